This is an optimization exercise on Yosys and OpenROAD, whose aim is small area and a short achievable clock period, not a production implementation.
Where RTL was checked, it was by simulation tests only, not by an equivalence proof against the original.
Order is by start time. A run may have started before the one above it ended, and the first run may already hold edits.
The series may have gaps, and a smaller design here may also do less where the tests do not look.
Only the layout flow was run in runs 3 to 14; the RTL was not checked for function there. No driver is modelled on the clock port, so clocking that relies on it looks cheaper here than on a real chip.

File: flow/config.mk
export PLATFORM = sky130hd
export DESIGN_NAME = letter_tx_queue
export DESIGN_NICKNAME = letter_tx_queue
export VERILOG_FILES = /design/flow/design.v
export SDC_FILE = /design/flow/constraint.sdc
export NUM_CORES = 4
export LEC_CHECK = 0
export CAP_MARGIN = 20
export CORE_MARGIN = 2
export CORE_UTILIZATION = 40
export SLEW_MARGIN = 20
export SYNTH_MEMORY_MAX_BITS = 8192
File: flow/constraint.sdc
create_clock -name core_clock -period 5.8 [get_ports {clk_in}]
set_input_delay 1.1600 -clock core_clock [delete_from_list [all_inputs] [get_ports {clk_in}]]
set_output_delay 1.1600 -clock core_clock [all_outputs]
set_load 0.01 [all_outputs]
File: flow/design.v
module letter_tx_queue #(
    parameter int unsigned WIDTH        = 5,
    parameter int unsigned DEPTH        = 1000,
    parameter int unsigned OVERWRITE    = 0,
    parameter int unsigned BUSY_TIMEOUT = 1000
) (
    input  logic                       clk_in,
    input  logic                       rst_in,
    input  logic                       flush_in,
    input  logic                       data_valid_in,
    input  logic [WIDTH-1:0]           data_in,
    input  logic                       tx_busy_in,
    output logic                       tx_valid_out,
    output logic [WIDTH-1:0]           tx_data_out,
    output logic                       full_out,
    output logic                       empty_out,
    output logic [$clog2(DEPTH+1)-1:0] count_out,
    output logic                       overflow_out,
    output logic                       timeout_out
);
    localparam int unsigned PTR_W = (DEPTH > 1) ? $clog2(DEPTH) : 1;
    localparam int unsigned CNT_W = $clog2(DEPTH + 1);
    localparam int unsigned TMR_W = $clog2(BUSY_TIMEOUT + 1);
    typedef enum logic [2:0] {IDLE, FETCH, ISSUE, WAIT_BUSY, WAIT_DONE} state_t;
    state_t           state_q, state_next;
    logic [WIDTH-1:0] mem [DEPTH];
    logic [PTR_W-1:0] wr_ptr_q, rd_ptr_q;
    logic [TMR_W-1:0] timer_q;
    logic [CNT_W-1:0] count_next;
    logic             pop_c, push_c, overwrite_c, drop_c, timeout_c, can_overwrite_c;
    function automatic logic [PTR_W-1:0] ptr_inc(input logic [PTR_W-1:0] p);
        ptr_inc = (p == PTR_W'(DEPTH - 1)) ? {PTR_W{1'b0}} : p + PTR_W'(1);
    endfunction
    always_comb begin
        state_next      = state_q;
        timeout_c       = 1'b0;
        pop_c           = 1'b0;
        push_c          = 1'b0;
        overwrite_c     = 1'b0;
        drop_c          = 1'b0;
        can_overwrite_c = 1'b0;
        count_next      = count_out;
        unique case (state_q)
            IDLE:      if (count_out != '0) state_next = FETCH;
            FETCH:     state_next = ISSUE;
            ISSUE: begin
                pop_c      = 1'b1;
                state_next = WAIT_BUSY;
            end
            WAIT_BUSY: begin
                if (tx_busy_in) begin
                    state_next = WAIT_DONE;
                end else if (timer_q >= TMR_W'(BUSY_TIMEOUT - 1)) begin
                    timeout_c  = 1'b1;
                    state_next = IDLE;
                end
            end
            WAIT_DONE: if (!tx_busy_in) state_next = IDLE;
            default:   state_next = IDLE;
        endcase
        can_overwrite_c = (OVERWRITE != 0) &&
                          (state_q == IDLE || state_q == WAIT_BUSY || state_q == WAIT_DONE);
        if (data_valid_in) begin
            if (!full_out || pop_c) push_c = 1'b1;
            else if (can_overwrite_c) overwrite_c = 1'b1;
            else drop_c = 1'b1;
        end
        if (push_c && !pop_c) count_next = count_out + CNT_W'(1);
        else if (!push_c && pop_c) count_next = count_out - CNT_W'(1);
    end
    always_ff @(posedge clk_in or negedge rst_in) begin
        if (!rst_in) begin
            state_q      <= IDLE;
            wr_ptr_q     <= '0;
            rd_ptr_q     <= '0;
            timer_q      <= '0;
            count_out    <= '0;
            full_out     <= 1'b0;
            empty_out    <= 1'b1;
            tx_valid_out <= 1'b0;
            tx_data_out  <= '0;
            overflow_out <= 1'b0;
            timeout_out  <= 1'b0;
        end else if (flush_in) begin
            state_q      <= IDLE;
            wr_ptr_q     <= '0;
            rd_ptr_q     <= '0;
            timer_q      <= '0;
            count_out    <= '0;
            full_out     <= 1'b0;
            empty_out    <= 1'b1;
            tx_valid_out <= 1'b0;
            overflow_out <= 1'b0;
            timeout_out  <= 1'b0;
        end else begin
            state_q <= state_next;
            if (push_c || overwrite_c) wr_ptr_q <= ptr_inc(wr_ptr_q);
            if (pop_c || overwrite_c)  rd_ptr_q <= ptr_inc(rd_ptr_q);
            timer_q      <= (state_q == ISSUE || state_q == WAIT_BUSY) ? timer_q + TMR_W'(1) : '0;
            count_out    <= count_next;
            full_out     <= (count_next == CNT_W'(DEPTH));
            empty_out    <= (count_next == '0);
            tx_valid_out <= (state_q == FETCH);
            if (state_q == FETCH) tx_data_out <= mem[rd_ptr_q];
            if (drop_c || overwrite_c) overflow_out <= 1'b1;
            timeout_out  <= timeout_c;
        end
    end
    always_ff @(posedge clk_in) begin
        if ((push_c || overwrite_c) && !flush_in) mem[wr_ptr_q] <= data_in;
    end
endmodule
File: flow/run.sh
#!/bin/bash
# synth_recipe.tcl (not shown) runs the flow's synth.tcl, then flattens the netlist and writes it again
# the make line also repeats each setting of config.mk as NAME=value (left out here)
make -C /OpenROAD-flow-scripts/flow DESIGN_CONFIG=/design/flow/config.mk WORK_HOME=/design/flow/orfs CLKGATE_MAP_FILE= SYNTH_SCRIPT=/design/flow/synth_recipe.tcl finish
==> reports/qor.txt, run 1 <==
Status: no timing/DRC/antenna violations
Area growth, synth to finish: 13.08%
Dominant synthesized flop cell: edfxtp_1
Syn Inst Count: 10160
#FFs+latches synth: 5053
Post-synthesis compound-gate area fraction: 3.439%
CP delay by family, top: compound AO/OA/AOI/OAI gates
Setup crit start kind: flop
Share of post-route cells with drive strength above 1: 21.51%
Grt total ovfl: 0
Slowest CP cell: dfrtp_4
Syn Area/Cell: 19.70 um^2
Post-route DRC: 0
IO Port Bufs: 29
Synth cell types: 85
Routed via count: 108000
Slew margin rel.: 10.59%
Antenna violations before repair: 67
Fin crit share: 86.03%
Max clock buf depth: 4
Hold slack final: 0.2827 ns
Dpl ws: 0.5934 ns
Routed WL per cell: 35.64 um
Synth area leader: edfxtp_1
Main combinational cell family by area after synthesis: multiplexers
Row cnt: 259
# nets final: 10470
Full die area: 505800 um^2
Global-route wire length before repair: 863.1 mm
Synth warn: 1
Largest net degree at the start of global routing: 210
Number of DRC markers in iteration 0: 16980
Ports: 30
Total wire length: 625.3 mm
PostCTS Resize Cnt: 0
Synth Net Count: 10170
All-layer global routing usage: 24.10%
Critical path type: reg -> reg
Achievable Freq: 0.2004 GHz
Placer Congestion: 0.8959
CP peak stage delay: 1.04 ns
Worst Setup End Kind: flop
Post-synth EDFFs: 5000
PnR worst setup slack: 0.8105 ns
Postcts setup bufs: 0
Post-layout min period: 4.990 ns
Setup TNS: 0 ns
Core Area: 497800 um^2
CTS tree: done
RSZ-0062 raised after global routing: false
Required time of the critical path: 6.71 ns
Post-synthesis adder-cell area fraction: 0.05629%
DPL Wire Length: 376.5 mm
Root Buffer Master: clkbuf_16
Die X: 711.2 um
Cts bufs inserted: 523
Clk sink count: 5053
Skew final: 0.06045 ns
Die height: 711.2 um
Endpoints failing setup: 0
Pin slew with the least headroom to its limit: 1.341 ns
Post-synth top area share: 75.05%
# Max-Cap Violations: 0
Reg2reg path depth: 10
Post-synthesis xor/xnor area fraction: 0.07880%
Count leader, synth: edfxtp_1
Post-synthesis mux area share: 15.01%
HP Class: in -> async
Post-route ant nets: 0
Skew-Pair Late Insertion Delay: 1.07 ns
Initial Util: 40.19%
Synth cell count leaders: edfxtp_1, nor2_1, mux4_2, mux2i_1, clkbuf_1
Seq/Total Area, Yosys: 75.71%
Vias per cell: 6.158
Most used cell, CP: buf_12
Initial DRT Pass Iterations: 6
H-tree depth: 6
Worst Path Arrival: 5.90 ns
Number of global-route vias before repair: 106700
Slew Viols, Final: 0
Top post-synthesis cells by area: edfxtp_1, mux4_2, mux2i_1
Crit-path max FO: 24
Simple-gate share of the synthesized area: 3.492%
CTS clk-pin slew, worst paths: 0.07 ns
Async S/R FF share, synth: 1.049%
Cell Area, Synth: 200100 um^2
Levels on crit path: 10
Worst path cell trace: buf_12, buf_12, buf_4, mux4_1, mux4_2, a22oi_2, o211ai_1, a2111oi_1, a221o_1, a41oi_2
CP bufs+invs: 3
Fin. Hold Viols: 0
Hold Buf Count CTS: 0
## registers in the layout, summed over array words and instances, names as in the netlist
signal / cells
mem: 5000
timer_q: 10
tx_valid_out: 1
wr_ptr_q: 10
tx_data_out: 5
full_out: 1
count_out: 10
rd_ptr_q: 10
empty_out: 1
overflow_out: 1
timeout_out: 1
state_q: 3
## layout by cell type, fill, tap and decap left out, types with 34 or more instances in the layout
master        n
a211oi_1     35
a21oi_1     173
a22oi_1      52
buf_12      115
buf_4       337
bufinv_16    34
clkbuf_1    118
clkbuf_16   531
clkinv_1    105
clkinv_2     71
dfrtp_1      44
diode_2      38
edfxtp_1   5000
mux2_2       40
mux2i_1     596
mux4_2     1023
nand2_1     229
nand3_1      65
nor2_1     1127
nor3_1       58
o21ai_0     107
o221ai_1    202
o22ai_1     143
## final cells by class
| type | instances | area (um^2) |
|---|---|---|
| inverter | 17 | 82.58 |
| sequential | 5053 | 151500 |
| fill | 41500 | 271500 |
| clock buffer | 649 | 13730 |
| tap | 6655 | 8327 |
| clock inverter | 279 | 2648 |
| timing repair buffer | 484 | 5192 |
| antenna | 38 | 95.09 |
| multi-input combinational | 4371 | 44650 |
## final timing paths
| kind | slack (ns) | from | end |
|---|---|---|---|
| max in group asynchronous | 4.82 | rst_in | rd_ptr_q[3] |
| worst min register to register | 0.49 | timer_q[0] | timer_q[0] |
| worst max-delay path | 0.81 | rd_ptr_q[0] | tx_data_out[2] |
| min in group core_clock | 0.49 | timer_q[0] | timer_q[0] |
| worst min-delay path | 0.28 | rst_in | state_q[1] |
| worst max register to register | 0.81 | rd_ptr_q[0] | tx_data_out[2] |
## per-layer routing
| layer | up-vias | track usage (%) | routed length (um) |
|---|---|---|---|
| li1 | 42340 | - | - |
| met1 | 56790 | 32.65 | 234600 |
| met2 | 7639 | 36.73 | 284900 |
| met3 | 1246 | 6.716 | 77110 |
| met4 | 22 | 10.26 | 28490 |
| met5 | - | 0 | 148 |
## kinds of logic (layout without fill, tap and decap cells)
logic type	Yosys count	in the layout
DFF	5053	5053
and+or+nand+nor	1694	1694
muxes	1681	1681
AOI/OAI and AO/OA	969	969
buffers and inverters	731	1429
xor gates and xnor gates	18	18
adders and majority gates	9	9
other	0	38
## metrics by stage
step           instances  util, %  area [um^2]
2_1_floorplan      10160        -       200100
3_3_place_gp       16580    42.12       209600
3_5_place_dp       16580    42.13       209700
4_1_cts            17510    45.42       226100
5_1_grt            17510    45.43       226100
6_report           17550    45.45       226200
Power of run 1 is not shown: the default activity estimate is doubtful for this run.
==> run 2: changes to the inputs <==
==> flow/design.v (replaced) <==
module letter_tx_queue #(
    parameter int unsigned WIDTH        = 5,
    parameter int unsigned DEPTH        = 1000,
    parameter int unsigned OVERWRITE    = 0,
    parameter int unsigned BUSY_TIMEOUT = 1000
) (
    input  logic                       clk_in,
    input  logic                       rst_in,
    input  logic                       flush_in,
    input  logic                       data_valid_in,
    input  logic [WIDTH-1:0]           data_in,
    input  logic                       tx_busy_in,
    output logic                       tx_valid_out,
    output logic [WIDTH-1:0]           tx_data_out,
    output logic                       full_out,
    output logic                       empty_out,
    output logic [$clog2(DEPTH+1)-1:0] count_out,
    output logic                       overflow_out,
    output logic                       timeout_out
);
    localparam int unsigned CNT_W = $clog2(DEPTH + 1);
    localparam int unsigned TMR_W = $clog2(BUSY_TIMEOUT + 1);
    localparam int unsigned RL    = 8;               
    localparam int unsigned TS    = 4;               
    localparam int unsigned NT    = RL / TS;         
    localparam int unsigned NR    = DEPTH / RL;      
    localparam int unsigned SW    = $clog2(RL);
    localparam int unsigned GW    = (NR > 1) ? $clog2(NR) : 1;
    localparam int unsigned TW    = (NT > 1) ? $clog2(NT) : 1;
    typedef enum logic [2:0] {IDLE, FETCH, ISSUE, WAIT_BUSY, WAIT_DONE} state_t;
    state_t           state_q, state_next;
    logic [TMR_W-1:0] timer_q;
    logic [CNT_W-1:0] count_next;
    logic             pop_c, push_c, drop_c, timeout_c;
    logic [GW-1:0]    wr_g_q, rd_g_q, wp_g_q;
    logic [SW-1:0]    wr_s_q, rd_s_q;
    logic [SW-1:0]    ph_q;                          
    logic [SW-1:0]    rel_q;                         
    logic [RL-1:0][WIDTH-1:0] pb_q;
    logic [RL-1:0]            pv_q;
    logic [RL-1:0][NR-1:0][WIDTH-1:0] ring_q;
    logic [WIDTH-1:0] hd_q, hd_c, wdata_c, tap_c;
    logic             we_c, head_pend_c, vis_c;
    logic [TW-1:0]    tap_sel_c;
    localparam int unsigned LW = TW + GW;             
    logic [WIDTH-1:0] tree_c [2**(LW+1)];
    logic [LW-1:0]    tsel_c;
    always_comb begin
        tsel_c = {tap_sel_c, rd_g_q};
        for (int i = 0; i < 2**LW; i++)
            tree_c[2**LW + i] = (i % (2**GW) < NR) ? taps_c[i / (2**GW)][i % (2**GW)] : '0;
        for (int l = LW - 1; l >= 0; l--)
            for (int i = 2**l; i < 2**(l+1); i++)
                tree_c[i] = tsel_c[LW-1-l] ? tree_c[2*i+1] : tree_c[2*i];
    end
    logic [NT-1:0][NR-1:0][WIDTH-1:0] taps_c;
    for (genvar t = 0; t < NT; t++) begin : g_taps
        assign taps_c[t] = ring_q[t * TS];
    end
    always_comb begin
        state_next = state_q;
        timeout_c  = 1'b0;
        pop_c      = 1'b0;
        count_next = count_out;
        unique case (state_q)
            IDLE:      if (count_out != '0) state_next = FETCH;
            FETCH:     state_next = ISSUE;
            ISSUE: begin
                pop_c      = 1'b1;
                state_next = WAIT_BUSY;
            end
            WAIT_BUSY: begin
                if (tx_busy_in) begin
                    state_next = WAIT_DONE;
                end else if (timer_q >= TMR_W'(BUSY_TIMEOUT - 1)) begin
                    timeout_c  = 1'b1;
                    state_next = IDLE;
                end
            end
            WAIT_DONE: if (!tx_busy_in) state_next = IDLE;
            default:   state_next = IDLE;
        endcase
        push_c = data_valid_in && (!full_out || pop_c);
        drop_c = data_valid_in && full_out && !pop_c;
        if (push_c && !pop_c) count_next = count_out + CNT_W'(1);
        else if (!push_c && pop_c) count_next = count_out - CNT_W'(1);
    end
    always_comb begin
        wdata_c = pb_q[ph_q];
        we_c    = pv_q[ph_q];
    end
    always_comb begin
        head_pend_c = pv_q[rd_s_q] && (count_out <= CNT_W'(RL));
        vis_c       = (rel_q % SW'(TS)) == '0;
        tap_sel_c   = TW'(rel_q / SW'(TS));
        tap_c       = tree_c[1];
        if (head_pend_c)  hd_c = pb_q[rd_s_q];
        else if (vis_c)   hd_c = tap_c;
        else              hd_c = hd_q;
    end
    always_ff @(posedge clk_in or negedge rst_in) begin
        if (!rst_in) begin
            state_q      <= IDLE;
            wr_g_q       <= '0;
            wr_s_q       <= '0;
            rd_g_q       <= '0;
            rd_s_q       <= '0;
            wp_g_q       <= '0;
            ph_q         <= '0;
            rel_q        <= SW'(RL - 1);
            pv_q         <= '0;
            timer_q      <= '0;
            count_out    <= '0;
            full_out     <= 1'b0;
            empty_out    <= 1'b1;
            tx_valid_out <= 1'b0;
            tx_data_out  <= '0;
            overflow_out <= 1'b0;
            timeout_out  <= 1'b0;
        end else begin
            ph_q <= (ph_q == SW'(RL - 1)) ? '0 : ph_q + SW'(1);
            if (flush_in) begin
                state_q      <= IDLE;
                wr_g_q       <= '0;
                wr_s_q       <= '0;
                rd_g_q       <= '0;
                rd_s_q       <= '0;
                wp_g_q       <= '0;
                rel_q        <= ph_q;
                pv_q         <= '0;
                timer_q      <= '0;
                count_out    <= '0;
                full_out     <= 1'b0;
                empty_out    <= 1'b1;
                tx_valid_out <= 1'b0;
                overflow_out <= 1'b0;
                timeout_out  <= 1'b0;
            end else begin
                state_q <= state_next;
                for (int k = 0; k < RL; k++) begin
                    if (push_c && wr_s_q == SW'(k)) pv_q[k] <= 1'b1;
                    else if (we_c && ph_q == SW'(k)) pv_q[k] <= 1'b0;
                end
                if (we_c && ph_q == SW'(RL - 1))
                    wp_g_q <= (wp_g_q == GW'(NR - 1)) ? '0 : wp_g_q + GW'(1);
                if (push_c) begin
                    if (wr_s_q == SW'(RL - 1)) begin
                        wr_s_q <= '0;
                        wr_g_q <= (wr_g_q == GW'(NR - 1)) ? '0 : wr_g_q + GW'(1);
                    end else begin
                        wr_s_q <= wr_s_q + SW'(1);
                    end
                end
                if (pop_c) begin
                    if (rd_s_q == SW'(RL - 1)) begin
                        rd_s_q <= '0;
                        rd_g_q <= (rd_g_q == GW'(NR - 1)) ? '0 : rd_g_q + GW'(1);
                    end else begin
                        rd_s_q <= rd_s_q + SW'(1);
                    end
                end else begin
                    rel_q <= (rel_q == SW'(RL - 1)) ? '0 : rel_q + SW'(1);
                end
                timer_q      <= (state_q == ISSUE || state_q == WAIT_BUSY) ? timer_q + TMR_W'(1) : '0;
                count_out    <= count_next;
                full_out     <= (count_next == CNT_W'(DEPTH));
                empty_out    <= (count_next == '0);
                tx_valid_out <= (state_q == FETCH);
                if (state_q == FETCH) tx_data_out <= hd_c;
                if (drop_c) overflow_out <= 1'b1;
                timeout_out  <= timeout_c;
            end
        end
    end
    always_ff @(posedge clk_in) begin
        for (int k = 0; k < RL; k++)
            if (wr_s_q == SW'(k)) pb_q[k] <= data_in;
        hd_q <= hd_c;
    end
    always_ff @(posedge clk_in) begin
        for (int g = 0; g < NR; g++) begin
            ring_q[0][g] <= (we_c && wp_g_q == GW'(g)) ? wdata_c : ring_q[RL-1][g];
            for (int k = 1; k < RL; k++) ring_q[k][g] <= ring_q[k-1][g];
        end
    end
endmodule
==> reports/qor.txt, run 2 <==
Most common library cell in the layout ignoring fill and taps: dfxtp_1
# Max-Cap Violations: 0
Dominant synthesized flop cell: dfxtp_1
R2R Setup Slk: 1.06 ns
Largest net degree at the start of global routing: 88
Ports: 30
Hold Buf Count CTS: 0
Cts bufs inserted: 451
CP delay by family, top: simple AND/OR/NAND/NOR gates
Cell Area, Synth: 123400 um^2
Reg-to-Reg Start: ph_q[0]
Synth cell types: 89
Endpoints failing setup: 0
# nets final: 8284
Share of post-route cells with drive strength above 1: 14.17%
Most used cell, CP: nor2_1
Async S/R FF share, synth: 1.311%
Row cnt: 203
Registers with the most flip-flops: ring_q x5000, pb_q x40
Full die area: 312900 um^2
Synth warn: 2
Slew margin rel.: 21.89%
Biggest register: ring_q
Max clock buf depth: 4
PnR worst setup slack: 1.061 ns
Worst Path Arrival: 5.56 ns
CTS tree: done
Slowest CP cell: nor2_1
Routed WL per cell: 20.44 um
Placed cell count: 11890
Top post-synthesis cells by area: dfxtp_1, mux4_2, a21oi_1
Skew-Pair Late Insertion Delay: 0.91 ns
Synth area leader: dfxtp_1
Root Buffer Master: clkbuf_16
Die height: 559.4 um
Global-route wire length before repair: 383.4 mm
Achievable Freq: 0.2110 GHz
Filler cells: 26220
DPL Wire Length: 161.8 mm
Synth Net Count: 7937
Fin. Hold Viols: 0
Post-route DRC: 0
Routed via count: 57680
Crit-path max FO: 19
Pin slew with the least headroom to its limit: 1.172 ns
Total wire length: 260.2 mm
Setup TNS: 0 ns
Post-DP Area: 128400 um^2
Core Area: 306300 um^2
CP bufs+invs: 0
Post-layout min period: 4.739 ns
Reg2reg path depth: 7
Seq/Total Area, Yosys: 83.55%
IO Port Bufs: 29
Required time of the critical path: 6.62 ns
Die X: 559.4 um
CP peak stage delay: 1.15 ns
#FFs+latches synth: 5112
Worst path cell trace: mux4_2, and2_1, or2_1, nand4_1, nor2_1, nor2_1, a21oi_1
Postcts setup bufs: 0
Critical path type: reg -> reg
Number of global-route vias before repair: 59000
Status: no timing/DRC/antenna violations
HP Class: in -> async
Grt total ovfl: 0
Antenna violations before repair: 9
Max reg flops: 5000
All-layer global routing usage: 16.29%
Most frequent cells in the layout: dfxtp_1, nor2_1, a21oi_1, clkbuf_16, mux4_2
Synth cell count leaders: dfxtp_1, nor2_1, a21oi_1, mux4_2, mux2i_1
Post-synth top area share: 81.22%
Number of DRC markers in iteration 0: 3929
Post-route ant nets: 0
CTS clk-pin slew, worst paths: 0.07 ns
Setup crit start kind: flop
Dpl ws: 1.148 ns
Vias per cell: 4.531
Post-Layout Inst Area: 144300 um^2
Initial DRT Pass Iterations: 6
Syn Inst Count: 7900
Syn Area/Cell: 15.62 um^2
Final non-filler cell total: 12730
Clk sink count: 5112
Initial Util: 40.27%
PostCTS Resize Cnt: 0
RSZ-0062 raised after global routing: false
Slew Viols, Final: 0
Area growth, synth to finish: 17.00%
R2r endpoint: ring_q[147]
Levels on crit path: 7
Count leader, synth: dfxtp_1
Placer Congestion: 0.8413
Worst Setup End Kind: flop
Skew final: 0.04947 ns
Post-synth EDFFs: 40
Fin crit share: 81.70%
H-tree depth: 5
## run 2: per-layer routing
layer	track usage, %	vias to the layer above	wire, um
li1	-	27260	-
met1	23.68	28740	127300
met2	24.99	1309	114600
met3	2.655	365	12170
met4	4.706	0	6192
met5	0	-	0
## run 2: kinds of logic (layout without fill, tap and decap cells)
family | after synthesis | count (layout) | synth area share [%]
adder cells (fa/ha/maj) | 27 | 27 | 0.2738
AND/OR/NAND/NOR | 1108 | 1108 | 3.848
flip-flops | 5112 | 5112 | 83.55
AO/OA/AOI/OAI | 926 | 926 | 4.222
multiplexers | 452 | 452 | 6.743
other | 0 | 5 | 0
XOR/XNOR | 16 | 16 | 0.1136
buffers and inverters | 259 | 985 | 1.245
## run 2: final cells by class
type	instances	area [um^2]	share of cell area, %
clock buffer	639	13300	9.216
timing repair buffer	127	1206	0.8357
inverter	26	100.1	0.06935
clock inverter	193	2621	1.816
sequential	5112	103100	71.43
antenna	5	12.51	0.008669
multi-input combinational	2529	18870	13.08
tap	4100	5130	3.554
## run 2: worst reg2reg max path: stages, from the launching register on
cell,delay [ns]
dfrtp_1,0.92
mux4_2,0.36
and2_1,0.18
or2_1,0.88
nand4_1,0.87
nor2_1,1.15
nor2_1,0.13
a21oi_1,0.16
## run 2: how the worst max path moves through the flow
stage,slack [ns],to,from
3_3_place_gp,0.98,ring_q[224],ph_q[0]
3_5_place_dp,1.15,ring_q[145],ph_q[0]
4_1_cts,1.06,ring_q[147],ph_q[0]
6_report,1.06,ring_q[147],ph_q[0]
5_1_grt,0.85,ring_q[146],ph_q[0]
2_1_floorplan,2.80,empty_out,data_valid_in
## run 2: metrics by stage
step / hold slack, ns / utilization (%)
after floorplan: 0.3096 / -
after global routing: 0.1564 / 47.12
after global placement: 0.3095 / 41.91
final: 0.1708 / 47.12
after detailed placement: 0.3121 / 41.92
after CTS: 0.1095 / 47.11
Power of run 2 is not shown: the default activity estimate is doubtful for this run.
==> run 3: changes to the inputs <==
--- a/flow/design.v
+++ b/flow/design.v
@@ -20,42 +20,41 @@
 );
     localparam int unsigned CNT_W = $clog2(DEPTH + 1);
     localparam int unsigned TMR_W = $clog2(BUSY_TIMEOUT + 1);
-    localparam int unsigned RL    = 8;               
-    localparam int unsigned TS    = 4;               
-    localparam int unsigned NT    = RL / TS;         
+    localparam int unsigned RL    = 20;              
+    localparam int unsigned PD    = 5;               
     localparam int unsigned NR    = DEPTH / RL;      
     localparam int unsigned SW    = $clog2(RL);
     localparam int unsigned GW    = (NR > 1) ? $clog2(NR) : 1;
-    localparam int unsigned TW    = (NT > 1) ? $clog2(NT) : 1;
+    localparam int unsigned MW    = (PD > 1) ? $clog2(PD) : 1;
+    localparam int unsigned NW    = $clog2(PD + 1);
     typedef enum logic [2:0] {IDLE, FETCH, ISSUE, WAIT_BUSY, WAIT_DONE} state_t;
     state_t           state_q, state_next;
     logic [TMR_W-1:0] timer_q;
     logic [CNT_W-1:0] count_next;
     logic             pop_c, push_c, drop_c, timeout_c;
-    logic [GW-1:0]    wr_g_q, rd_g_q, wp_g_q;
-    logic [SW-1:0]    wr_s_q, rd_s_q;
-    logic [SW-1:0]    ph_q;                          
-    logic [SW-1:0]    rel_q;                         
-    logic [RL-1:0][WIDTH-1:0] pb_q;
-    logic [RL-1:0]            pv_q;
+    logic [SW-1:0]    ph_q;                  
+    logic [GW-1:0]    wr_g_q;                
+    logic [SW-1:0]    wr_s_q;
+    logic [GW-1:0]    wp_g_q;                
+    logic [GW-1:0]    fp_g_q;                
+    logic [SW-1:0]    fp_s_q;
+    logic [MW-1:0]    rd_m_q;                
+    logic [NW-1:0]    npf_q;                 
+    logic [CNT_W-1:0] nf_q;                  
+    logic [RL-1:0][WIDTH-1:0] pb_q;          
+    logic [RL-1:0]            pv_q;          
+    logic [PD-1:0][WIDTH-1:0] pf_q;          
     logic [RL-1:0][NR-1:0][WIDTH-1:0] ring_q;
-    logic [WIDTH-1:0] hd_q, hd_c, wdata_c, tap_c;
-    logic             we_c, head_pend_c, vis_c;
-    logic [TW-1:0]    tap_sel_c;
-    localparam int unsigned LW = TW + GW;             
-    logic [WIDTH-1:0] tree_c [2**(LW+1)];
-    logic [LW-1:0]    tsel_c;
+    logic             we_c, fpend_c, fvis_c, fetch_c;
+    logic [WIDTH-1:0] wdata_c, fdata_c;
+    logic [MW-1:0]    fp_m_c;
+    logic [WIDTH-1:0] tree_c [2**(GW+1)];
     always_comb begin
-        tsel_c = {tap_sel_c, rd_g_q};
-        for (int i = 0; i < 2**LW; i++)
-            tree_c[2**LW + i] = (i % (2**GW) < NR) ? taps_c[i / (2**GW)][i % (2**GW)] : '0;
-        for (int l = LW - 1; l >= 0; l--)
+        for (int i = 0; i < 2**GW; i++)
+            tree_c[2**GW + i] = (i < NR) ? ring_q[0][i] : '0;
+        for (int l = GW - 1; l >= 0; l--)
             for (int i = 2**l; i < 2**(l+1); i++)
-                tree_c[i] = tsel_c[LW-1-l] ? tree_c[2*i+1] : tree_c[2*i];
-    end
-    logic [NT-1:0][NR-1:0][WIDTH-1:0] taps_c;
-    for (genvar t = 0; t < NT; t++) begin : g_taps
-        assign taps_c[t] = ring_q[t * TS];
+                tree_c[i] = fp_g_q[GW-1-l] ? tree_c[2*i+1] : tree_c[2*i];
     end
     always_comb begin
         state_next = state_q;
@@ -90,24 +89,24 @@
         we_c    = pv_q[ph_q];
     end
     always_comb begin
-        head_pend_c = pv_q[rd_s_q] && (count_out <= CNT_W'(RL));
-        vis_c       = (rel_q % SW'(TS)) == '0;
-        tap_sel_c   = TW'(rel_q / SW'(TS));
-        tap_c       = tree_c[1];
-        if (head_pend_c)  hd_c = pb_q[rd_s_q];
-        else if (vis_c)   hd_c = tap_c;
-        else              hd_c = hd_q;
+        fpend_c = pv_q[fp_s_q] && (nf_q <= CNT_W'(RL));
+        fvis_c  = ((fp_s_q == SW'(RL - 1)) ? '0 : fp_s_q + SW'(1)) == ph_q;
+        fetch_c = (npf_q < NW'(PD)) && (nf_q != '0) && (fpend_c || fvis_c);
+        fdata_c = fpend_c ? pb_q[fp_s_q] : tree_c[1];
+        fp_m_c  = MW'(fp_s_q % SW'(PD));
     end
     always_ff @(posedge clk_in or negedge rst_in) begin
         if (!rst_in) begin
             state_q      <= IDLE;
+            ph_q         <= '0;
             wr_g_q       <= '0;
             wr_s_q       <= '0;
-            rd_g_q       <= '0;
-            rd_s_q       <= '0;
             wp_g_q       <= '0;
-            ph_q         <= '0;
-            rel_q        <= SW'(RL - 1);
+            fp_g_q       <= '0;
+            fp_s_q       <= '0;
+            rd_m_q       <= '0;
+            npf_q        <= '0;
+            nf_q         <= '0;
             pv_q         <= '0;
             timer_q      <= '0;
             count_out    <= '0;
@@ -123,10 +122,12 @@
                 state_q      <= IDLE;
                 wr_g_q       <= '0;
                 wr_s_q       <= '0;
-                rd_g_q       <= '0;
-                rd_s_q       <= '0;
                 wp_g_q       <= '0;
-                rel_q        <= ph_q;
+                fp_g_q       <= '0;
+                fp_s_q       <= '0;
+                rd_m_q       <= '0;
+                npf_q        <= '0;
+                nf_q         <= '0;
                 pv_q         <= '0;
                 timer_q      <= '0;
                 count_out    <= '0;
@@ -151,22 +152,23 @@
                         wr_s_q <= wr_s_q + SW'(1);
                     end
                 end
-                if (pop_c) begin
-                    if (rd_s_q == SW'(RL - 1)) begin
-                        rd_s_q <= '0;
-                        rd_g_q <= (rd_g_q == GW'(NR - 1)) ? '0 : rd_g_q + GW'(1);
+                if (fetch_c) begin
+                    if (fp_s_q == SW'(RL - 1)) begin
+                        fp_s_q <= '0;
+                        fp_g_q <= (fp_g_q == GW'(NR - 1)) ? '0 : fp_g_q + GW'(1);
                     end else begin
-                        rd_s_q <= rd_s_q + SW'(1);
+                        fp_s_q <= fp_s_q + SW'(1);
                     end
-                end else begin
-                    rel_q <= (rel_q == SW'(RL - 1)) ? '0 : rel_q + SW'(1);
                 end
+                if (pop_c) rd_m_q <= (rd_m_q == MW'(PD - 1)) ? '0 : rd_m_q + MW'(1);
+                npf_q <= npf_q + NW'(fetch_c) - NW'(pop_c);
+                nf_q  <= nf_q + CNT_W'(push_c) - CNT_W'(fetch_c);
                 timer_q      <= (state_q == ISSUE || state_q == WAIT_BUSY) ? timer_q + TMR_W'(1) : '0;
                 count_out    <= count_next;
                 full_out     <= (count_next == CNT_W'(DEPTH));
                 empty_out    <= (count_next == '0);
                 tx_valid_out <= (state_q == FETCH);
-                if (state_q == FETCH) tx_data_out <= hd_c;
+                if (state_q == FETCH) tx_data_out <= pf_q[rd_m_q];
                 if (drop_c) overflow_out <= 1'b1;
                 timeout_out  <= timeout_c;
             end
@@ -175,7 +177,8 @@
     always_ff @(posedge clk_in) begin
         for (int k = 0; k < RL; k++)
             if (wr_s_q == SW'(k)) pb_q[k] <= data_in;
-        hd_q <= hd_c;
+        for (int m = 0; m < PD; m++)
+            if (fetch_c && fp_m_c == MW'(m)) pf_q[m] <= fdata_c;
     end
     always_ff @(posedge clk_in) begin
         for (int g = 0; g < NR; g++) begin
--- a/flow/config.mk
+++ b/flow/config.mk
@@ -5,8 +5,12 @@
 export SDC_FILE = /design/flow/constraint.sdc
 export NUM_CORES = 4
 export LEC_CHECK = 0
+export ABC_CLOCK_PERIOD_IN_PS = 2800
 export CAP_MARGIN = 20
 export CORE_MARGIN = 2
-export CORE_UTILIZATION = 40
+export CORE_UTILIZATION = 55
+export CTS_BUF_LIST = sky130_fd_sc_hd__clkbuf_8
+export CTS_CLUSTER_SIZE = 24
+export SETUP_SLACK_MARGIN = 3.0
 export SLEW_MARGIN = 20
 export SYNTH_MEMORY_MAX_BITS = 8192
==> reports/qor.txt, run 3 <==
Async S/R FF share, synth: 1.839%
Setup crit start kind: flop
Number of global-route vias before repair: 48710
Global-route wire length before repair: 274.1 mm
All-layer global routing usage: 16.66%
Post-synth top area share: 85.81%
Post-DP Area: 120400 um^2
Synth cell types: 69
Post-Layout Inst Area: 140900 um^2
Pin slew with the least headroom to its limit: 1.621 ns
Seq/Total Area, Yosys: 91.09%
Initial DRT Pass Iterations: 6
Fin crit share: 61.02%
R2r endpoint: nf_q[8]
Post-layout min period: 3.539 ns
Endpoints failing setup: 0
Post-synth EDFFs: 125
#FFs+latches synth: 5221
Worst Setup End Kind: flop
Core Area: 211500 um^2
# nets final: 7702
Worst Path Arrival: 4.47 ns
Slew Viols, Final: 7
Count leader, synth: dfxtp_1
Achievable Freq: 0.2826 GHz
Registers with the most flip-flops: ring_q x5000, pb_q x100, pf_q x25
Fin. Hold Viols: 0
Reg2reg path depth: 19
Most common library cell in the layout ignoring fill and taps: dfxtp_1
Post-synthesis mux area share: 2.834%
Most frequent cells in the layout: dfxtp_1, clkbuf_8, inv_1, nand2_1, mux4_2
Slowest CP cell: dfrtp_2
CP peak stage delay: 0.46 ns
CTS tree: done
R2R Setup Slk: 2.26 ns
Skew final: 0.07453 ns
Crit-path max FO: 4
H-tree depth: 6
Clk sink count: 5221
Layout check failures: capacitance limit, slew limit
Placer Congestion: 0.7598
Row cnt: 169
Ports: 30
Main combinational cell family by area after synthesis: multiplexers
Cell Area, Synth: 116600 um^2
Largest net degree at the start of global routing: 60
Total wire length: 196.9 mm
Die X: 464.5 um
IO Port Bufs: 29
Slew margin rel.: -8.093%
Post-route DRC: 0
CP delay by family, top: compound AO/OA/AOI/OAI gates
Critical path type: reg -> reg
Hold Buf Count CTS: 0
# Max-Cap Violations: 1
Post-synthesis adder-cell area fraction: 0.5277%
Full die area: 215800 um^2
Reg-to-Reg Start: fp_s_q[0]
Share of post-route cells with drive strength above 1: 23.11%
Initial Util: 55.17%
Post-route ant nets: 0
Area growth, synth to finish: 20.80%
Post-synthesis compound-gate area fraction: 2.274%
Routed WL per cell: 17.87 um
Number of DRC markers in iteration 0: 2637
CTS clk-pin slew, worst paths: 0.06 ns
Most used cell, CP: ha_4
RSZ-0062 raised after global routing: true
Required time of the critical path: 6.73 ns
Antenna violations before repair: 19
Syn Inst Count: 6710
Top post-synthesis cells by area: dfxtp_1, edfxtp_1, mux4_2
CP bufs+invs: 3
HP Class: in -> async
Biggest register: ring_q
Synth cell count leaders: dfxtp_1, nand2_1, o21ai_0, mux4_2, edfxtp_1
Post-synthesis xor/xnor area fraction: 0.2252%
Cts bufs inserted: 735
Dominant synthesized flop cell: dfxtp_1
Setup TNS: 0 ns
Vias per cell: 4.472
Routed via count: 49280
Skew-Pair Late Insertion Delay: 1.07 ns
Status: complete, but fails checks
Synth area leader: dfxtp_1
Root Buffer Master: clkbuf_8
Max clock buf depth: 4
Die height: 464.5 um
Synth Net Count: 6768
Synth warn: 2
Max reg flops: 5000
Syn Area/Cell: 17.38 um^2
Simple-gate share of the synthesized area: 2.448%
DPL Wire Length: 99.26 mm
Worst path cell trace: ha_4, nor4bb_4, buf_4, o21a_1, nor4_2, o211ai_1, a21o_4, inv_8, ha_4, inv_2, ha_4, fa_2, a21oi_2, o21bai_2, a21oi_2, o21bai_2, a31o_4, xnor2_2, nor2_1
Grt total ovfl: 0
[run 3: layout make-up]
| type | count | area, um^2 |
|---|---|---|
| Sequential cell | 5221 | 106300 |
| Fill cell | 14550 | 70540 |
| Clock buffer | 930 | 12800 |
| Multi-Input combinational cell | 1364 | 12450 |
| Timing Repair Buffer | 278 | 3717 |
| Tap cell | 2821 | 3530 |
| Clock inverter | 356 | 1929 |
| Inverter | 44 | 185.2 |
| Antenna cell | 6 | 15.01 |
[run 3: stage by stage]
| step | util (%) | hold slack, ns | std cells | setup slack [ns] |
|---|---|---|---|---|
| floorplan | - | 0.3096 | 6710 | 2.077 |
| global placement | 56.91 | 0.3096 | 9472 | 1.304 |
| detailed placement | 56.92 | 0.3121 | 9472 | 1.348 |
| CTS | 64.52 | 0.08575 | 10830 | 2.143 |
| global route | 66.64 | 0.1929 | 11020 | 2.103 |
| finish | 66.64 | 0.2120 | 11020 | 2.261 |
[run 3: worst max-delay path by stage]
stage | from | cells past startpoint | slack (ns) | to
after floorplan | fp_s_q[0] | 22 | 2.08 | nf_q[8]
final | fp_s_q[0] | 19 | 2.26 | nf_q[8]
after global placement | fp_s_q[0] | 19 | 1.30 | nf_q[8]
after global routing | fp_s_q[0] | 18 | 2.10 | nf_q[9]
after detailed placement | fp_s_q[1] | 19 | 1.35 | nf_q[8]
after CTS | fp_s_q[0] | 19 | 2.14 | nf_q[9]
[run 3: kinds of logic (layout without fill, tap and decap cells)]
group	Yosys count	in the layout
XOR/XNOR	30	30
AND/OR/NAND/NOR	622	661
adder cells (fa/ha/maj)	48	48
flip-flops	5221	5221
multiplexers	161	161
other	0	6
buffers and inverters	165	1608
AO/OA/AOI/OAI	463	464
[run 3: routing by layer]
metal	track usage, %	part of all wire (%)
met1	23.57	48
met2	24.21	44
met3	4.479	5.0
met4	7.222	3.2
met5	0	0.011
[run 3: what timing repair did]
action | CTS | global route
cloned | 5 | 71
endpoints found under the setup margin | 359 | 326
pin swaps | 40 | 201
setup buffers | 67 | 113
resized for setup | 238 | 680
Power of run 3 is not shown: the default activity estimate is doubtful for this run.
==> run 4: changes to the inputs <==
==> flow/config.mk (replaced) <==
export PLATFORM = sky130hd
export DESIGN_NAME = letter_tx_queue
export DESIGN_NICKNAME = letter_tx_queue
export VERILOG_FILES = /design/flow/design.v
export SDC_FILE = /design/flow/constraint.sdc
export NUM_CORES = 4
export LEC_CHECK = 0
export CAP_MARGIN = 20
export CORE_MARGIN = 2
export CORE_UTILIZATION = 40
export SLEW_MARGIN = 20
export SYNTH_MEMORY_MAX_BITS = 8192
==> reports/qor.txt, run 4 <==
Post-route DRC: 0
Grt total ovfl: 0
Fin crit share: 84.52%
Biggest register: ring_q
RSZ-0062 raised after global routing: false
Core Area: 290600 um^2
Achievable Freq: 0.2040 GHz
Synth cell types: 69
Reg2reg path depth: 18
Most frequent cells in the layout: dfxtp_1, clkbuf_16, nand2_1, o21ai_0, mux4_2
Cts bufs inserted: 442
Routed via count: 45670
Skew final: 0.05698 ns
#FFs+latches synth: 5221
Filler cells: 24260
Post-synthesis compound-gate area fraction: 2.274%
Synth area leader: dfxtp_1
Largest net degree at the start of global routing: 69
Fin. Hold Viols: 0
CTS clk-pin slew, worst paths: 0.06 ns
Worst Path Arrival: 5.65 ns
HP Class: reg -> reg
Initial Util: 40.14%
Most common library cell in the layout ignoring fill and taps: dfxtp_1
Syn Inst Count: 6710
Number of DRC markers in iteration 0: 2240
Count leader, synth: dfxtp_1
Seq/Total Area, Yosys: 91.09%
Slew margin rel.: 28.27%
PostCTS Resize Cnt: 0
Setup TNS: 0 ns
Ports: 30
Vias per cell: 4.016
CTS tree: done
Simple-gate share of the synthesized area: 2.448%
Global-route wire length before repair: 266.3 mm
Status: no timing/DRC/antenna violations
Post-synthesis xor/xnor area fraction: 0.2252%
Main combinational cell family by area after synthesis: multiplexers
Dominant synthesized flop cell: dfxtp_1
Row cnt: 198
Post-route ant nets: 0
Hold path startpoint: ring_q[1549]
Reg-to-Reg Start: fp_s_q[0]
Async S/R FF share, synth: 1.839%
R2r endpoint: nf_q[9]
Worst Setup End Kind: flop
Top post-synthesis cells by area: dfxtp_1, edfxtp_1, mux4_2
Syn Area/Cell: 17.38 um^2
Synth Net Count: 6768
Post-synth EDFFs: 125
IO Port Bufs: 29
Required time of the critical path: 6.55 ns
Critical path type: reg -> reg
H-tree depth: 5
Cell Area, Synth: 116600 um^2
Routed WL per cell: 15.06 um
Number of global-route vias before repair: 46440
All-layer global routing usage: 11.59%
Max reg flops: 5000
Total wire length: 171.2 mm
Full die area: 296000 um^2
Slew Viols, Final: 0
Die height: 544.0 um
Antenna violations before repair: 12
Share of post-route cells with drive strength above 1: 13.04%
Clk sink count: 5221
Initial DRT Pass Iterations: 5
Postcts setup bufs: 0
Max clock buf depth: 4
Worst Hold End: ring_q[1799]
Placer Congestion: 0.7922
Setup crit start kind: flop
Crit-path max FO: 17
Root Buffer Master: clkbuf_16
Endpoints failing setup: 0
Area growth, synth to finish: 17.18%
Post-synthesis mux area share: 2.834%
Hold Buf Count CTS: 0
Dpl ws: 0.9599 ns
Die X: 544.0 um
Post-synth top area share: 85.81%
Pin slew with the least headroom to its limit: 1.075 ns
# nets final: 7153
PnR worst setup slack: 0.8980 ns
Worst hold path depth: 0
Synth warn: 2
DPL Wire Length: 99.24 mm
R2R Setup Slk: 0.90 ns
Skew-Pair Late Insertion Delay: 0.90 ns
Post-layout min period: 4.902 ns
Registers with the most flip-flops: ring_q x5000, pb_q x100, pf_q x25
# Max-Cap Violations: 0
Synth cell count leaders: dfxtp_1, nand2_1, o21ai_0, mux4_2, edfxtp_1
Post-synthesis adder-cell area fraction: 0.5277%
## run 4: cell types whose count changed in the layout (fill, tap and decap cells not counted), sizes merged, moves of 28 or more
cell    change
clkbuf    -325
inv       -245
buf       -214
clkinv     +39
bufinv     +28
nand2      -28
## run 4: cell type report
cell class	instances	area [um^2]	share of cell area (%)
antenna	9	22.52	0.01648
clock buffer	626	12850	9.405
clock inverter	184	2238	1.638
inverter	44	165.2	0.1208
multi-input combinational	1324	9731	7.119
sequential	5221	106300	77.74
tap	3900	4880	3.570
timing repair buffer	62	530.5	0.3881
## run 4: worst max path at each step
stage | startpoint | to | slack [ns] | depth (start not counted)
2_1_floorplan | fp_s_q[0] | nf_q[9] | 1.01 | 21
3_3_place_gp | fp_s_q[0] | nf_q[9] | 0.85 | 18
3_5_place_dp | fp_s_q[0] | nf_q[9] | 0.96 | 18
4_1_cts | fp_s_q[0] | nf_q[9] | 0.94 | 18
5_1_grt | fp_s_q[0] | nf_q[9] | 0.40 | 18
6_report | fp_s_q[0] | nf_q[9] | 0.90 | 18
## run 4: stage by stage
step / utilization [%] / cell area (um^2) / cells / hold slack [ns]
2_1_floorplan: - / 116600 / 6710 / 0.3096
3_3_place_gp: 41.83 / 121600 / 10550 / 0.3095
3_5_place_dp: 41.83 / 121600 / 10550 / 0.3121
4_1_cts: 47.03 / 136700 / 11360 / 0.2584
5_1_grt: 47.03 / 136700 / 11360 / 0.2669
6_report: 47.04 / 136700 / 11370 / 0.2708
## run 4: cells by family (layout without fill, tap and decap cells)
group,count (synthesis),after routing
buf+inv,165,916
other cells,0,9
xor+xnor,30,30
compound gates,463,463
mux,161,161
flops,5221,5221
simple gates,622,622
fa+ha+maj,48,48
## run 4: critical path: stages, from the launching register on
cell and delay, ns:
dfrtp_2 0.63, ha_1 0.39, nor4bb_1 0.36, buf_4 0.21
nor3_1 0.05, nor4_1 0.20, o211ai_1 0.23, a21o_1 0.32
inv_2 0.20, ha_1 0.19, inv_1 0.07, ha_1 0.28
a21o_1 0.17, a21oi_1 0.22, o21bai_1 0.12, a2111oi_0 0.74
o41ai_1 0.18, xor2_1 0.17, nor2_1 0.05
## run 4: per-layer routing
metal | up-vias | routed length (um) | global-route usage (%)
met5 | - | 0 | 0
met4 | 0 | 4098 | 3.973
met3 | 311 | 7733 | 2.610
met2 | 816 | 74420 | 17.54
met1 | 21950 | 84970 | 16.37
li1 | 22590 | - | -
Power of run 4 is not shown: the default activity estimate is doubtful for this run.
==> run 5: changes to the inputs <==
--- a/flow/design.v
+++ b/flow/design.v
@@ -27,10 +27,18 @@
     localparam int unsigned GW    = (NR > 1) ? $clog2(NR) : 1;
     localparam int unsigned MW    = (PD > 1) ? $clog2(PD) : 1;
     localparam int unsigned NW    = $clog2(PD + 1);
+    localparam int unsigned TGW   = (GW > 4) ? 4 : GW;
+    localparam int unsigned TG    = 2 ** TGW;
+    localparam int unsigned NTG   = (NR + TG - 1) / TG;
+    localparam int unsigned THW   = (NTG > 1) ? $clog2(NTG) : 1;
+    localparam int unsigned WLW   = GW / 2;
+    localparam int unsigned WL    = 2 ** WLW;
+    localparam int unsigned NWH   = (NR + WL - 1) / WL;
     typedef enum logic [2:0] {IDLE, FETCH, ISSUE, WAIT_BUSY, WAIT_DONE} state_t;
     state_t           state_q, state_next;
     logic [TMR_W-1:0] timer_q;
     logic [CNT_W-1:0] count_next;
+    logic             full_next, empty_next;
     logic             pop_c, push_c, drop_c, timeout_c;
     logic [SW-1:0]    ph_q;                  
     logic [GW-1:0]    wr_g_q;                
@@ -38,31 +46,32 @@
     logic [GW-1:0]    wp_g_q;                
     logic [GW-1:0]    fp_g_q;                
     logic [SW-1:0]    fp_s_q;
+    logic             fvis_q;                
     logic [MW-1:0]    rd_m_q;                
     logic [NW-1:0]    npf_q;                 
-    logic [CNT_W-1:0] nf_q;                  
     logic [RL-1:0][WIDTH-1:0] pb_q;          
     logic [RL-1:0]            pv_q;          
     logic [PD-1:0][WIDTH-1:0] pf_q;          
+    logic [NWH-1:0]   wsh_q;                 
+    logic [WL-1:0]    wsl_q;                 
+    logic [WIDTH-1:0] wd_q;
+    logic                       tv_q;
+    logic [MW-1:0]              tm_q;
+    logic [THW-1:0]             th_q;
+    logic [NTG-1:0][WIDTH-1:0]  tp_q;
     logic [RL-1:0][NR-1:0][WIDTH-1:0] ring_q;
-    logic             we_c, fpend_c, fvis_c, fetch_c;
-    logic [WIDTH-1:0] wdata_c, fdata_c;
+    logic [SW-1:0]    ph_next;
+    logic [RL-1:0]    pv_next;
+    logic [GW-1:0]    wp_g_next;
+    logic             fpend_c, fetch_c, tfetch_c, pfetch_c;
     logic [MW-1:0]    fp_m_c;
-    logic [WIDTH-1:0] tree_c [2**(GW+1)];
-    always_comb begin
-        for (int i = 0; i < 2**GW; i++)
-            tree_c[2**GW + i] = (i < NR) ? ring_q[0][i] : '0;
-        for (int l = GW - 1; l >= 0; l--)
-            for (int i = 2**l; i < 2**(l+1); i++)
-                tree_c[i] = fp_g_q[GW-1-l] ? tree_c[2*i+1] : tree_c[2*i];
-    end
+    logic [NTG-1:0][WIDTH-1:0] tp_c;
     always_comb begin
         state_next = state_q;
         timeout_c  = 1'b0;
         pop_c      = 1'b0;
-        count_next = count_out;
         unique case (state_q)
-            IDLE:      if (count_out != '0) state_next = FETCH;
+            IDLE:      if (!empty_out) state_next = FETCH;
             FETCH:     state_next = ISSUE;
             ISSUE: begin
                 pop_c      = 1'b1;
@@ -81,19 +90,46 @@
         endcase
         push_c = data_valid_in && (!full_out || pop_c);
         drop_c = data_valid_in && full_out && !pop_c;
-        if (push_c && !pop_c) count_next = count_out + CNT_W'(1);
-        else if (!push_c && pop_c) count_next = count_out - CNT_W'(1);
+        if (push_c && !pop_c) begin
+            count_next = count_out + CNT_W'(1);
+            full_next  = (count_out == CNT_W'(DEPTH - 1));
+            empty_next = 1'b0;
+        end else if (!push_c && pop_c) begin
+            count_next = count_out - CNT_W'(1);
+            full_next  = 1'b0;
+            empty_next = (count_out == CNT_W'(1));
+        end else begin
+            count_next = count_out;
+            full_next  = full_out;
+            empty_next = empty_out;
+        end
     end
     always_comb begin
-        wdata_c = pb_q[ph_q];
-        we_c    = pv_q[ph_q];
+        ph_next   = (ph_q == SW'(RL - 1)) ? '0 : ph_q + SW'(1);
+        pv_next   = pv_q;
+        wp_g_next = wp_g_q;
+        for (int k = 0; k < RL; k++) begin
+            if (push_c && wr_s_q == SW'(k)) pv_next[k] = 1'b1;
+            else if (wsh_q != '0 && ph_q == SW'(k)) pv_next[k] = 1'b0;
+        end
+        if (wsh_q != '0 && ph_q == SW'(RL - 1))
+            wp_g_next = (wp_g_q == GW'(NR - 1)) ? '0 : wp_g_q + GW'(1);
+        if (flush_in) begin
+            pv_next   = '0;
+            wp_g_next = '0;
+        end
     end
     always_comb begin
-        fpend_c = pv_q[fp_s_q] && (nf_q <= CNT_W'(RL));
-        fvis_c  = ((fp_s_q == SW'(RL - 1)) ? '0 : fp_s_q + SW'(1)) == ph_q;
-        fetch_c = (npf_q < NW'(PD)) && (nf_q != '0) && (fpend_c || fvis_c);
-        fdata_c = fpend_c ? pb_q[fp_s_q] : tree_c[1];
-        fp_m_c  = MW'(fp_s_q % SW'(PD));
+        fpend_c  = pv_q[fp_s_q] && (count_out <= CNT_W'(RL) + CNT_W'(npf_q));
+        fetch_c  = (npf_q < NW'(PD)) && (count_out != CNT_W'(npf_q)) && (fpend_c || fvis_q);
+        pfetch_c = fetch_c && fpend_c;
+        tfetch_c = fetch_c && !fpend_c;
+        fp_m_c   = MW'(fp_s_q % SW'(PD));
+        for (int h = 0; h < NTG; h++) begin
+            tp_c[h] = '0;
+            for (int i = 0; i < TG; i++)
+                if (h * TG + i < NR && fp_g_q[TGW-1:0] == TGW'(i)) tp_c[h] = ring_q[0][h * TG + i];
+        end
     end
     always_ff @(posedge clk_in or negedge rst_in) begin
         if (!rst_in) begin
@@ -104,10 +140,13 @@
             wp_g_q       <= '0;
             fp_g_q       <= '0;
             fp_s_q       <= '0;
+            fvis_q       <= 1'b0;
             rd_m_q       <= '0;
             npf_q        <= '0;
-            nf_q         <= '0;
             pv_q         <= '0;
+            wsh_q        <= '0;
+            wsl_q        <= '0;
+            tv_q         <= 1'b0;
             timer_q      <= '0;
             count_out    <= '0;
             full_out     <= 1'b0;
@@ -117,18 +156,23 @@
             overflow_out <= 1'b0;
             timeout_out  <= 1'b0;
         end else begin
-            ph_q <= (ph_q == SW'(RL - 1)) ? '0 : ph_q + SW'(1);
+            ph_q   <= ph_next;
+            pv_q   <= pv_next;
+            wp_g_q <= wp_g_next;
+            for (int h = 0; h < NWH; h++)
+                wsh_q[h] <= pv_next[ph_next] && (wp_g_next / GW'(WL) == GW'(h));
+            for (int l = 0; l < WL; l++)
+                wsl_q[l] <= (wp_g_next % GW'(WL) == GW'(l));
+            tv_q <= tfetch_c && !flush_in;
             if (flush_in) begin
                 state_q      <= IDLE;
                 wr_g_q       <= '0;
                 wr_s_q       <= '0;
-                wp_g_q       <= '0;
                 fp_g_q       <= '0;
                 fp_s_q       <= '0;
+                fvis_q       <= (ph_q == '0);
                 rd_m_q       <= '0;
                 npf_q        <= '0;
-                nf_q         <= '0;
-                pv_q         <= '0;
                 timer_q      <= '0;
                 count_out    <= '0;
                 full_out     <= 1'b0;
@@ -138,12 +182,6 @@
                 timeout_out  <= 1'b0;
             end else begin
                 state_q <= state_next;
-                for (int k = 0; k < RL; k++) begin
-                    if (push_c && wr_s_q == SW'(k)) pv_q[k] <= 1'b1;
-                    else if (we_c && ph_q == SW'(k)) pv_q[k] <= 1'b0;
-                end
-                if (we_c && ph_q == SW'(RL - 1))
-                    wp_g_q <= (wp_g_q == GW'(NR - 1)) ? '0 : wp_g_q + GW'(1);
                 if (push_c) begin
                     if (wr_s_q == SW'(RL - 1)) begin
                         wr_s_q <= '0;
@@ -159,14 +197,15 @@
                     end else begin
                         fp_s_q <= fp_s_q + SW'(1);
                     end
+                end else begin
+                    fvis_q <= (fp_s_q == ph_q);
                 end
                 if (pop_c) rd_m_q <= (rd_m_q == MW'(PD - 1)) ? '0 : rd_m_q + MW'(1);
                 npf_q <= npf_q + NW'(fetch_c) - NW'(pop_c);
-                nf_q  <= nf_q + CNT_W'(push_c) - CNT_W'(fetch_c);
                 timer_q      <= (state_q == ISSUE || state_q == WAIT_BUSY) ? timer_q + TMR_W'(1) : '0;
                 count_out    <= count_next;
-                full_out     <= (count_next == CNT_W'(DEPTH));
-                empty_out    <= (count_next == '0);
+                full_out     <= full_next;
+                empty_out    <= empty_next;
                 tx_valid_out <= (state_q == FETCH);
                 if (state_q == FETCH) tx_data_out <= pf_q[rd_m_q];
                 if (drop_c) overflow_out <= 1'b1;
@@ -177,12 +216,18 @@
     always_ff @(posedge clk_in) begin
         for (int k = 0; k < RL; k++)
             if (wr_s_q == SW'(k)) pb_q[k] <= data_in;
-        for (int m = 0; m < PD; m++)
-            if (fetch_c && fp_m_c == MW'(m)) pf_q[m] <= fdata_c;
+        wd_q <= (wr_s_q == ph_next) ? data_in : pb_q[ph_next];
+        tm_q <= fp_m_c;
+        th_q <= THW'(fp_g_q >> TGW);
+        tp_q <= tp_c;
+        for (int m = 0; m < PD; m++) begin
+            if (pfetch_c && fp_m_c == MW'(m)) pf_q[m] <= pb_q[fp_s_q];
+            else if (tv_q && tm_q == MW'(m)) pf_q[m] <= tp_q[th_q];
+        end
     end
     always_ff @(posedge clk_in) begin
         for (int g = 0; g < NR; g++) begin
-            ring_q[0][g] <= (we_c && wp_g_q == GW'(g)) ? wdata_c : ring_q[RL-1][g];
+            ring_q[0][g] <= (wsh_q[g / WL] && wsl_q[g % WL]) ? wd_q : ring_q[RL-1][g];
             for (int k = 1; k < RL; k++) ring_q[k][g] <= ring_q[k-1][g];
         end
     end
--- a/flow/config.mk
+++ b/flow/config.mk
@@ -7,6 +7,7 @@
 export LEC_CHECK = 0
 export CAP_MARGIN = 20
 export CORE_MARGIN = 2
-export CORE_UTILIZATION = 40
+export CORE_UTILIZATION = 55
+export SETUP_SLACK_MARGIN = 2.7
 export SLEW_MARGIN = 20
 export SYNTH_MEMORY_MAX_BITS = 8192
==> reports/qor.txt, run 5 <==
Initial DRT Pass Iterations: 6
R2R Setup Slk: 2.62 ns
All-layer global routing usage: 18.25%
Syn Inst Count: 6693
Row cnt: 170
Seq/Total Area, Yosys: 90.60%
Worst hold path depth: 0
Max clock buf depth: 4
R2r endpoint: pf_q[8]
DPL Wire Length: 119.3 mm
Reg2reg path depth: 15
# Max-Cap Violations: 0
Most frequent cells in the layout: dfxtp_1, clkbuf_16, mux2_2, nand2_1, edfxtp_1
Clk sink count: 5258
Total wire length: 198.7 mm
Achievable Freq: 0.3149 GHz
Die X: 467.4 um
Grt total ovfl: 0
Core Area: 214000 um^2
Setup crit start kind: flop
Max reg flops: 5000
Slew margin rel.: 35.40%
Root Buffer Master: clkbuf_16
Worst Hold End: ring_q[3878]
Hold Buf Count CTS: 0
Slew Viols, Final: 0
Initial Util: 55.21%
Setup TNS: 0 ns
Post-Layout Inst Area: 138900 um^2
Most common library cell in the layout ignoring fill and taps: dfxtp_1
Top post-synthesis cells by area: dfxtp_1, edfxtp_1, mux2_2
Filler cells: 14940
Share of post-route cells with drive strength above 1: 17.54%
Reg-to-Reg Start: fp_s_q[0]
Vias per cell: 4.570
HP Class: reg -> reg
Number of DRC markers in iteration 0: 2674
Registers with the most flip-flops: ring_q x5000, pb_q x100, pf_q x25
CTS tree: done
Post-route DRC: 0
Synth Net Count: 6739
Post-layout util: 64.92%
Async S/R FF share, synth: 1.959%
Number of global-route vias before repair: 47520
Dominant synthesized flop cell: dfxtp_1
Global-route wire length before repair: 295.6 mm
Critical path type: reg -> reg
Routed WL per cell: 19.14 um
Fin. Hold Viols: 0
Post-synth EDFFs: 125
Skew-Pair Late Insertion Delay: 1.01 ns
Synth cell count leaders: dfxtp_1, mux2_2, nand2_1, edfxtp_1, nor2_1
Antenna violations before repair: 23
Pin slew with the least headroom to its limit: 0.9690 ns
Synth area leader: dfxtp_1
IO Port Bufs: 29
Fin crit share: 54.75%
Full die area: 218500 um^2
Skew final: 0.08772 ns
Synth warn: 1
Ports: 30
Cts bufs inserted: 465
CTS clk-pin slew, worst paths: 0.06 ns
Synth cell types: 81
Post-route ant nets: 0
#FFs+latches synth: 5258
Area growth, synth to finish: 17.59%
Count leader, synth: dfxtp_1
Largest net degree at the start of global routing: 66
Placer Congestion: 0.8371
Endpoints failing setup: 0
Syn Area/Cell: 17.65 um^2
Post-DP Area: 122000 um^2
Cell Area, Synth: 118100 um^2
Die height: 467.4 um
Worst Path Arrival: 3.85 ns
Worst Setup End Kind: flop
Biggest register: ring_q
Post-layout min period: 3.175 ns
# nets final: 7206
Required time of the critical path: 6.47 ns
Hold path startpoint: ring_q[3628]
Crit-path max FO: 6
RSZ-0062 raised after global routing: true
Post-synth top area share: 85.24%
H-tree depth: 5
Status: no timing/DRC/antenna violations
Routed via count: 47430
-- run 5: cell types whose count changed after synthesis, moves of 18 or more --
| cell | change |
|---|---|
| mux2_2 | +274 |
| o22ai_1 | +34 |
| o21ai_0 | -218 |
| a21oi_1 | -21 |
| clkbuf_1 | +28 |
| nor3_1 | +22 |
| dfxtp_1 | +30 |
| a221oi_1 | +18 |
| a22oi_1 | +26 |
| a211oi_1 | -27 |
| mux4_2 | -73 |
| nand2_2 | -30 |
| nand2_1 | -135 |
-- run 5: layer usage --
layer  up-vias  global-route usage [%]  wire [um]
li1      22950                       -          -
met1     23110                   26.29      96720
met2       999                   27.53      86680
met3       378                   3.657       9326
met4         0                   6.564       5965
met5         -                       0          0
-- run 5: layout make-up --
class                           count  area [um^2]  area share, %
Multi-Input combinational cell   1262        11100          7.994
Timing Repair Buffer              130         1100         0.7917
Clock inverter                    158         2044          1.472
Sequential cell                  5258       107100          77.08
Clock buffer                      680        13820          9.948
Tap cell                         2838         3551          2.556
Antenna cell                       10        25.02        0.01801
Inverter                           42        192.7         0.1387
Timing Repair inverter              1        8.758       0.006305
-- run 5: kinds of logic after synthesis --
kind of cell    Yosys count  share of synthesized area, %
compound gates          340                         1.983
xor+xnor                 33                        0.2447
fa+ha+maj                37                        0.3961
buf+inv                 173                        0.6154
flops                  5258                         90.60
mux                     364                         4.172
simple gates            488                         1.985
-- run 5: worst max path at each step --
stage / end / slack, ns / from / cells after the start
6_report: pf_q[8] / 2.62 / fp_s_q[0] / 15
5_1_grt: pf_q[8] / 2.48 / fp_s_q[0] / 15
2_1_floorplan: pf_q[5] / 2.47 / fp_s_q[0] / 16
4_1_cts: pf_q[8] / 2.59 / fp_s_q[0] / 15
3_5_place_dp: tp_q[12] / 1.50 / fp_g_q[1] / 11
3_3_place_gp: tp_q[10] / 1.0 / fp_g_q[1] / 11
-- run 5: through the flow --
stage | hold WS, ns | cells | worst slack (ns)
2_1_floorplan | 0.3096 | 6693 | 2.466
3_3_place_gp | 0.3095 | 9473 | 0.9982
3_5_place_dp | 0.3121 | 9479 | 1.504
4_1_cts | 0.2542 | 10350 | 2.592
5_1_grt | 0.2680 | 10370 | 2.479
6_report | 0.2498 | 10380 | 2.625
-- run 5: worst max-delay path, cell delays in order (launching register included) --
cell,delay [ns]
dfrtp_4,0.51
buf_6,0.14
inv_8,0.05
ha_4,0.12
nand3b_1,0.09
a21oi_2,0.19
a221oi_4,0.05
ha_2,0.18
or2_4,0.24
a31oi_4,0.16
and3_4,0.25
mux2i_4,0.32
inv_1,0.07
nand4_1,0.10
buf_6,0.15
mux2_4,0.30
-- run 5: timing repair --
item                       in CTS  in global routing
gates cloned                    2                  0
setup buffers                  34                 16
gates resized for setup       113                 49
hold endpoints to repair        0                  0
pin swaps                      20                 17
setup endpoints to repair     107                 82
Power of run 5 is not shown: the default activity estimate is doubtful for this run.
==> run 6: changes to the inputs <==
--- a/flow/config.mk
+++ b/flow/config.mk
@@ -5,9 +5,10 @@
 export SDC_FILE = /design/flow/constraint.sdc
 export NUM_CORES = 4
 export LEC_CHECK = 0
+export ABC_CLOCK_PERIOD_IN_PS = 2800
 export CAP_MARGIN = 20
 export CORE_MARGIN = 2
 export CORE_UTILIZATION = 55
-export SETUP_SLACK_MARGIN = 2.7
+export SETUP_SLACK_MARGIN = 3.0
 export SLEW_MARGIN = 20
 export SYNTH_MEMORY_MAX_BITS = 8192
==> reports/qor.txt, run 6 <==
Number of global-route vias before repair: 47400
Crit-path max FO: 6
CP bufs+invs: 8
CP peak stage delay: 0.51 ns
Setup crit start kind: flop
Registers with the most flip-flops: ring_q x5000, pb_q x100, pf_q x25
Clk sink count: 5258
Routed via count: 47900
Worst setup path endpoint: pf_q[7]
# Max-Cap Violations: 0
Biggest register: ring_q
Post-route ant nets: 0
Die height: 467.4 um
CTS tree: done
Final non-filler cell total: 10430
Post-synth top area share: 85.24%
Slowest CP cell: dfrtp_4
Worst Setup End Kind: flop
Share of post-route cells with drive strength above 1: 18.69%
Dominant synthesized flop cell: dfxtp_1
Skew-Pair Late Insertion Delay: 1.00 ns
CP startpoint: fp_s_q[0]
Status: no timing/DRC/antenna violations
Synth area leader: dfxtp_1
Count leader, synth: dfxtp_1
Required time of the critical path: 6.48 ns
Max clock buf depth: 4
IO Port Bufs: 29
Full die area: 218500 um^2
Vias per cell: 4.592
Slew Viols, Final: 0
CTS clk-pin slew, worst paths: 0.07 ns
Slew margin rel.: 43.01%
Synth cell types: 81
Achievable Freq: 0.3172 GHz
Async S/R FF share, synth: 1.959%
Levels on crit path: 14
Root Buffer Master: clkbuf_16
Area growth, synth to finish: 17.81%
Synth cell count leaders: dfxtp_1, mux2_2, nand2_1, edfxtp_1, nor2_1
Post-synth EDFFs: 125
Max reg flops: 5000
Placer Congestion: 0.8452
HP Class: in -> async
Cell Area, Synth: 118100 um^2
Ports: 30
Endpoints failing setup: 0
H-tree depth: 5
Syn Inst Count: 6693
Synth Net Count: 6739
Largest net degree at the start of global routing: 58
Placed cell count: 9472
Antenna violations before repair: 27
Post-layout min period: 3.153 ns
Global-route wire length before repair: 297.3 mm
Critical path type: reg -> reg
Number of DRC markers in iteration 0: 3092
Seq/Total Area, Yosys: 90.60%
R2r endpoint: pf_q[7]
# nets final: 7259
R2R Setup Slk: 2.65 ns
Worst path cell trace: buf_12, buf_4, buf_4, mux4_2, and2_4, a31oi_4, buf_4, buf_4, buf_4, a2111oi_4, buf_4, nand4_1, buf_6, mux2_4
Skew final: 0.06901 ns
Most used cell, CP: buf_4
Grt total ovfl: 0
Setup TNS: 0 ns
Post-route DRC: 0
Core Area: 214000 um^2
Routed WL per cell: 19.36 um
Fin. Hold Viols: 0
Fin crit share: 54.35%
Die X: 467.4 um
Initial DRT Pass Iterations: 6
Top post-synthesis cells by area: dfxtp_1, edfxtp_1, mux2_2
Row cnt: 170
#FFs+latches synth: 5258
RSZ-0062 raised after global routing: true
Worst Path Arrival: 3.84 ns
Synth warn: 1
Hold Buf Count CTS: 0
DPL Wire Length: 120.6 mm
Syn Area/Cell: 17.65 um^2
CP delay by family, top: buffers and inverters
Cts bufs inserted: 465
Reg-to-Reg Start: fp_s_q[0]
Total wire length: 201.9 mm
Most common library cell in the layout ignoring fill and taps: dfxtp_1
All-layer global routing usage: 18.39%
Pin slew with the least headroom to its limit: 0.8549 ns
Initial Util: 55.21%
Reg2reg path depth: 14
Most frequent cells in the layout: dfxtp_1, clkbuf_16, mux2_2, nand2_1, edfxtp_1
-- run 6: cells by family after synthesis --
logic type	Yosys count	synth area share, %
flops	5258	90.60
simple gates	488	1.985
mux	364	4.172
compound gates	340	1.983
buf+inv	173	0.6154
fa+ha+maj	37	0.3961
xor+xnor	33	0.2447
-- run 6: how the worst min path moves through the flow --
| stage | endpoint | slack [ns] |
|---|---|---|
| after floorplan | ring_q[1000] | 0.31 |
| after global placement | ring_q[4679] | 0.31 |
| after detailed placement | ring_q[1078] | 0.31 |
| after CTS | count_out[0] | 0.16 |
| after global routing | tx_valid_out | 0.20 |
| final | tx_valid_out | 0.21 |
-- run 6: metal layers --
metal	GRT usage (%)	vias up	wire, um
li1	-	23020	-
met1	26.49	23450	97420
met2	27.79	1071	89240
met3	3.988	355	10470
met4	6.017	2	4773
met5	0	-	13
-- run 6: cell type report --
type / instances / area [um^2]
Timing Repair inverter: 3 / 37.54
Timing Repair Buffer: 181 / 1643
Fill cell: 14840 / 74810
Inverter: 42 / 205.2
Clock inverter: 180 / 2133
Clock buffer: 655 / 13320
Sequential cell: 5258 / 107100
Multi-Input combinational cell: 1262 / 11170
Tap cell: 2838 / 3551
Antenna cell: 13 / 32.53
-- run 6: what timing repair did --
action / in CTS / in global routing
setup buffers: 69 / 37
pin swaps: 25 / 31
gates resized for setup: 194 / 86
gates cloned: 5 / 1
endpoints found under the setup margin: 136 / 96
-- run 6: per-stage QoR --
stage / instance area (um^2) / utilization, % / hold slack (ns) / setup WS, ns
floorplan: 118300 / - / 0.3096 / 2.466
global route: 139100 / 65.03 / 0.1951 / 2.522
detailed placement: 121900 / 56.95 / 0.3121 / 1.787
CTS: 138400 / 64.70 / 0.1566 / 2.647
finish: 139200 / 65.04 / 0.2066 / 2.647
global placement: 121800 / 56.91 / 0.3095 / 1.413
Power of run 6 is not shown: the default activity estimate is doubtful for this run.
==> run 7: changes to the inputs <==
--- a/flow/design.v
+++ b/flow/design.v
@@ -25,8 +25,6 @@
     localparam int unsigned NR    = DEPTH / RL;      
     localparam int unsigned SW    = $clog2(RL);
     localparam int unsigned GW    = (NR > 1) ? $clog2(NR) : 1;
-    localparam int unsigned MW    = (PD > 1) ? $clog2(PD) : 1;
-    localparam int unsigned NW    = $clog2(PD + 1);
     localparam int unsigned TGW   = (GW > 4) ? 4 : GW;
     localparam int unsigned TG    = 2 ** TGW;
     localparam int unsigned NTG   = (NR + TG - 1) / TG;
@@ -46,9 +44,14 @@
     logic [GW-1:0]    wp_g_q;                
     logic [GW-1:0]    fp_g_q;                
     logic [SW-1:0]    fp_s_q;
+    logic [PD-1:0]    fp_m_q;                
+    logic [PD-1:0]    rd_m_q;                
+    logic [PD-1:0]    npf_q;                 
+    logic [CNT_W-1:0] nf_q;                  
+    logic             nfz_q;                 
+    logic             nfl_q;                 
+    logic             fpv_q;                 
     logic             fvis_q;                
-    logic [MW-1:0]    rd_m_q;                
-    logic [NW-1:0]    npf_q;                 
     logic [RL-1:0][WIDTH-1:0] pb_q;          
     logic [RL-1:0]            pv_q;          
     logic [PD-1:0][WIDTH-1:0] pf_q;          
@@ -56,15 +59,13 @@
     logic [WL-1:0]    wsl_q;                 
     logic [WIDTH-1:0] wd_q;
     logic                       tv_q;
-    logic [MW-1:0]              tm_q;
+    logic [PD-1:0]              tm_q;
     logic [THW-1:0]             th_q;
     logic [NTG-1:0][WIDTH-1:0]  tp_q;
     logic [RL-1:0][NR-1:0][WIDTH-1:0] ring_q;
-    logic [SW-1:0]    ph_next;
-    logic [RL-1:0]    pv_next;
+    logic [SW-1:0]    ph_next, fp_s_inc, fp_s_next;
     logic [GW-1:0]    wp_g_next;
-    logic             fpend_c, fetch_c, tfetch_c, pfetch_c;
-    logic [MW-1:0]    fp_m_c;
+    logic             we_c, fetch_c, tfetch_c, pfetch_c, wv_next;
     logic [NTG-1:0][WIDTH-1:0] tp_c;
     always_comb begin
         state_next = state_q;
@@ -105,26 +106,23 @@
         end
     end
     always_comb begin
+        we_c      = wsh_q != '0;
         ph_next   = (ph_q == SW'(RL - 1)) ? '0 : ph_q + SW'(1);
-        pv_next   = pv_q;
         wp_g_next = wp_g_q;
-        for (int k = 0; k < RL; k++) begin
-            if (push_c && wr_s_q == SW'(k)) pv_next[k] = 1'b1;
-            else if (wsh_q != '0 && ph_q == SW'(k)) pv_next[k] = 1'b0;
-        end
-        if (wsh_q != '0 && ph_q == SW'(RL - 1))
+        if (we_c && ph_q == SW'(RL - 1))
             wp_g_next = (wp_g_q == GW'(NR - 1)) ? '0 : wp_g_q + GW'(1);
+        wv_next   = pv_q[ph_next] || (push_c && wr_s_q == ph_next);
         if (flush_in) begin
-            pv_next   = '0;
             wp_g_next = '0;
+            wv_next   = 1'b0;
         end
     end
     always_comb begin
-        fpend_c  = pv_q[fp_s_q] && (count_out <= CNT_W'(RL) + CNT_W'(npf_q));
-        fetch_c  = (npf_q < NW'(PD)) && (count_out != CNT_W'(npf_q)) && (fpend_c || fvis_q);
-        pfetch_c = fetch_c && fpend_c;
-        tfetch_c = fetch_c && !fpend_c;
-        fp_m_c   = MW'(fp_s_q % SW'(PD));
+        fetch_c  = !npf_q[PD-1] && nfz_q && ((fpv_q && nfl_q) || fvis_q);
+        pfetch_c = fetch_c && fpv_q && nfl_q;
+        tfetch_c = fetch_c && !(fpv_q && nfl_q);
+        fp_s_inc = (fp_s_q == SW'(RL - 1)) ? '0 : fp_s_q + SW'(1);
+        fp_s_next = fetch_c ? fp_s_inc : fp_s_q;
         for (int h = 0; h < NTG; h++) begin
             tp_c[h] = '0;
             for (int i = 0; i < TG; i++)
@@ -140,9 +138,14 @@
             wp_g_q       <= '0;
             fp_g_q       <= '0;
             fp_s_q       <= '0;
+            fp_m_q       <= PD'(1);
+            rd_m_q       <= PD'(1);
+            npf_q        <= '0;
+            nf_q         <= '0;
+            nfz_q        <= 1'b0;
+            nfl_q        <= 1'b1;
+            fpv_q        <= 1'b0;
             fvis_q       <= 1'b0;
-            rd_m_q       <= '0;
-            npf_q        <= '0;
             pv_q         <= '0;
             wsh_q        <= '0;
             wsl_q        <= '0;
@@ -157,10 +160,9 @@
             timeout_out  <= 1'b0;
         end else begin
             ph_q   <= ph_next;
-            pv_q   <= pv_next;
             wp_g_q <= wp_g_next;
             for (int h = 0; h < NWH; h++)
-                wsh_q[h] <= pv_next[ph_next] && (wp_g_next / GW'(WL) == GW'(h));
+                wsh_q[h] <= wv_next && (wp_g_next / GW'(WL) == GW'(h));
             for (int l = 0; l < WL; l++)
                 wsl_q[l] <= (wp_g_next % GW'(WL) == GW'(l));
             tv_q <= tfetch_c && !flush_in;
@@ -170,9 +172,15 @@
                 wr_s_q       <= '0;
                 fp_g_q       <= '0;
                 fp_s_q       <= '0;
+                fp_m_q       <= PD'(1);
+                rd_m_q       <= PD'(1);
+                npf_q        <= '0;
+                nf_q         <= '0;
+                nfz_q        <= 1'b0;
+                nfl_q        <= 1'b1;
+                fpv_q        <= 1'b0;
                 fvis_q       <= (ph_q == '0);
-                rd_m_q       <= '0;
-                npf_q        <= '0;
+                pv_q         <= '0;
                 timer_q      <= '0;
                 count_out    <= '0;
                 full_out     <= 1'b0;
@@ -182,6 +190,12 @@
                 timeout_out  <= 1'b0;
             end else begin
                 state_q <= state_next;
+                for (int k = 0; k < RL; k++) begin
+                    if (push_c && wr_s_q == SW'(k)) pv_q[k] <= 1'b1;
+                    else if (we_c && ph_q == SW'(k)) pv_q[k] <= 1'b0;
+                end
+                fpv_q <= (push_c && wr_s_q == fp_s_next) ||
+                         (pv_q[fp_s_next] && !(we_c && ph_q == fp_s_next));
                 if (push_c) begin
                     if (wr_s_q == SW'(RL - 1)) begin
                         wr_s_q <= '0;
@@ -191,23 +205,33 @@
                     end
                 end
                 if (fetch_c) begin
-                    if (fp_s_q == SW'(RL - 1)) begin
-                        fp_s_q <= '0;
+                    fp_s_q <= fp_s_inc;
+                    if (fp_s_q == SW'(RL - 1))
                         fp_g_q <= (fp_g_q == GW'(NR - 1)) ? '0 : fp_g_q + GW'(1);
-                    end else begin
-                        fp_s_q <= fp_s_q + SW'(1);
-                    end
+                    fp_m_q <= {fp_m_q[PD-2:0], fp_m_q[PD-1]};
                 end else begin
                     fvis_q <= (fp_s_q == ph_q);
                 end
-                if (pop_c) rd_m_q <= (rd_m_q == MW'(PD - 1)) ? '0 : rd_m_q + MW'(1);
-                npf_q <= npf_q + NW'(fetch_c) - NW'(pop_c);
+                if (pop_c) rd_m_q <= {rd_m_q[PD-2:0], rd_m_q[PD-1]};
+                if (fetch_c && !pop_c)      npf_q <= {npf_q[PD-2:0], 1'b1};
+                else if (!fetch_c && pop_c) npf_q <= {1'b0, npf_q[PD-1:1]};
+                if (push_c && !fetch_c) begin
+                    nf_q  <= nf_q + CNT_W'(1);
+                    nfz_q <= 1'b1;
+                    nfl_q <= (nf_q < CNT_W'(RL));
+                end else if (!push_c && fetch_c) begin
+                    nf_q  <= nf_q - CNT_W'(1);
+                    nfz_q <= (nf_q != CNT_W'(1));
+                    nfl_q <= (nf_q <= CNT_W'(RL + 1));
+                end
                 timer_q      <= (state_q == ISSUE || state_q == WAIT_BUSY) ? timer_q + TMR_W'(1) : '0;
                 count_out    <= count_next;
                 full_out     <= full_next;
                 empty_out    <= empty_next;
                 tx_valid_out <= (state_q == FETCH);
-                if (state_q == FETCH) tx_data_out <= pf_q[rd_m_q];
+                if (state_q == FETCH)
+                    for (int m = 0; m < PD; m++)
+                        if (rd_m_q[m]) tx_data_out <= pf_q[m];
                 if (drop_c) overflow_out <= 1'b1;
                 timeout_out  <= timeout_c;
             end
@@ -217,12 +241,12 @@
         for (int k = 0; k < RL; k++)
             if (wr_s_q == SW'(k)) pb_q[k] <= data_in;
         wd_q <= (wr_s_q == ph_next) ? data_in : pb_q[ph_next];
-        tm_q <= fp_m_c;
+        tm_q <= fp_m_q;
         th_q <= THW'(fp_g_q >> TGW);
         tp_q <= tp_c;
         for (int m = 0; m < PD; m++) begin
-            if (pfetch_c && fp_m_c == MW'(m)) pf_q[m] <= pb_q[fp_s_q];
-            else if (tv_q && tm_q == MW'(m)) pf_q[m] <= tp_q[th_q];
+            if (pfetch_c && fp_m_q[m]) pf_q[m] <= pb_q[fp_s_q];
+            else if (tv_q && tm_q[m])  pf_q[m] <= tp_q[th_q];
         end
     end
     always_ff @(posedge clk_in) begin
==> flow/flow/run.sh (new file) <==
#!/bin/bash
set -euo pipefail
cd "$(dirname "$0")/.."
export CTS_ARGS="$(cat flow/cts_args.txt)"
echo "CTS_ARGS=$CTS_ARGS" > flow_cts_args.log
bash standard.sh > flow_standard.log 2>&1
==> flow/flow/cts_args.txt (new file) <==
-sink_clustering_enable -repair_clock_nets -dont_use_dummy_load
==> flow/standard.sh (new file) <==
#!/bin/bash
# synth_recipe.tcl (not shown) runs the flow's synth.tcl, then flattens the netlist and writes it again
# the make line also repeats each setting of config.mk as NAME=value (left out here)
make -C /OpenROAD-flow-scripts/flow DESIGN_CONFIG=/design/flow/config.mk WORK_HOME=/design/flow/orfs CLKGATE_MAP_FILE= SYNTH_SCRIPT=/design/flow/synth_recipe.tcl "${@:-finish}"
removed: flow/run.sh
==> reports/qor.txt, run 7 <==
Status: no timing/DRC/antenna violations
Endpoints failing setup: 0
Post-synthesis xor/xnor area fraction: 0.3705%
# Max-Cap Violations: 0
Crit-path max FO: 27
Hold slack final: 0.2344 ns
Biggest register: ring_q
Post-synthesis mux area share: 4.336%
Worst Path Arrival: 3.56 ns
Worst Setup End Kind: flop
Max clock buf depth: 4
CTS tree: done
Routed WL per cell: 19.02 um
Area growth, synth to finish: 13.32%
Row cnt: 170
# nets final: 7202
Hold Buf Count CTS: 0
Skew-Pair Late Insertion Delay: 0.97 ns
Die height: 468.9 um
Number of DRC markers in iteration 0: 2922
Setup crit start kind: flop
Cts bufs inserted: 464
Antenna violations before repair: 22
Synth warn: 1
Total wire length: 190.5 mm
Full die area: 219900 um^2
Most frequent cells in the layout: dfxtp_1, clkbuf_16, mux2_2, nand2_1, edfxtp_1
Filler cells: 15160
Post-layout util: 62.76%
Main combinational cell family by area after synthesis: multiplexers
Initial DRT Pass Iterations: 5
Post-synthesis compound-gate area fraction: 1.977%
#FFs+latches synth: 5282
Placer Congestion: 0.8612
Post-route ant nets: 0
Dominant synthesized flop cell: dfxtp_1
Global-route wire length before repair: 284.0 mm
Slew Viols, Final: 0
Core Area: 214600 um^2
CTS clk-pin slew, worst paths: 0.06 ns
Seq/Total Area, Yosys: 90.54%
Setup TNS: 0 ns
Syn Area/Cell: 17.64 um^2
Top post-synthesis cells by area: dfxtp_1, edfxtp_1, mux2_2
All-layer global routing usage: 17.41%
Required time of the critical path: 6.62 ns
HP Class: reg -> reg
Post-synth top area share: 84.75%
Share of post-route cells with drive strength above 1: 13.66%
Critical path type: reg -> reg
Synth cell types: 85
Syn Inst Count: 6737
Vias per cell: 4.688
Post-synth EDFFs: 125
Async S/R FF share, synth: 2.367%
IO Port Bufs: 29
Slew margin rel.: 23.49%
Max reg flops: 5000
Post-synthesis adder-cell area fraction: 0.2526%
Synth cell count leaders: dfxtp_1, mux2_2, nand2_1, edfxtp_1, dfrtp_1
Simple-gate share of the synthesized area: 1.989%
Grt total ovfl: 0
RSZ-0062 raised after global routing: true
Initial Util: 55.38%
Number of global-route vias before repair: 46560
Skew final: 0.1057 ns
Clk sink count: 5282
Fin. Hold Viols: 0
DPL Wire Length: 117.4 mm
Post-layout min period: 2.737 ns
Synth area leader: dfxtp_1
Pin slew with the least headroom to its limit: 1.148 ns
H-tree depth: 5
Root Buffer Master: clkbuf_16
Count leader, synth: dfxtp_1
Routed via count: 46960
Die X: 468.9 um
Cell Area, Synth: 118900 um^2
Registers with the most flip-flops: ring_q x5000, pb_q x100, pf_q x25
Most common library cell in the layout ignoring fill and taps: dfxtp_1
Largest net degree at the start of global routing: 59
Fin crit share: 47.19%
Synth Net Count: 6771
Ports: 30
Post-route DRC: 0
Achievable Freq: 0.3654 GHz
==> run 7: changes by cell type in the layout (fill, tap and decap cells not counted), moves of 23 or more <==
cell       previous run  this run
a211oi_1              2        26
buf_4               115        46
bufinv_16            43         0
clkbuf_1             99         0
clkbuf_8             86         0
clkinv_2            104         0
dfrtp_1              75        98
nand2_1             154       193
o21ai_0              31        92
==> run 7: timing repair <==
action / in CTS / in global routing
setup endpoints to repair: 75 / 27
pin swaps: 1 / 6
resized for setup: 103 / 44
hold endpoints to repair: 0 / 0
cloned: 2 / 1
setup buffers: 29 / 6
==> run 7: worst max-delay path, cell delays in order (launching register included) <==
cell and delay [ns]:
dfrtp_2 0.45, buf_4 0.16, ha_4 0.19, buf_6 0.21, a22oi_1 0.18, o21ai_0 0.25
mux4_2 0.53, a21oi_1 0.29, a211oi_1 0.09, a221o_1 0.30
==> run 7: area by class of cell <==
class	instances	area [um^2]	share of cell area, %
antenna	12	30.03	0.02229
multi-input combinational	1303	10920	8.104
tap	2838	3551	2.636
timing repair buffer	87	809.5	0.6010
inverter	30	112.6	0.08360
clock buffer	464	11610	8.620
sequential	5282	107700	79.93
==> run 7: kinds of logic after synthesis <==
kind of cell / count (synthesis)
buffers and inverters: 154
AOI/OAI and AO/OA: 350
muxes: 373
and+or+nand+nor: 507
adders and majority gates: 24
xor gates and xnor gates: 47
DFF: 5282
==> run 7: layer usage <==
layer | part of all wire (%) | GRT usage (%) | up-vias
li1 | - | - | 22640
met1 | 48 | 24.62 | 22890
met2 | 44 | 26.58 | 1005
met3 | 4.5 | 3.401 | 424
met4 | 3.5 | 6.840 | 0
met5 | 0 | 0 | -
==> run 7: metrics by stage <==
step	cell area, um^2	setup WS, ns	std cells
final	134700	3.063	10020
after global routing	134700	2.926	10010
after CTS	134400	2.793	9997
after detailed placement	122400	2.225	9502
after global placement	122400	2.206	9502
after floorplan	118900	3.030	6737
==> run 7: final timing paths <==
kind / to / slack, ns / from / depth (start not counted)
setup / recovery: tp_q[2] / 3.06 / fp_g_q[0] / 9
hold / removal: ring_q[1120] / 0.23 / ring_q[870] / 0
setup reg to reg: tp_q[2] / 3.06 / fp_g_q[0] / 9
hold reg to reg: ring_q[1120] / 0.23 / ring_q[870] / 0
max in group asynchronous: ph_q[2] / 4.22 / rst_in / 2
min in group asynchronous: timer_q[8] / 0.30 / rst_in / 1
Power of run 7 is not shown: the default activity estimate is doubtful for this run.
==> run 8: changes to the inputs <==
==> flow/run.sh (new file) <==
#!/bin/bash
# synth_recipe.tcl (not shown) runs the flow's synth.tcl, then flattens the netlist and writes it again
# the make line also repeats each setting of config.mk as NAME=value (left out here)
make -C /OpenROAD-flow-scripts/flow DESIGN_CONFIG=/design/flow/config.mk WORK_HOME=/design/flow/orfs CLKGATE_MAP_FILE= SYNTH_SCRIPT=/design/flow/synth_recipe.tcl finish
removed: flow/flow/run.sh
removed: flow/flow/cts_args.txt
removed: flow/standard.sh
==> reports/qor.txt, run 8 <==
R2r endpoint: wsh_q[1]
Syn Area/Cell: 17.64 um^2
Required time of the critical path: 6.59 ns
Initial DRT Pass Iterations: 5
Die X: 468.9 um
Worst Path Arrival: 3.52 ns
H-tree depth: 5
# Max-Cap Violations: 0
Post-synth EDFFs: 125
#FFs+latches synth: 5282
Synth cell count leaders: dfxtp_1, mux2_2, nand2_1, edfxtp_1, dfrtp_1
Sequential Area: 107700 um^2
Ports: 30
Worst hold path depth: 0
Worst Setup End Kind: flop
Most frequent cells in the layout: dfxtp_1, clkbuf_16, mux2_2, nand2_1, edfxtp_1
Full die area: 219900 um^2
Seq/Total Area, Yosys: 90.54%
Number of global-route vias before repair: 47000
R2R Setup Slk: 3.06 ns
Final non-filler cell total: 10400
RSZ-0062 raised after global routing: true
Dominant synthesized flop cell: dfxtp_1
Placer Congestion: 0.8612
Number of DRC markers in iteration 0: 2762
Async S/R FF share, synth: 2.367%
Post-route ant nets: 0
Max reg flops: 5000
Slew Viols, Final: 0
Fin. Hold Viols: 0
Max clock buf depth: 4
Routed WL per cell: 18.52 um
Multi-input logic area: 10870 um^2
Root Buffer Master: clkbuf_16
Synth Net Count: 6771
Top post-synthesis cells by area: dfxtp_1, edfxtp_1, mux2_2
Antenna violations before repair: 28
Setup crit start kind: flop
Critical path type: reg -> reg
IO Port Bufs: 29
Syn Inst Count: 6737
Pin slew with the least headroom to its limit: 1.152 ns
Clk sink count: 5282
Slew margin rel.: 23.19%
Skew final: 0.08190 ns
Most common library cell in the layout ignoring fill and taps: dfxtp_1
Grt total ovfl: 0
Synth warn: 1
Post-synth top area share: 84.75%
HP Class: reg -> reg
Largest net degree at the start of global routing: 59
DPL Wire Length: 117.4 mm
Routed via count: 47570
Biggest register: ring_q
Fin crit share: 47.23%
Achievable Freq: 0.3650 GHz
Endpoints failing setup: 0
All-layer global routing usage: 17.54%
Synth cell types: 85
# nets final: 7208
Area growth, synth to finish: 16.56%
Initial Util: 55.38%
Cell Area, Synth: 118900 um^2
Cts bufs inserted: 464
CP startpoint: ph_q[1]
Filler cells: 14800
Die height: 468.9 um
Share of post-route cells with drive strength above 1: 16.56%
Reg-to-Reg Start: ph_q[1]
Hold path startpoint: ring_q[870]
Synth area leader: dfxtp_1
Post-layout min period: 2.740 ns
Post-route DRC: 0
Setup TNS: 0 ns
Row cnt: 170
Registers with the most flip-flops: ring_q x5000, pb_q x100, pf_q x25
CTS tree: done
Reg2reg path depth: 9
Skew-Pair Late Insertion Delay: 0.97 ns
CTS clk-pin slew, worst paths: 0.06 ns
Placed cell count: 9502
Count leader, synth: dfxtp_1
Global-route wire length before repair: 286.8 mm
Vias per cell: 4.575
Worst Hold End: ring_q[1120]
Total wire length: 192.5 mm
Crit-path max FO: 7
Status: no timing/DRC/antenna violations
Core Area: 214600 um^2
==> run 8: cell types whose count changed in the layout (fill, tap and decap cells not counted), moves of 7 or more <==
cell        change
bufinv_16      +39
clkbuf_1      +112
clkbuf_16       +7
clkbuf_8       +94
clkinv_2       +86
clkinv_4        +8
clkinvlp_4      +9
inv_4           +7
==> run 8: worst max path at each step <==
| stage | end | cells past startpoint | slack [ns] |
|---|---|---|---|
| after detailed placement | fpv_q | 8 | 2.22 |
| after floorplan | wd_q[4] | 9 | 3.03 |
| after global placement | fpv_q | 8 | 2.21 |
| after CTS | fpv_q | 7 | 2.84 |
| after global routing | fpv_q | 5 | 2.95 |
| final | wsh_q[1] | 9 | 3.06 |
==> run 8: layout make-up <==
type	instances	area share, %
clock inverter	165	1.438
inverter	30	0.08127
timing repair buffer	94	0.6258
multi-input combinational	1302	7.845
antenna	10	0.01806
clock buffer	676	9.726
tap	2838	2.563
sequential	5282	77.70
==> run 8: critical path, stage by stage (launching register included) <==
cell and delay, ns:
dfrtp_2 0.44, ha_4 0.21, and4bb_4 0.22, nor2_4 0.13, buf_6 0.15, mux4_1 0.55
mux4_2 0.46, and2_4 0.19, o21ai_4 0.16, nor2_1 0.08
==> run 8: cell families after synthesis <==
kind of cell	synth area share [%]
AND/OR/NAND/NOR	1.989
XOR/XNOR	0.3705
buffers and inverters	0.5326
AO/OA/AOI/OAI	1.977
adder cells (fa/ha/maj)	0.2526
flip-flops	90.54
multiplexers	4.336
==> run 8: timing repair <==
| item | CTS | global route |
|---|---|---|
| pin swaps | 2 | 4 |
| setup buffers | 29 | 12 |
| hold buffers | 0 | 0 |
| endpoints found under the setup margin | 75 | 28 |
| gates resized for setup | 112 | 41 |
| gates cloned | 2 | 1 |
==> run 8: layer usage <==
metal | vias to the layer above | track usage [%] | share of wire, %
met5 | - | 0 | 0.0036
met4 | 2 | 6.733 | 3.4
met3 | 440 | 3.357 | 4.8
met2 | 994 | 26.90 | 44
met1 | 23090 | 24.82 | 48
li1 | 23040 | - | -
==> run 8: stage by stage <==
stage	instance area [um^2]	hold WS (ns)	utilization (%)	setup WS, ns
after CTS	138300	0.2430	64.43	2.838
after global routing	138500	0.2475	64.55	2.954
after floorplan	118900	0.3096	-	3.030
after detailed placement	122400	0.3121	57.02	2.225
final	138600	0.2428	64.56	3.060
after global placement	122400	0.3095	57.02	2.206
Power of run 8 is not shown: the default activity estimate is doubtful for this run.
==> run 9: changes to the inputs <==
==> flow/flow/run.sh (new file) <==
#!/bin/bash
set -euo pipefail
cd "$(dirname "$0")/.."
export CTS_ARGS="$(cat flow/cts_args.txt)"
echo "CTS_ARGS=$CTS_ARGS" > flow_cts_args.log
bash standard.sh > flow_standard.log 2>&1
==> flow/flow/cts_args.txt (new file) <==
-sink_clustering_enable -repair_clock_nets -dont_use_dummy_load -sink_clustering_size 28 -sink_clustering_max_diameter 60
==> flow/standard.sh (new file) <==
#!/bin/bash
# synth_recipe.tcl (not shown) runs the flow's synth.tcl, then flattens the netlist and writes it again
# the make line also repeats each setting of config.mk as NAME=value (left out here)
make -C /OpenROAD-flow-scripts/flow DESIGN_CONFIG=/design/flow/config.mk WORK_HOME=/design/flow/orfs CLKGATE_MAP_FILE= SYNTH_SCRIPT=/design/flow/synth_recipe.tcl "${@:-finish}"
removed: flow/run.sh
==> reports/qor.txt, run 9 <==
Worst Path Arrival: 3.45 ns
Endpoints failing setup: 0
Fin. Hold Viols: 0
CP peak stage delay: 0.54 ns
Grt total ovfl: 0
CP startpoint: ph_q[1]
Area growth, synth to finish: 8.284%
# Max-Cap Violations: 0
Synth warn: 1
Synth Net Count: 6771
Synth area leader: dfxtp_1
Fin crit share: 47.29%
IO Port Bufs: 29
Routed via count: 45140
Skew final: 0.09435 ns
Root Buffer Master: clkbuf_16
Syn Area/Cell: 17.64 um^2
Total wire length: 184.9 mm
Crit-path max FO: 7
Final non-filler cell total: 9775
Number of DRC markers in iteration 0: 2956
Die height: 468.9 um
Skew-Pair Late Insertion Delay: 0.86 ns
Max reg flops: 5000
Reg-to-Reg Start: ph_q[1]
Syn Inst Count: 6737
Antenna violations before repair: 25
Top post-synthesis cells by area: dfxtp_1, edfxtp_1, mux2_2
Cts bufs inserted: 225
Post-layout min period: 2.743 ns
Initial Util: 55.38%
Status: no timing/DRC/antenna violations
All-layer global routing usage: 16.75%
Critical path type: reg -> reg
Most frequent cells in the layout: dfxtp_1, mux2_2, clkbuf_16, nand2_1, edfxtp_1
Slowest CP cell: mux4_1
Cell Area, Synth: 118900 um^2
Pin slew with the least headroom to its limit: 1.162 ns
Dominant synthesized flop cell: dfxtp_1
Post-layout util: 59.97%
Worst Setup End Kind: flop
Core Area: 214600 um^2
Clk sink count: 5282
H-tree depth: 4
Async S/R FF share, synth: 2.367%
Max clock buf depth: 3
CTS clk-pin slew, worst paths: 0.10 ns
Slew margin rel.: 22.52%
Post-synth EDFFs: 125
Worst setup path endpoint: wsh_q[1]
Initial DRT Pass Iterations: 7
Full die area: 219900 um^2
CTS tree: done
#FFs+latches synth: 5282
Synth cell types: 85
Hold slack final: 0.2329 ns
Die X: 468.9 um
Registers with the most flip-flops: ring_q x5000, pb_q x100, pf_q x25
Number of global-route vias before repair: 43540
Required time of the critical path: 6.51 ns
# nets final: 6964
Count leader, synth: dfxtp_1
R2r endpoint: wsh_q[1]
RSZ-0062 raised after global routing: true
Setup TNS: 0 ns
Post-route DRC: 0
Placer Congestion: 0.8612
Row cnt: 170
Largest net degree at the start of global routing: 59
Synth cell count leaders: dfxtp_1, mux2_2, nand2_1, edfxtp_1, dfrtp_1
HP Class: reg -> reg
Vias per cell: 4.618
Worst path cell trace: ha_4, and4bb_4, nor2_4, buf_12, mux4_1, mux4_2, and2_4, o21ai_2, nor2_1
Share of post-route cells with drive strength above 1: 10.57%
Routed WL per cell: 18.91 um
Ports: 30
Biggest register: ring_q
Post-route ant nets: 0
Reg2reg path depth: 9
Most common library cell in the layout ignoring fill and taps: dfxtp_1
Slew Viols, Final: 0
Global-route wire length before repair: 272.1 mm
Achievable Freq: 0.3646 GHz
Placed cell count: 9502
Setup crit start kind: flop
DPL Wire Length: 117.4 mm
Seq/Total Area, Yosys: 90.54%
Post-synth top area share: 84.75%
R2R Setup Slk: 3.06 ns
run 9: cell counts after synthesis:
No cell type changed its count.
run 9: routing by layer:
metal / vias up / GRT usage [%] / wire length, um
met1: 21980 / 24.43 / 91040
met4: 0 / 5.291 / 5659
li1: 22120 / - / -
met5: - / 0 / 0
met2: 737 / 25.68 / 80630
met3: 314 / 2.833 / 7545
run 9: how the worst min path moves through the flow:
| stage | slack, ns | depth (start not counted) | to | from |
|---|---|---|---|---|
| 2_1_floorplan | 0.31 | 0 | ring_q[1000] | ring_q[750] |
| 6_report | 0.23 | 0 | ring_q[3472] | ring_q[3222] |
| 5_1_grt | 0.25 | 0 | ring_q[3472] | ring_q[3222] |
| 3_5_place_dp | 0.31 | 0 | ring_q[1037] | ring_q[787] |
| 4_1_cts | 0.25 | 0 | ring_q[3472] | ring_q[3222] |
| 3_3_place_gp | 0.31 | 0 | ring_q[2919] | ring_q[2669] |
run 9: logic make-up after synthesis:
| group | count (synthesis) | share of synthesized area (%) |
|---|---|---|
| simple gates | 507 | 1.989 |
| xor+xnor | 47 | 0.3705 |
| flops | 5282 | 90.54 |
| fa+ha+maj | 24 | 0.2526 |
| compound gates | 350 | 1.977 |
| buf+inv | 154 | 0.5326 |
| mux | 373 | 4.336 |
run 9: final cells by class:
class                      count  area, um^2
sequential                  5282      107700
fill                       15750       85910
multi-input combinational   1302       10900
clock buffer                 225        5630
tap                         2838        3551
timing repair buffer          89       829.5
inverter                      30       112.6
antenna                        9       22.52
run 9: repair_timing:
item                       in CTS  in global routing
pin swaps                       1                  7
hold buffers                    0                  0
setup endpoints to repair      74                 30
cloned                          2                  0
gates resized for setup        75                 51
setup buffers                  25                 12
run 9: critical path: cells and delay by family, from the launching register on:
family / cells / cell delay (ns)
muxes: 2 / 1.00
and+or+nand+nor: 4 / 0.66
DFF: 1 / 0.43
AOI/OAI and AO/OA: 1 / 0.22
adders and majority gates: 1 / 0.20
buffers and inverters: 1 / 0.15
run 9: metrics by stage:
| step | worst slack [ns] | instance area (um^2) |
|---|---|---|
| 3_5_place_dp | 2.225 | 122400 |
| 5_1_grt | 2.939 | 128700 |
| 6_report | 3.057 | 128700 |
| 2_1_floorplan | 3.030 | 118900 |
| 3_3_place_gp | 2.206 | 122400 |
| 4_1_cts | 2.774 | 128400 |
Power of run 9 is not shown: the default activity estimate is doubtful for this run.
==> run 10: changes to the inputs <==
==> flow/flow/cts_args.txt (replaced) <==
-sink_clustering_enable -repair_clock_nets -dont_use_dummy_load -sink_clustering_size 32 -sink_clustering_max_diameter 45
==> reports/qor.txt, run 10 <==
Post-route ant nets: 0
Dominant synthesized flop cell: dfxtp_1
Area growth, synth to finish: 12.15%
Most frequent cells in the layout: dfxtp_1, clkbuf_16, mux2_2, nand2_1, edfxtp_1
Row cnt: 170
Global-route wire length before repair: 280.1 mm
Skew-Pair Late Insertion Delay: 0.98 ns
Seq/Total Area, Yosys: 90.54%
Setup crit start kind: flop
Initial DRT Pass Iterations: 7
Count leader, synth: dfxtp_1
Root Buffer Master: clkbuf_16
H-tree depth: 5
Fin. Hold Viols: 0
Max clock buf depth: 4
Slew Viols, Final: 0
Syn Area/Cell: 17.64 um^2
CTS tree: done
R2r endpoint: tp_q[2]
Number of DRC markers in iteration 0: 2967
Worst Setup End Kind: flop
Top post-synthesis cells by area: dfxtp_1, edfxtp_1, mux2_2
#FFs+latches synth: 5282
Post-route DRC: 0
Pin slew with the least headroom to its limit: 1.083 ns
HP Class: reg -> reg
Largest net degree at the start of global routing: 59
CP startpoint: fp_g_q[0]
Synth Net Count: 6771
Reg-to-Reg Start: fp_g_q[0]
Synth warn: 1
Placer Congestion: 0.8612
Setup TNS: 0 ns
Final non-filler cell total: 9960
Syn Inst Count: 6737
# Max-Cap Violations: 0
All-layer global routing usage: 17.23%
RSZ-0062 raised after global routing: true
Fin crit share: 47.43%
R2R Setup Slk: 3.05 ns
IO Port Bufs: 29
Placed cell count: 9502
Initial Util: 55.38%
Synth area leader: dfxtp_1
Routed WL per cell: 19.02 um
Clk sink count: 5282
Status: no timing/DRC/antenna violations
Skew final: 0.1214 ns
Ports: 30
Achievable Freq: 0.3635 GHz
Registers with the most flip-flops: ring_q x5000, pb_q x100, pf_q x25
Reg2reg path depth: 10
Number of global-route vias before repair: 45590
Crit-path max FO: 9
Hold path startpoint: ring_q[2350]
Worst Path Arrival: 3.62 ns
Synth cell types: 85
Synth cell count leaders: dfxtp_1, mux2_2, nand2_1, edfxtp_1, dfrtp_1
CTS clk-pin slew, worst paths: 0.08 ns
Worst Hold End: ring_q[2600]
Cell Area, Synth: 118900 um^2
Async S/R FF share, synth: 2.367%
Biggest register: ring_q
Total wire length: 189.4 mm
Full die area: 219900 um^2
Vias per cell: 4.663
Antenna violations before repair: 22
Endpoints failing setup: 0
Hold Buf Count CTS: 0
Die X: 468.9 um
Dpl ws: 2.225 ns
Max reg flops: 5000
Post-synth EDFFs: 125
Routed via count: 46440
Core Area: 214600 um^2
Grt total ovfl: 0
Post-layout min period: 2.751 ns
Slew margin rel.: 27.82%
Worst hold path depth: 0
Critical path type: reg -> reg
Required time of the critical path: 6.67 ns
Cts bufs inserted: 406
# nets final: 7148
Most common library cell in the layout ignoring fill and taps: dfxtp_1
Post-synth top area share: 84.75%
PnR worst setup slack: 3.049 ns
Share of post-route cells with drive strength above 1: 13.05%
DPL Wire Length: 117.4 mm
Die height: 468.9 um
-- run 10: how the worst max path moves through the flow --
stage                    to  slack [ns]  cells past startpoint
floorplan           wd_q[4]        3.03                      9
global placement      fpv_q        2.21                      8
detailed placement    fpv_q        2.22                      8
CTS                   fpv_q        2.80                      7
global route          fpv_q        2.96                     10
finish              tp_q[2]        3.05                     10
-- run 10: area by class of cell --
cell class,instances,area [um^2]
sequential,5282,107700
fill,15270,81310
multi-input combinational,1303,10910
clock buffer,406,10160
tap,2838,3551
timing repair buffer,91,878.3
inverter,30,112.6
antenna,10,25.02
-- run 10: logic make-up (layout without fill, tap and decap cells) --
| kind of cell | Yosys count | count (layout) | synth area share [%] |
|---|---|---|---|
| AOI/OAI and AO/OA | 350 | 350 | 1.977 |
| xor gates and xnor gates | 47 | 47 | 0.3705 |
| adders and majority gates | 24 | 24 | 0.2526 |
| buffers and inverters | 154 | 527 | 0.5326 |
| DFF | 5282 | 5282 | 90.54 |
| muxes | 373 | 373 | 4.336 |
| other | 0 | 10 | 0 |
| and+or+nand+nor | 507 | 509 | 1.989 |
-- run 10: through the flow --
| stage | area (um^2) | hold slack (ns) | util [%] |
|---|---|---|---|
| floorplan | 118900 | 0.3096 | - |
| global placement | 122400 | 0.3095 | 57.02 |
| detailed placement | 122400 | 0.3121 | 57.02 |
| CTS | 133000 | 0.2423 | 61.96 |
| global route | 133300 | 0.2405 | 62.10 |
| finish | 133300 | 0.2483 | 62.11 |
-- run 10: worst max-delay path, cell delays in order, from the launching register on --
cell and delay, ns:
dfrtp_2 0.44, inv_1 0.18, ha_4 0.25, nor2b_4 0.21
buf_12 0.15, a22oi_1 0.06, o21ai_0 0.51, mux4_2 0.35
a21oi_1 0.11, a211oi_1 0.30, a221o_1 0.14
-- run 10: metal layers --
metal	up-vias	GRT usage [%]	wire, um
met5	-	0	0
met4	0	6.791	6421
met3	383	3.145	8781
met2	1010	26.18	82910
met1	22520	24.63	91320
li1	22530	-	-
-- run 10: what timing repair did --
item,in CTS,in global routing
endpoints found under the setup margin,74,29
gates resized for setup,105,51
setup buffers,26,12
pin swaps,1,7
gates cloned,2,2
Power of run 10 is not shown: the default activity estimate is doubtful for this run.
==> run 11: changes to the inputs <==
==> flow/flow/cts_args.txt (replaced) <==
-sink_clustering_enable -repair_clock_nets -dont_use_dummy_load -sink_clustering_size 36 -sink_clustering_max_diameter 50
==> reports/qor.txt, run 11 <==
Synth warn: 1
Die X: 468.9 um
Syn Inst Count: 6737
Crit-path max FO: 13
Cell Area, Synth: 118900 um^2
IO Port Bufs: 29
# Max-Cap Violations: 0
R2r endpoint: wd_q[3]
Post-route DRC: 0
Number of global-route vias before repair: 44140
Post-route ant nets: 0
Reg-to-Reg Start: ph_q[0]
Final non-filler cell total: 9863
Synth cell types: 85
Post-layout min period: 2.729 ns
Skew-Pair Late Insertion Delay: 0.96 ns
Global-route wire length before repair: 274.7 mm
Hold path startpoint: ring_q[4223]
CTS tree: done
Most frequent cells in the layout: dfxtp_1, clkbuf_16, mux2_2, nand2_1, edfxtp_1
Syn Area/Cell: 17.64 um^2
Dpl ws: 2.225 ns
Cts bufs inserted: 305
Row cnt: 170
Root Buffer Master: clkbuf_16
Initial Util: 55.38%
Endpoints failing setup: 0
H-tree depth: 5
Number of DRC markers in iteration 0: 2810
Dominant synthesized flop cell: dfxtp_1
Pin slew with the least headroom to its limit: 1.160 ns
Setup crit start kind: flop
Async S/R FF share, synth: 2.367%
R2R Setup Slk: 3.07 ns
Placed cell count: 9502
Post-synth EDFFs: 125
Fin. Hold Viols: 0
CP startpoint: ph_q[0]
Top post-synthesis cells by area: dfxtp_1, edfxtp_1, mux2_2
Reg2reg path depth: 9
Share of post-route cells with drive strength above 1: 11.79%
Initial DRT Pass Iterations: 6
Sequential Area: 107700 um^2
Count leader, synth: dfxtp_1
Worst hold path depth: 0
Synth area leader: dfxtp_1
Core Area: 214600 um^2
Synth cell count leaders: dfxtp_1, mux2_2, nand2_1, edfxtp_1, dfrtp_1
Biggest register: ring_q
Ports: 30
Seq/Total Area, Yosys: 90.54%
Worst path cell trace: ha_4, and4bb_4, nor2_4, buf_12, buf_12, mux4_2, mux4_2, a22oi_1, o21ai_0
Achievable Freq: 0.3665 GHz
Status: no timing/DRC/antenna violations
Post-DP Area: 122400 um^2
DPL Wire Length: 117.4 mm
Antenna violations before repair: 25
Full die area: 219900 um^2
CP peak stage delay: 0.54 ns
Routed via count: 45840
Worst Hold End: ring_q[4473]
Most common library cell in the layout ignoring fill and taps: dfxtp_1
Slowest CP cell: mux4_2
CTS clk-pin slew, worst paths: 0.08 ns
#FFs+latches synth: 5282
Largest net degree at the start of global routing: 59
Multi-input logic area: 10870 um^2
Required time of the critical path: 6.55 ns
Clk sink count: 5282
PnR worst setup slack: 3.071 ns
Total wire length: 186.7 mm
RSZ-0062 raised after global routing: true
Slew margin rel.: 22.69%
Max reg flops: 5000
Post-synth top area share: 84.75%
Grt total ovfl: 0
Max clock buf depth: 4
Synth Net Count: 6771
Slew Viols, Final: 0
Fin crit share: 47.05%
All-layer global routing usage: 16.93%
# nets final: 7052
Vias per cell: 4.648
HP Class: reg -> reg
Die height: 468.9 um
Routed WL per cell: 18.93 um
Post-Layout Inst Area: 130700 um^2
Skew final: 0.09959 ns
Area growth, synth to finish: 9.993%
Worst Setup End Kind: flop
Worst Path Arrival: 3.47 ns
Filler cells: 15550
Critical path type: reg -> reg
Registers with the most flip-flops: ring_q x5000, pb_q x100, pf_q x25
Setup TNS: 0 ns
Placer Congestion: 0.8612
run 11: cell counts after synthesis:
No cell type changed its count.
run 11: logic make-up after synthesis:
kind of cell	after synthesis	synth area share, %
AOI/OAI and AO/OA	350	1.977
xor gates and xnor gates	47	0.3705
adders and majority gates	24	0.2526
muxes	373	4.336
buffers and inverters	154	0.5326
and+or+nand+nor	507	1.989
DFF	5282	90.54
run 11: routing by layer:
metal | track usage (%) | up-vias | share of wire, %
met5 | 0 | - | 0.0048
met1 | 24.43 | 22260 | 49
met3 | 2.998 | 379 | 4.3
met2 | 25.61 | 883 | 43
met4 | 6.514 | 2 | 3.6
li1 | - | 22320 | -
run 11: what timing repair did:
item,CTS,global route
hold buffers,0,0
pin swaps,2,7
gates resized for setup,95,45
endpoints found under the setup margin,74,29
setup buffers,32,13
cloned,2,0
run 11: worst max path at each step:
stage	endpoint	cells after the start
floorplan	wd_q[4]	9
finish	wd_q[3]	9
detailed placement	fpv_q	8
global route	fpv_q	10
global placement	fpv_q	8
CTS	fpv_q	9
run 11: area by class of cell:
cell class | count | share of cell area, %
Sequential cell | 5282 | 82.35
Inverter | 30 | 0.08613
Tap cell | 2838 | 2.716
Timing Repair Buffer | 97 | 0.6862
Clock buffer | 305 | 5.838
Antenna cell | 9 | 0.01723
Multi-Input combinational cell | 1302 | 8.310
run 11: critical path, delay by kind of cell, from the launching register on:
family / cells / cell delay (ns)
AOI/OAI and AO/OA: 2 / 0.26
adders and majority gates: 1 / 0.21
buffers and inverters: 2 / 0.29
DFF: 1 / 0.44
muxes: 2 / 1.04
and+or+nand+nor: 2 / 0.35
run 11: stage by stage:
step / util [%] / hold WS [ns]
2_1_floorplan: - / 0.3096
3_3_place_gp: 57.02 / 0.3095
3_5_place_dp: 57.02 / 0.3121
4_1_cts: 60.80 / 0.2568
5_1_grt: 60.91 / 0.2554
6_report: 60.92 / 0.2543
Power of run 11 is not shown: the default activity estimate is doubtful for this run.
==> run 12: changes to the inputs <==
==> flow/flow/cts_args.txt (replaced) <==
-sink_clustering_enable -repair_clock_nets -dont_use_dummy_load -sink_clustering_size 32 -sink_clustering_max_diameter 70
==> reports/qor.txt, run 12 <==
R2R Setup Slk: 3.04 ns
Row cnt: 170
Syn Inst Count: 6737
H-tree depth: 4
HP Class: reg -> reg
Crit-path max FO: 7
Global-route wire length before repair: 271.1 mm
Post-layout min period: 2.761 ns
Initial Util: 55.38%
Pin slew with the least headroom to its limit: 1.134 ns
#FFs+latches synth: 5282
Status: no timing/DRC/antenna violations
Max reg flops: 5000
Routed WL per cell: 18.90 um
Synth warn: 1
Dpl ws: 2.225 ns
Ports: 30
Synth cell count leaders: dfxtp_1, mux2_2, nand2_1, edfxtp_1, dfrtp_1
Synth area leader: dfxtp_1
Reg2reg path depth: 9
Achievable Freq: 0.3622 GHz
Root Buffer Master: clkbuf_16
Slowest CP cell: mux4_1
Most common library cell in the layout ignoring fill and taps: dfxtp_1
Required time of the critical path: 6.49 ns
Final non-filler cell total: 9754
Routed via count: 45020
Critical path type: reg -> reg
Seq/Total Area, Yosys: 90.54%
Antenna violations before repair: 23
Endpoints failing setup: 0
Slew Viols, Final: 0
CP delay by family, top: multiplexers
CTS tree: done
Slew margin rel.: 24.37%
Largest net degree at the start of global routing: 59
Biggest register: ring_q
Share of post-route cells with drive strength above 1: 10.41%
Placed cell count: 9502
RSZ-0062 raised after global routing: true
CP peak stage delay: 0.54 ns
Clk sink count: 5282
Worst Setup End Kind: flop
Die height: 468.9 um
Post-synth EDFFs: 125
Cell Area, Synth: 118900 um^2
Async S/R FF share, synth: 2.367%
Number of global-route vias before repair: 43210
Fin. Hold Viols: 0
Initial DRT Pass Iterations: 5
Die X: 468.9 um
Registers with the most flip-flops: ring_q x5000, pb_q x100, pf_q x25
Max clock buf depth: 3
All-layer global routing usage: 16.72%
# nets final: 6945
Most frequent cells in the layout: dfxtp_1, mux2_2, clkbuf_16, nand2_1, edfxtp_1
Dominant synthesized flop cell: dfxtp_1
Number of DRC markers in iteration 0: 3091
IO Port Bufs: 29
Hold Buf Count CTS: 0
Vias per cell: 4.616
DPL Wire Length: 117.4 mm
Worst Path Arrival: 3.45 ns
# Max-Cap Violations: 0
Top post-synthesis cells by area: dfxtp_1, edfxtp_1, mux2_2
Syn Area/Cell: 17.64 um^2
Skew-Pair Late Insertion Delay: 0.87 ns
Skew final: 0.1109 ns
CTS clk-pin slew, worst paths: 0.11 ns
Grt total ovfl: 0
Worst path cell trace: ha_4, and4bb_4, nor2_4, buf_12, mux4_1, mux4_2, and2_4, o21ai_2, nor2_1
Levels on crit path: 9
PnR worst setup slack: 3.039 ns
Worst hold path depth: 0
Synth Net Count: 6771
Core Area: 214600 um^2
Placer Congestion: 0.8612
Area growth, synth to finish: 7.756%
Post-synth top area share: 84.75%
Setup TNS: 0 ns
Full die area: 219900 um^2
Cts bufs inserted: 197
Synth cell types: 85
Fin crit share: 47.60%
Hold slack final: 0.2682 ns
Setup crit start kind: flop
Count leader, synth: dfxtp_1
Post-route DRC: 0
Post-route ant nets: 0
Total wire length: 184.3 mm
CP bufs+invs: 1
run 12: cell counts after synthesis:
Identical to the previous run, type by type.
run 12: cells by family (layout without fill, tap and decap cells):
kind of cell | Yosys count | count (layout) | synth area share, %
adder cells (fa/ha/maj) | 24 | 24 | 0.2526
multiplexers | 373 | 373 | 4.336
other | 0 | 7 | 0
AO/OA/AOI/OAI | 350 | 350 | 1.977
flip-flops | 5282 | 5282 | 90.54
XOR/XNOR | 47 | 47 | 0.3705
buffers and inverters | 154 | 325 | 0.5326
AND/OR/NAND/NOR | 507 | 508 | 1.989
run 12: repair_timing:
item / 4_1_cts / 5_1_grt
resized for setup: 77 / 54
setup endpoints to repair: 74 / 30
setup buffers: 33 / 12
pin swaps: 2 / 8
cloned: 3 / 0
run 12: area by class of cell:
cell class              instances  area (um^2)
well taps                    2838         3551
inverters                      30        115.1
fillers                     15850        86530
clock buffers                 197         4930
repair buffers                 98        923.4
flip-flops and latches       5282       107700
diodes                          7        17.52
multi-input cells            1302        10890
run 12: through the flow:
stage | area [um^2] | utilization [%]
after floorplan | 118900 | -
after global placement | 122400 | 57.02
after detailed placement | 122400 | 57.02
after CTS | 127800 | 59.55
after global routing | 128100 | 59.67
final | 128100 | 59.68
run 12: path summary, 6_finish.rpt:
| path | start | endpoint |
|---|---|---|
| min reg2reg | ring_q[2513] | ring_q[2763] |
| min | ring_q[2513] | ring_q[2763] |
| max reg2reg | ph_q[1] | wsh_q[1] |
| max in group asynchronous | rst_in | ph_q[4] |
| min in group asynchronous | rst_in | timer_q[8] |
| max | ph_q[1] | wsh_q[1] |
run 12: metal layers:
layer	up-vias	share of wire, %	GRT usage, %
met4	0	3.1	5.452
met5	-	0	0
met2	748	43	25.54
li1	22080	-	-
met1	21920	49	24.43
met3	281	4.1	2.771
Power of run 12 is not shown: the default activity estimate is doubtful for this run.
==> run 13: changes to the inputs <==
--- a/flow/design.v
+++ b/flow/design.v
@@ -39,9 +39,11 @@
     logic             full_next, empty_next;
     logic             pop_c, push_c, drop_c, timeout_c;
     logic [SW-1:0]    ph_q;                  
+    logic [SW-1:0]    phn_q;                 
     logic [GW-1:0]    wr_g_q;                
     logic [SW-1:0]    wr_s_q;
-    logic [GW-1:0]    wp_g_q;                
+    logic [NWH-1:0]   wph_q;                 
+    logic [WL-1:0]    wpl_q;                 
     logic [GW-1:0]    fp_g_q;                
     logic [SW-1:0]    fp_s_q;
     logic [PD-1:0]    fp_m_q;                
@@ -55,16 +57,20 @@
     logic [RL-1:0][WIDTH-1:0] pb_q;          
     logic [RL-1:0]            pv_q;          
     logic [PD-1:0][WIDTH-1:0] pf_q;          
+    logic             wv_q;                  
+    logic             wlast_q;               
     logic [NWH-1:0]   wsh_q;                 
-    logic [WL-1:0]    wsl_q;                 
     logic [WIDTH-1:0] wd_q;
     logic                       tv_q;
+    logic [TG-1:0]              tsel_q;      
     logic [PD-1:0]              tm_q;
     logic [THW-1:0]             th_q;
     logic [NTG-1:0][WIDTH-1:0]  tp_q;
     logic [RL-1:0][NR-1:0][WIDTH-1:0] ring_q;
-    logic [SW-1:0]    ph_next, fp_s_inc, fp_s_next;
-    logic [GW-1:0]    wp_g_next;
+    logic [SW-1:0]    fp_s_inc;
+    logic [GW-1:0]    fp_g_next;
+    logic [NWH-1:0]   wph_next;
+    logic [WL-1:0]    wpl_next;
     logic             we_c, fetch_c, tfetch_c, pfetch_c, wv_next;
     logic [NTG-1:0][WIDTH-1:0] tp_c;
     always_comb begin
@@ -106,15 +112,23 @@
         end
     end
     always_comb begin
-        we_c      = wsh_q != '0;
-        ph_next   = (ph_q == SW'(RL - 1)) ? '0 : ph_q + SW'(1);
-        wp_g_next = wp_g_q;
-        if (we_c && ph_q == SW'(RL - 1))
-            wp_g_next = (wp_g_q == GW'(NR - 1)) ? '0 : wp_g_q + GW'(1);
-        wv_next   = pv_q[ph_next] || (push_c && wr_s_q == ph_next);
+        we_c     = wv_q;
+        wph_next = wph_q;
+        wpl_next = wpl_q;
+        if (wlast_q) begin
+            if (wph_q[NWH-1] && wpl_q[(NR - 1) % WL]) begin
+                wph_next = NWH'(1);
+                wpl_next = WL'(1);
+            end else begin
+                wpl_next = {wpl_q[WL-2:0], wpl_q[WL-1]};
+                if (wpl_q[WL-1]) wph_next = {wph_q[NWH-2:0], 1'b0};
+            end
+        end
+        wv_next  = pv_q[phn_q] || (push_c && wr_s_q == phn_q);
         if (flush_in) begin
-            wp_g_next = '0;
-            wv_next   = 1'b0;
+            wph_next = NWH'(1);
+            wpl_next = WL'(1);
+            wv_next  = 1'b0;
         end
     end
     always_comb begin
@@ -122,20 +136,27 @@
         pfetch_c = fetch_c && fpv_q && nfl_q;
         tfetch_c = fetch_c && !(fpv_q && nfl_q);
         fp_s_inc = (fp_s_q == SW'(RL - 1)) ? '0 : fp_s_q + SW'(1);
-        fp_s_next = fetch_c ? fp_s_inc : fp_s_q;
+        fp_g_next = fp_g_q;
+        if (fetch_c && fp_s_q == SW'(RL - 1))
+            fp_g_next = (fp_g_q == GW'(NR - 1)) ? '0 : fp_g_q + GW'(1);
+        if (flush_in) fp_g_next = '0;
         for (int h = 0; h < NTG; h++) begin
             tp_c[h] = '0;
             for (int i = 0; i < TG; i++)
-                if (h * TG + i < NR && fp_g_q[TGW-1:0] == TGW'(i)) tp_c[h] = ring_q[0][h * TG + i];
+                if (h * TG + i < NR && tsel_q[i]) tp_c[h] = tp_c[h] | ring_q[0][h * TG + i];
         end
     end
     always_ff @(posedge clk_in or negedge rst_in) begin
         if (!rst_in) begin
             state_q      <= IDLE;
             ph_q         <= '0;
+            phn_q        <= SW'(1);
+            wph_q        <= NWH'(1);
+            wpl_q        <= WL'(1);
+            wv_q         <= 1'b0;
+            wlast_q      <= 1'b0;
             wr_g_q       <= '0;
             wr_s_q       <= '0;
-            wp_g_q       <= '0;
             fp_g_q       <= '0;
             fp_s_q       <= '0;
             fp_m_q       <= PD'(1);
@@ -148,8 +169,8 @@
             fvis_q       <= 1'b0;
             pv_q         <= '0;
             wsh_q        <= '0;
-            wsl_q        <= '0;
             tv_q         <= 1'b0;
+            tsel_q       <= TG'(1);
             timer_q      <= '0;
             count_out    <= '0;
             full_out     <= 1'b0;
@@ -159,13 +180,16 @@
             overflow_out <= 1'b0;
             timeout_out  <= 1'b0;
         end else begin
-            ph_q   <= ph_next;
-            wp_g_q <= wp_g_next;
-            for (int h = 0; h < NWH; h++)
-                wsh_q[h] <= wv_next && (wp_g_next / GW'(WL) == GW'(h));
-            for (int l = 0; l < WL; l++)
-                wsl_q[l] <= (wp_g_next % GW'(WL) == GW'(l));
-            tv_q <= tfetch_c && !flush_in;
+            ph_q    <= phn_q;
+            phn_q   <= (phn_q == SW'(RL - 1)) ? '0 : phn_q + SW'(1);
+            wph_q   <= wph_next;
+            wpl_q   <= wpl_next;
+            wv_q    <= wv_next;
+            wlast_q <= wv_next && (phn_q == SW'(RL - 1));
+            wsh_q   <= wv_next ? wph_next : '0;
+            tv_q    <= tfetch_c && !flush_in;
+            for (int i = 0; i < TG; i++)
+                tsel_q[i] <= (fp_g_next[TGW-1:0] == TGW'(i));
             if (flush_in) begin
                 state_q      <= IDLE;
                 wr_g_q       <= '0;
@@ -194,8 +218,10 @@
                     if (push_c && wr_s_q == SW'(k)) pv_q[k] <= 1'b1;
                     else if (we_c && ph_q == SW'(k)) pv_q[k] <= 1'b0;
                 end
-                fpv_q <= (push_c && wr_s_q == fp_s_next) ||
-                         (pv_q[fp_s_next] && !(we_c && ph_q == fp_s_next));
+                fpv_q <= fetch_c ? ((push_c && wr_s_q == fp_s_inc) ||
+                                    (pv_q[fp_s_inc] && !(we_c && ph_q == fp_s_inc)))
+                                 : ((push_c && wr_s_q == fp_s_q) ||
+                                    (pv_q[fp_s_q] && !(we_c && ph_q == fp_s_q)));
                 if (push_c) begin
                     if (wr_s_q == SW'(RL - 1)) begin
                         wr_s_q <= '0;
@@ -204,10 +230,9 @@
                         wr_s_q <= wr_s_q + SW'(1);
                     end
                 end
+                fp_g_q <= fp_g_next;
                 if (fetch_c) begin
                     fp_s_q <= fp_s_inc;
-                    if (fp_s_q == SW'(RL - 1))
-                        fp_g_q <= (fp_g_q == GW'(NR - 1)) ? '0 : fp_g_q + GW'(1);
                     fp_m_q <= {fp_m_q[PD-2:0], fp_m_q[PD-1]};
                 end else begin
                     fvis_q <= (fp_s_q == ph_q);
@@ -240,7 +265,7 @@
     always_ff @(posedge clk_in) begin
         for (int k = 0; k < RL; k++)
             if (wr_s_q == SW'(k)) pb_q[k] <= data_in;
-        wd_q <= (wr_s_q == ph_next) ? data_in : pb_q[ph_next];
+        wd_q <= (wr_s_q == phn_q) ? data_in : pb_q[phn_q];
         tm_q <= fp_m_q;
         th_q <= THW'(fp_g_q >> TGW);
         tp_q <= tp_c;
@@ -251,7 +276,7 @@
     end
     always_ff @(posedge clk_in) begin
         for (int g = 0; g < NR; g++) begin
-            ring_q[0][g] <= (wsh_q[g / WL] && wsl_q[g % WL]) ? wd_q : ring_q[RL-1][g];
+            ring_q[0][g] <= (wsh_q[g / WL] && wpl_q[g % WL]) ? wd_q : ring_q[RL-1][g];
             for (int k = 1; k < RL; k++) ring_q[k][g] <= ring_q[k-1][g];
         end
     end
==> flow/flow/cts_args.txt (replaced) <==
-sink_clustering_enable -repair_clock_nets -dont_use_dummy_load -sink_clustering_size 28 -sink_clustering_max_diameter 60
==> reports/qor.txt, run 13 <==
Worst Path Arrival: 1.55 ns
Dpl ws: 2.449 ns
Antenna violations before repair: 18
Max reg flops: 5000
Fin. Hold Viols: 0
Number of global-route vias before repair: 43910
Synth cell count leaders: dfxtp_1, mux2_2, nand2_1, dfrtp_1, edfxtp_1
Synth warn: 1
Crit-path max FO: 7
Slowest CP cell: dfrtp_2
HP Class: reg -> reg
Endpoints failing setup: 0
Placer Congestion: 0.7832
Synth area leader: dfxtp_1
Die height: 469.7 um
Most frequent cells in the layout: dfxtp_1, mux2_2, clkbuf_16, nand2_1, edfxtp_1
IO Port Bufs: 29
Core Area: 215000 um^2
Routed WL per cell: 18.93 um
Area growth, synth to finish: 7.881%
Setup TNS: 0 ns
Post-layout util: 59.85%
Required time of the critical path: 4.64 ns
Syn Area/Cell: 17.64 um^2
Skew-Pair Late Insertion Delay: 0.88 ns
Full die area: 220600 um^2
Die X: 469.7 um
Registers with the most flip-flops: ring_q x5000, pb_q x100, pf_q x25
PnR worst setup slack: 3.092 ns
# Max-Cap Violations: 0
Top post-synthesis cells by area: dfxtp_1, edfxtp_1, dfrtp_1
Skew final: 0.08966 ns
Grt total ovfl: 0
Filler cells: 15960
Post-synth EDFFs: 125
Share of post-route cells with drive strength above 1: 9.527%
Count leader, synth: dfxtp_1
Number of DRC markers in iteration 0: 2807
Most common library cell in the layout ignoring fill and taps: dfxtp_1
Cts bufs inserted: 227
Ports: 30
DPL Wire Length: 112.7 mm
Multi-input logic area: 10420 um^2
Synth Net Count: 6787
Post-route DRC: 0
Async S/R FF share, synth: 2.808%
All-layer global routing usage: 16.69%
Fin crit share: 46.69%
Setup crit start kind: flop
Post-DP Area: 122800 um^2
Post-Layout Inst Area: 128700 um^2
Slew margin rel.: 27.21%
Total wire length: 185.1 mm
Seq/Total Area, Yosys: 90.72%
Clk sink count: 5306
Post-route ant nets: 0
Max clock buf depth: 3
Worst path cell trace: dlygate4sd2_1
CTS clk-pin slew, worst paths: 0.09 ns
Initial DRT Pass Iterations: 5
Cell Area, Synth: 119300 um^2
CTS tree: done
Initial Util: 55.47%
Vias per cell: 4.608
Global-route wire length before repair: 276.2 mm
RSZ-0062 raised after global routing: false
H-tree depth: 4
Syn Inst Count: 6761
CP delay by family, top: flip-flops
#FFs+latches synth: 5306
Status: no timing/DRC/antenna violations
Achievable Freq: 0.3693 GHz
Synth cell types: 74
CP bufs+invs: 1
Row cnt: 170
Sequential Area: 108300 um^2
Worst Setup End Kind: output pin
Root Buffer Master: clkbuf_16
Largest net degree at the start of global routing: 80
Routed via count: 45070
Post-synth top area share: 84.44%
CP peak stage delay: 0.45 ns
Critical path type: reg -> out
Post-layout min period: 2.708 ns
# nets final: 6956
Biggest register: ring_q
Pin slew with the least headroom to its limit: 1.092 ns
Dominant synthesized flop cell: dfxtp_1
Slew Viols, Final: 0
## run 13: cell count changes after synthesis, sizes merged, moves of 15 or more
cell,delta
a22o,+66
mux4,-23
nand2,-21
a21oi,+16
nand4,+15
nand3,+22
dfrtp,+20
o21ai,-27
a221oi,+53
mux2i,+58
a22oi,-36
mux2,-19
o22ai,-21
## run 13: layout make-up
| cell class | count | share of cell area [%] |
|---|---|---|
| tap | 2838 | 2.759 |
| inverter | 24 | 0.07000 |
| multi-input combinational | 1294 | 8.098 |
| clock buffer | 227 | 4.414 |
| timing repair buffer | 77 | 0.4968 |
| antenna | 15 | 0.02917 |
| sequential | 5306 | 84.13 |
## run 13: per-layer routing
| layer | vias up | routed length (um) | GRT usage (%) |
|---|---|---|---|
| li1 | 22140 | - | - |
| met1 | 22150 | 94970 | 25.18 |
| met2 | 526 | 80770 | 25.51 |
| met3 | 254 | 5952 | 2.523 |
| met4 | 0 | 3434 | 3.888 |
| met5 | - | 0 | 0 |
## run 13: logic make-up after synthesis
family          Yosys count  synth area share [%]
compound gates          341                 2.022
xor+xnor                 52                0.3818
flops                  5306                 90.72
buf+inv                 161                0.5674
mux                     389                 4.162
fa+ha+maj                16                0.1678
simple gates            496                 1.975
## run 13: worst paths after layout
check	end	cells past startpoint	start	slack, ns
max	count_out[4]	1	count_out[4]	3.09
min	ring_q[2744]	0	ring_q[2494]	0.26
max reg2reg	tsel_q[5]	8	fp_s_q[1]	3.13
min reg2reg	ring_q[2744]	0	ring_q[2494]	0.26
max in group asynchronous	nf_q[5]	2	rst_in	4.41
min in group asynchronous	wr_s_q[1]	1	rst_in	0.39
## run 13: repair_timing
item | 4_1_cts | 5_1_grt
setup endpoints to repair | 67 | 42
setup buffers | 7 | 7
gates resized for setup | 43 | 13
hold endpoints to repair | 0 | 0
hold buffers | 0 | 0
## run 13: metrics by stage
step,hold WS [ns],instances
floorplan,0.3096,6761
global placement,0.3095,9525
detailed placement,0.3121,9525
CTS,0.2505,9759
global route,0.2547,9768
finish,0.2572,9781
Power of run 13 is not shown: the default activity estimate is doubtful for this run.
==> run 14: changes to the inputs <==
--- a/flow/design.v
+++ b/flow/design.v
@@ -188,8 +188,10 @@
             wlast_q <= wv_next && (phn_q == SW'(RL - 1));
             wsh_q   <= wv_next ? wph_next : '0;
             tv_q    <= tfetch_c && !flush_in;
-            for (int i = 0; i < TG; i++)
-                tsel_q[i] <= (fp_g_next[TGW-1:0] == TGW'(i));
+            if (flush_in)
+                tsel_q <= TG'(1);
+            else if (fetch_c && fp_s_q == SW'(RL - 1))
+                tsel_q <= (fp_g_q == GW'(NR - 1)) ? TG'(1) : {tsel_q[TG-2:0], tsel_q[TG-1]};
             if (flush_in) begin
                 state_q      <= IDLE;
                 wr_g_q       <= '0;
==> reports/qor.txt, run 14 <==
Registers with the most flip-flops: ring_q x5000, pb_q x100, pf_q x25
Post-synth EDFFs: 125
#FFs+latches synth: 5306
HP Class: reg -> reg
Placed cell count: 9488
Vias per cell: 4.590
Post-layout util: 59.80%
Hold Buf Count CTS: 0
CP bufs+invs: 1
Pin slew with the least headroom to its limit: 1.020 ns
CP delay by family, top: flip-flops
All-layer global routing usage: 16.35%
Setup crit start kind: flop
Dominant synthesized flop cell: dfxtp_1
Count leader, synth: dfxtp_1
Worst Path Arrival: 1.52 ns
H-tree depth: 4
Skew final: 0.1074 ns
Most frequent cells in the layout: dfxtp_1, mux2_2, clkbuf_16, nand2_1, edfxtp_1
Status: no timing/DRC/antenna violations
Endpoints failing setup: 0
Die height: 469.3 um
Post-route DRC: 0
Slew Viols, Final: 0
Post-synth top area share: 84.59%
Worst Setup End Kind: output pin
Core Area: 214800 um^2
Antenna violations before repair: 24
Die X: 469.3 um
Synth Net Count: 6760
Worst path cell trace: dlygate4sd2_1
RSZ-0062 raised after global routing: false
Max reg flops: 5000
Most common library cell in the layout ignoring fill and taps: dfxtp_1
Post-route ant nets: 0
Slew margin rel.: 32.00%
Crit-path max FO: 3
Syn Area/Cell: 17.69 um^2
Synth warn: 1
Synth cell types: 71
Grt total ovfl: 0
Initial Util: 55.44%
Synth area leader: dfxtp_1
Full die area: 220300 um^2
Top post-synthesis cells by area: dfxtp_1, edfxtp_1, dfrtp_1
Slowest CP cell: dfrtp_2
Routed via count: 44730
Max clock buf depth: 3
CTS tree: done
Required time of the critical path: 4.64 ns
Routed WL per cell: 18.56 um
CP peak stage delay: 0.42 ns
Biggest register: ring_q
Async S/R FF share, synth: 2.808%
Skew-Pair Late Insertion Delay: 0.89 ns
Synth cell count leaders: dfxtp_1, mux2_2, nand2_1, dfrtp_1, edfxtp_1
Critical path type: reg -> out
Ports: 30
Setup TNS: 0 ns
Post-layout min period: 2.682 ns
Initial DRT Pass Iterations: 5
Cell Area, Synth: 119100 um^2
Cts bufs inserted: 225
Number of DRC markers in iteration 0: 2716
Seq/Total Area, Yosys: 90.88%
Share of post-route cells with drive strength above 1: 9.471%
# nets final: 6923
Total wire length: 180.9 mm
Fin. Hold Viols: 0
Placer Congestion: 0.7567
Global-route wire length before repair: 270.6 mm
CTS clk-pin slew, worst paths: 0.09 ns
DPL Wire Length: 110.4 mm
Number of global-route vias before repair: 43380
Row cnt: 170
Largest net degree at the start of global routing: 68
Final non-filler cell total: 9745
Clk sink count: 5306
Root Buffer Master: clkbuf_16
Area growth, synth to finish: 7.868%
Fin crit share: 46.24%
# Max-Cap Violations: 0
IO Port Bufs: 29
Achievable Freq: 0.3729 GHz
Syn Inst Count: 6734
## run 14: cell types whose count changed after synthesis, sizes merged, moves of 15 or more
cell,before,now
nand2,177,211
a21oi,67,52
mux2i,73,37
clkbuf,98,118
o21ai,75,103
nor2,113,88
## run 14: repair_timing
item,CTS,global route
gates resized for setup,49,7
endpoints found under the hold margin,0,0
pin swaps,0,0
setup buffers,12,8
setup endpoints to repair,50,24
## run 14: final timing paths
path	start	to	slack (ns)	depth (start not counted)
min	ring_q[3996]	ring_q[4246]	0.25	0
max in group asynchronous	rst_in	pv_q[12]	4.36	2
max	count_out[2]	count_out[2]	3.12	1
min reg2reg	ring_q[3996]	ring_q[4246]	0.25	0
min in group asynchronous	rst_in	count_out[4]	0.29	1
max reg2reg	fp_s_q[3]	fpv_q	3.15	6
## run 14: layout make-up
class	count	area (um^2)
Inverter	19	71.32
Fill cell	15970	86370
Sequential cell	5306	108300
Clock buffer	225	5630
Antenna cell	12	30.03
Multi-Input combinational cell	1261	10220
Timing Repair Buffer	84	694.4
Tap cell	2838	3551
## run 14: per-layer routing
layer | GRT usage, % | part of all wire (%) | up-vias | wire [um]
met5 | 0 | 0.0061 | - | 11
met4 | 5.154 | 2.9 | 2 | 5291
met3 | 2.919 | 4.1 | 307 | 7443
met2 | 23.92 | 42 | 660 | 75560
met1 | 24.80 | 51 | 21760 | 92610
li1 | - | - | 22000 | -
## run 14: stage by stage
stage	setup slack (ns)	hold slack, ns	area [um^2]
6_report	3.118	0.2458	128500
2_1_floorplan	3.332	0.3096	119100
3_3_place_gp	2.195	0.3095	122600
5_1_grt	3.010	0.2266	128400
3_5_place_dp	2.162	0.3121	122600
4_1_cts	3.002	0.2354	128400
## run 14: cells by family (layout without fill, tap and decap cells)
family	count (synthesis)	after routing	synth area share, %
AOI/OAI and AO/OA	342	342	2.025
xor gates and xnor gates	54	54	0.3971
adders and majority gates	16	16	0.1681
buffers and inverters	167	328	0.5652
DFF	5306	5306	90.88
muxes	359	359	4.040
other	0	12	0
and+or+nand+nor	490	490	1.928
Power of run 14 is not shown: the default activity estimate is doubtful for this run.

==> afterwards: timing with drivers on the ports <==
No port has a modelled driver above. Below, the same layouts with a new extraction and two added sets of constraints. Step 1 (the two cells are an assumption about what drives the block):
set clk [get_ports {clk_in}]
set_driving_cell -lib_cell sky130_fd_sc_hd__clkbuf_16 $clk
set_driving_cell -lib_cell sky130_fd_sc_hd__buf_2 [delete_from_list [all_inputs] $clk]
Step 2 times the ports against the registers' clock, not the clock port: input delays grow and output delays shrink by t, the midpoint of the rising clock arrivals with the driver on. a / b / c = no drivers / after step 1 / after step 2; a / b = the first two.
| run | t, ns | slack for setup (ns) | worst slew at a driven data input, ns | pins driven straight from the clock port |
|---|---|---|---|---|
| run 1 | 1.163 | 0.810 / 0.810 / 0.514 | 0.07 | 1 |
| run 2 | 0.987 | 1.061 / 1.061 / 1.061 | 0.04 | 1 |
| run 3 | 1.120 | 2.261 / 2.261 / 1.883 | 0.03 | 1 |
| run 4 | 0.972 | 0.898 / 0.898 / 0.898 | 0.03 | 1 |
| run 5 | 1.043 | 2.625 / 2.625 / 1.915 | 0.05 | 1 |
| run 6 | 1.051 | 2.647 / 2.647 / 2.433 | 0.05 | 1 |
| run 7 | 1.007 | 3.063 / 2.996 / 2.407 | 0.05 | 1 |
| run 8 | 1.024 | 3.060 / 2.996 / 2.332 | 0.04 | 1 |
| run 9 | 0.907 | 3.057 / 3.006 / 2.423 | 0.04 | 1 |
| run 10 | 1.004 | 3.049 / 3.005 / 2.394 | 0.04 | 1 |
| run 11 | 0.989 | 3.071 / 3.006 / 2.386 | 0.04 | 1 |
| run 12 | 0.899 | 3.039 / 3.000 / 2.420 | 0.04 | 1 |
| run 13 | 0.914 | 3.092 / 3.007 / 2.342 | 0.05 | 1 |
| run 14 | 0.921 | 3.118 / 3.033 / 2.350 | 0.05 | 1 |
The setup slack of run 14, which loses most, moves by -0.085 ns with the drivers and by -0.768 ns with both steps.
